What follows belongs to an exercise in optimizing a design on an open flow for small area; a production flow would make more cautious choices.
RTL that was checked went through simulation tests only; none was proved equivalent to the original.
The runs stand in the order in which they began. Some may have run side by side, so a run need not build on the results above it, and the first need not be the original design.
Not every run is shown, and edits may drop behaviour that the tests do not exercise.
No functional check of the RTL was part of runs 1 and 11.
Power and IR drop assume default switching activity.

[design/flow/design.v]
`default_nettype none
package wdbp_pkg;
	localparam int WORD_W  = 32;
	localparam int BYTE_W  = 8;
	localparam int COUNT_W = 16;
	localparam int POS_W   = 5;
	localparam int CFG_IDX_W = 2;
	localparam logic [POS_W-1:0] HDR_KIND_POS = POS_W'(20);
	localparam logic [POS_W-1:0] HDR_LAST_POS = POS_W'(23);
	localparam logic [POS_W-1:0] BED_LAST_POS = POS_W'(11);
	localparam logic [POS_W-1:0] VAR_LAST_POS = POS_W'(7);
	localparam logic [POS_W-1:0] FIX_LAST_POS = POS_W'(3);
	typedef logic [CFG_IDX_W-1:0] cfg_idx_t;
	localparam cfg_idx_t CFG_BYTE_SWAPPED = 2'd0;
	localparam cfg_idx_t CFG_QUERY_BEGIN  = 2'd1;
	localparam cfg_idx_t CFG_QUERY_END    = 2'd2;
	typedef enum logic [1:0] {
		KIND_NONE = 2'd0,
		KIND_BED  = 2'd1,
		KIND_VAR  = 2'd2,
		KIND_FIX  = 2'd3
	} kind_t;
	typedef struct packed {
		logic missed;
		logic hit;
	} win_t;
endpackage
`default_nettype wire
`default_nettype none
import wdbp_pkg::*;
module wdbp_window (
	input  wire logic [WORD_W-1:0] query_begin,
	input  wire logic [WORD_W-1:0] query_end,
	input  wire logic [WORD_W-1:0] seg_start,
	input  wire logic [WORD_W-1:0] seg_end,
	input  wire logic [WORD_W-1:0] row_start,
	input  wire logic [WORD_W-1:0] row_end,
	output wdbp_pkg::win_t         status
);
	logic signed [WORD_W-1:0] lo;
	logic signed [WORD_W-1:0] hi;
	always_comb begin
		lo = query_begin[WORD_W-1] ? $signed(seg_start) : $signed(query_begin);
		hi = query_end[WORD_W-1] ? $signed(seg_end) : $signed(query_end);
		status.missed = (hi < $signed(seg_start)) || (lo > $signed(seg_end)) || (hi < lo);
		status.hit = ($signed(row_start) <= hi) && ($signed(row_end) >= lo);
	end
endmodule
`default_nettype wire
`default_nettype none
import wdbp_pkg::*;
module wig_data_block_parser (
	input  wire logic              clk,
	input  wire logic              arst_n,
	input  wire logic              in_valid,
	output wire logic              in_ready,
	input  wire logic [BYTE_W-1:0] in_data,
	input  wire logic              in_last,
	output wire logic              row_valid,
	input  wire logic              row_ready,
	output wire logic [WORD_W-1:0] row_start,
	output wire logic [WORD_W-1:0] row_end,
	output wire logic [WORD_W-1:0] row_value,
	output wire logic [WORD_W-1:0] row_chrom,
	output wire logic              row_bad,
	output wire logic              row_final,
	input  wire logic              cfg_valid,
	output wire logic              cfg_ready,
	input  wire logic [CFG_IDX_W-1:0] cfg_addr,
	input  wire logic [WORD_W-1:0] cfg_wdata
);
	logic               swap_q;
	logic [WORD_W-1:0]  qbegin_q;
	logic [WORD_W-1:0]  qend_q;
	logic [POS_W-1:0]   pos_q;
	logic               in_header_q;
	logic [WORD_W-1:0]  asm_q;
	logic [WORD_W-1:0]  chrom_q;
	logic [WORD_W-1:0]  seg_start_q;
	logic [WORD_W-1:0]  seg_end_q;
	logic [WORD_W-1:0]  step_q;
	logic [WORD_W-1:0]  span_q;
	wdbp_pkg::kind_t    kind_q;
	logic [COUNT_W-1:0] total_q;
	logic [COUNT_W-1:0] index_q;
	logic [WORD_W-1:0]  held_start_q;
	logic [WORD_W-1:0]  held_end_q;
	logic               missed_q;
	logic [WORD_W-1:0]  fix_start_q;
	logic [WORD_W-1:0]  fix_end_q;
	logic               out_valid_q;
	logic [WORD_W-1:0]  out_start_q;
	logic [WORD_W-1:0]  out_end_q;
	logic [WORD_W-1:0]  out_value_q;
	logic [WORD_W-1:0]  out_chrom_q;
	logic               out_bad_q;
	logic               out_final_q;
	logic               accept;
	logic [1:0]         lane;
	logic [WORD_W-1:0]  word_base;
	logic [WORD_W-1:0]  word;
	wdbp_pkg::kind_t    kind_dec;
	logic               active_rec;
	logic               hdr_done;
	logic               row_done;
	logic               cap_start;
	logic               cap_end;
	logic [WORD_W-1:0]  rs;
	logic [WORD_W-1:0]  re;
	logic [COUNT_W:0]   index_inc;
	wdbp_pkg::win_t     win;
	assign in_ready    = !out_valid_q || row_ready;
	assign accept      = in_valid && in_ready;
	assign cfg_ready   = 1'b1;
	always_comb begin
		lane = pos_q[1:0];
		word_base = (lane == 2'd0) ? '0 : asm_q;
		if (swap_q) begin
			word = {word_base[WORD_W-BYTE_W-1:0], in_data};
		end else begin
			word = word_base | ({{(WORD_W-BYTE_W){1'b0}}, in_data} << {lane, 3'b000});
		end
		if (in_data[BYTE_W-1:2] == '0 && in_data[1:0] != 2'd0) begin
			kind_dec = wdbp_pkg::kind_t'(in_data[1:0]);
		end else begin
			kind_dec = KIND_NONE;
		end
		active_rec = !in_header_q && (kind_q != KIND_NONE) && (index_q < total_q);
		hdr_done = in_header_q && (pos_q >= HDR_LAST_POS);
		unique case (kind_q)
			KIND_BED: begin
				row_done = (pos_q == BED_LAST_POS);
				rs = held_start_q;
				re = held_end_q;
			end
			KIND_VAR: begin
				row_done = (pos_q == VAR_LAST_POS);
				rs = held_start_q;
				re = held_end_q;
			end
			KIND_FIX: begin
				row_done = (pos_q == FIX_LAST_POS);
				rs = fix_start_q;
				re = fix_end_q;
			end
			KIND_NONE: begin
				row_done = 1'b0;
				rs = '0;
				re = '0;
			end
		endcase
		row_done  = row_done && active_rec;
		cap_start = active_rec && !row_done && (lane == 2'd3) && (pos_q[POS_W-1:2] == '0);
		cap_end   = active_rec && !row_done && (lane == 2'd3) && (pos_q[POS_W-1:2] != '0);
		index_inc = {1'b0, index_q} + 1'b1;
	end
	wdbp_window u_window (
		.query_begin (qbegin_q),
		.query_end   (qend_q),
		.seg_start   (seg_start_q),
		.seg_end     (seg_end_q),
		.row_start   (rs),
		.row_end     (re),
		.status      (win)
	);
	always_ff @(posedge clk or negedge arst_n) begin
		if (!arst_n) begin
			swap_q   <= 1'b0;
			qbegin_q <= '1;
			qend_q   <= '1;
		end else if (cfg_valid) begin
			unique case (cfg_addr)
				CFG_BYTE_SWAPPED: swap_q <= cfg_wdata[0];
				CFG_QUERY_BEGIN:  qbegin_q <= cfg_wdata;
				CFG_QUERY_END:    qend_q <= cfg_wdata;
				default: ;
			endcase
		end
	end
	always_ff @(posedge clk or negedge arst_n) begin
		if (!arst_n) begin
			pos_q        <= '0;
			in_header_q  <= 1'b1;
			asm_q        <= '0;
			chrom_q      <= '0;
			seg_start_q  <= '0;
			seg_end_q    <= '0;
			step_q       <= '0;
			span_q       <= '0;
			kind_q       <= KIND_NONE;
			total_q      <= '0;
			index_q      <= '0;
			held_start_q <= '0;
			held_end_q   <= '0;
			missed_q     <= 1'b0;
			fix_start_q  <= '0;
			fix_end_q    <= '0;
		end else if (accept) begin
			if (in_header_q || active_rec) begin
				asm_q <= word;
			end
			if (in_header_q) begin
				if (pos_q == HDR_KIND_POS) begin
					kind_q <= kind_dec;
				end
				if (lane == 2'd3) begin
					unique case (pos_q[POS_W-1:2])
						3'd0: chrom_q <= word;
						3'd1: seg_start_q <= word;
						3'd2: seg_end_q <= word;
						3'd3: step_q <= word;
						3'd4: span_q <= word;
						default: total_q <= swap_q ? word[COUNT_W-1:0] : word[WORD_W-1:COUNT_W];
					endcase
				end
				if (hdr_done) begin
					in_header_q <= 1'b0;
					pos_q       <= '0;
					index_q     <= '0;
					missed_q    <= win.missed;
					fix_start_q <= seg_start_q;
					fix_end_q   <= seg_start_q + span_q;
				end else begin
					pos_q <= pos_q + 1'b1;
				end
			end else if (active_rec) begin
				if (row_done) begin
					pos_q       <= '0;
					index_q     <= index_inc[COUNT_W-1:0];
					fix_start_q <= fix_start_q + step_q;
					fix_end_q   <= fix_end_q + step_q;
				end else begin
					pos_q <= pos_q + 1'b1;
				end
				if (cap_start) begin
					held_start_q <= word;
					if (kind_q == KIND_VAR) begin
						held_end_q <= word + span_q;
					end
				end
				if (cap_end) begin
					held_end_q <= word;
				end
			end
			if (in_last) begin
				in_header_q <= 1'b1;
				pos_q       <= '0;
				asm_q       <= '0;
			end
		end
	end
	always_ff @(posedge clk or negedge arst_n) begin
		if (!arst_n) begin
			out_valid_q <= 1'b0;
		end else if (accept && hdr_done && kind_q == KIND_NONE) begin
			out_valid_q <= 1'b1;
		end else if (accept && row_done && !missed_q && win.hit) begin
			out_valid_q <= 1'b1;
		end else if (row_ready) begin
			out_valid_q <= 1'b0;
		end
	end
	always_ff @(posedge clk) begin
		if (accept && hdr_done && kind_q == KIND_NONE) begin
			out_start_q <= '0;
			out_end_q   <= '0;
			out_value_q <= '0;
			out_chrom_q <= chrom_q;
			out_bad_q   <= 1'b1;
			out_final_q <= 1'b0;
		end else if (accept && row_done && !missed_q && win.hit) begin
			out_start_q <= rs;
			out_end_q   <= re;
			out_value_q <= word;
			out_chrom_q <= chrom_q;
			out_bad_q   <= 1'b0;
			out_final_q <= (index_inc == {1'b0, total_q});
		end
	end
	assign row_valid = out_valid_q;
	assign row_start = out_start_q;
	assign row_end   = out_end_q;
	assign row_value = out_value_q;
	assign row_chrom = out_chrom_q;
	assign row_bad   = out_bad_q;
	assign row_final = out_final_q;
endmodule
`default_nettype wire
[design/flow/run.sh]
#!/bin/bash
# synth_recipe.tcl (not shown) runs the flow's synth.tcl, then flattens the netlist and writes it again
# the make line also repeats each setting of config.mk as NAME=value (left out here)
make -C /OpenROAD-flow-scripts/flow DESIGN_CONFIG=/design/flow/config.mk WORK_HOME=/design/flow/orfs CLKGATE_MAP_FILE= SYNTH_SCRIPT=/design/flow/synth_recipe.tcl finish
[design/flow/config.mk]
export PLATFORM = sky130hd
export DESIGN_NAME = wig_data_block_parser
export DESIGN_NICKNAME = wig_data_block_parser
export VERILOG_FILES = /design/flow/design.v
export SDC_FILE = /design/flow/constraint.sdc
export NUM_CORES = 4
export LEC_CHECK = 0
export CAP_MARGIN = 20
export CORE_MARGIN = 2
export CORE_UTILIZATION = 40
export SLEW_MARGIN = 20
[design/flow/constraint.sdc]
create_clock -name core_clock -period 8.0 [get_ports {clk}]
set_input_delay 1.6000 -clock core_clock [delete_from_list [all_inputs] [get_ports {clk}]]
set_output_delay 1.6000 -clock core_clock [all_outputs]
set_load 0.01 [all_outputs]
==> qor.csv, run 1 <==
metric,value,unit
yosysTopAreaCell,dfrtp_1,
synthMuxAreaShare,7.22,%
fin_skew,0.0574,ns
avgSynthCellArea,8.83,sq um
synth_nets,4244,
postCtsSetupBuffers,0,
drtIter0Drc,2492,
slowest_stage,buf_4,
synth_comb_area_leader,compound AO/OA/AOI/OAI gates,
cp_data_arrival_time,6.65,ns
grt_pass1_wl,179000,um
synth_edf_count,32,
htree_levels,3,
synth_async_sr_flop_share,76.7,%
final_common_cell,nor2_1,
cts_buffers,67,
maxSlewViolCount,0,
overflow,0,
synthSimpleGateAreaFrac,14.4,%
drtPass1Iterations,6,
place_congestion,0.924,
rsz0062_at_grt,false,
ir_drop,0.192,mV
synth-seq-cells,557,
drive_gt1_share,8.64,%
yosys_most_used_dff,dfrtp_1,
yosys.area.top_type_share,26.4,%
synthAdderAreaFrac,11.3,%
path_delay_family,simple AND/OR/NAND/NOR gates,
seq_area_frac_synth,39.9,%
yosys_warnings,2,
fin_crit_sh,77.4,%
grt.total_usage,26.6,%
hold_viol_final,0,
synth.distinct_cells,83,
crit_path_max_incr_delay,0.82,ns
area_growth,15.6,%
hp-class,reg2reg,
synth_compound_area_share,19.4,%
total_power,11.1,mW
start_kind,flop,
crit_buf_inv,2,
clockBufferDepth,3,
path_cells,ha_2 -> buf_4 -> nand2_1 -> o21ai_0 -> ha_1 -> nand4_1 -> or4_1 -> o41ai_1 -> mux2i_1 -> nor3_4 -> buf_4 -> mux2i_1 -> nor2_1,
chipWidth,297,um
avgRoutedWirePerCell,22.9,um
num_io_pins,181,
clkTransAtPathRegs,0.07,ns
cts_tree,done,
critPathCaptureType,flop,
powerDensity,281,nW/um^2
layout_setup_ws,1.81,ns
netlist_instances,3888,
drc,0,
worst-path-stages,13,
vias,29300,
finalCriticalPeriod,6.19,ns
dp_hpwl,86900,um
dp_slack,2.01,ns
cellLeakagePower,18.0,nW
status,no timing/DRC/antenna violations,
cp_max_fo,55,
utilization,46.6,%
fp.dieH,297,um
final_nets,4354,
post_cts_resized,0,
fillerInstances,8260,
mappedNetlistArea,34300,sq um
rows,107,
cts.sinks,557,
core,85100,sq um
synth-xor-area-share,2.88,%
die-area,88200,sq um
viasPerCell,5.64,
grt_max_degree,145,
min_delay_path_depth,0,
routed_wl,119000,um
cts_root_buffer,clkbuf_16,
grt_pass1_vias,27800,
whs,0.437,ns
grt_antenna_before_repair,1,
clk_latency,0.64,ns
maxCapViolations,0,
tightest_slew,1.18,ns
r2r_cells,13,
final_cell_mix,"486 x nor2_1, 441 x a21oi_1, 364 x nand2_1, 361 x dfrtp_1, 302 x ha_1",
setup_tns,0,ns
cp.required,8.46,ns
start_util,40.3,%
maxSlewHeadroom,20.6,%
fmaxAchievable,0.162,GHz
yosys-top-cells-area,"dfrtp_1 26%, ha_1 11%, a21oi_1 6.4%",
worst-setup-path-type,reg2reg,
io_buffer_count,179,
antenna_left,0,
ctsHoldBuffers,0,
setup_viol,0,
[cell usage after synthesis, types with 49 or more instances]
library cell  instances
mux2_2               69
dfxtp_1              98
o21a_1               49
a21oi_1             441
xnor2_1              72
nand2_1             364
o21ai_0             291
dfrtp_1             362
nor2_1              488
a211oi_1             64
ha_1                304
mux2i_1             170
a21o_1               93
inv_1               218
dfstp_2              65
clkbuf_1            147
[metrics by stage]
step / cell area, sq um / instances
2_1_floorplan: 34300 / 3888
3_3_place_gp: 37300 / 5071
3_5_place_dp: 37300 / 5073
4_1_cts: 39700 / 5197
5_1_grt: 39700 / 5197
6_report: 39700 / 5198
[kinds of logic after synthesis]
kind of cell | after synthesis
and+or+nand+nor | 1134
AOI/OAI and AO/OA | 1119
DFF | 557
buffers and inverters | 417
adders and majority gates | 308
muxes | 239
xor gates and xnor gates | 113
other | 1
[metal layers]
| metal | wire length (um) | track usage [%] |
|---|---|---|
| met4 | 5600 | 11.7 |
| met1 | 52500 | 36.6 |
| met3 | 8870 | 5.19 |
| met5 | 0 | 0 |
| met2 | 52300 | 40.5 |
[report_power, final]
part	internal [mW]	leakage, nW	switching (mW)
Sequential	3.32	6.43	0.546
Clock	1.97	1.18	1.36
Combinational	1.52	10.4	2.41
Total	6.82	18.0	4.32
[layout make-up]
class                           count  area, sq um  area share [%]
Antenna cell                        1         2.50         0.00631
Clock buffer                       91         1990            5.03
Clock inverter                     33          415            1.05
Inverter                          219          822            2.07
Multi-Input combinational cell   2914        19100            48.0
Sequential cell                   557        13700            34.5
Tap cell                         1144         1430            3.61
Timing Repair Buffer              239         2270            5.72
[worst paths after layout]
check                                       endpoint               startpoint  slack (ns)
max                        out_end_q[6]$_SDFFE_PP0P_    kind_q[1]$_DFFE_PN0P_        1.81
min                        out_chrom_q[27]$_DFFE_PP_  chrom_q[27]$_DFFE_PN0P_        0.44
max reg2reg                out_end_q[6]$_SDFFE_PP0P_    kind_q[1]$_DFFE_PN0P_        1.81
min reg2reg                out_chrom_q[27]$_DFFE_PP_  chrom_q[27]$_DFFE_PN0P_        0.44
max in group asynchronous  held_end_q[4]$_DFFE_PN0P_                   arst_n        5.50
min in group asynchronous    index_q[10]$_DFFE_PN0P_                   arst_n        0.94
==> inputs of run 2 (changes only) <==
==> design/flow/design.v (replaced) <==
`default_nettype none
package wdbp_pkg;
	localparam int WORD_W  = 32;
	localparam int BYTE_W  = 8;
	localparam int COUNT_W = 16;
	localparam int POS_W   = 5;
	localparam int CFG_IDX_W = 2;
	typedef logic [CFG_IDX_W-1:0] cfg_idx_t;
	localparam cfg_idx_t CFG_BYTE_SWAPPED = 2'd0;
	localparam cfg_idx_t CFG_QUERY_BEGIN  = 2'd1;
	localparam cfg_idx_t CFG_QUERY_END    = 2'd2;
	typedef enum logic [1:0] {
		KIND_NONE = 2'd0,
		KIND_BED  = 2'd1,
		KIND_VAR  = 2'd2,
		KIND_FIX  = 2'd3
	} kind_t;
endpackage
`default_nettype wire
`default_nettype none
import wdbp_pkg::*;
module wdbp_window (
	input  wire logic [WORD_W-1:0] lo,
	input  wire logic [WORD_W-1:0] hi,
	input  wire logic [WORD_W-1:0] a,
	input  wire logic [WORD_W-1:0] b,
	output logic                   below,
	output logic                   above,
	output logic                   empty
);
	function automatic logic less(input logic [WORD_W-1:0] x, input logic [WORD_W-1:0] y,
		input logic signed_cmp);
		logic c;
		c = 1'b0;
		for (int i = 0; i < WORD_W - 1; i++) begin
			c = (!x[i] && y[i]) || ((!x[i] || y[i]) && c);
		end
		if (signed_cmp) begin
			c = (x[WORD_W-1] && !y[WORD_W-1]) || ((x[WORD_W-1] || !y[WORD_W-1]) && c);
		end
		less = c;
	endfunction
	always_comb begin
		below = less(hi, a, 1'b1);
		above = less(b, lo, 1'b1);
		empty = !lo[WORD_W-1] && !hi[WORD_W-1] && less(hi, lo, 1'b0);
	end
endmodule
`default_nettype wire
`default_nettype none
import wdbp_pkg::*;
module wig_data_block_parser (
	input  wire logic              clk,
	input  wire logic              arst_n,
	input  wire logic              in_valid,
	output wire logic              in_ready,
	input  wire logic [BYTE_W-1:0] in_data,
	input  wire logic              in_last,
	output wire logic              row_valid,
	input  wire logic              row_ready,
	output wire logic [WORD_W-1:0] row_start,
	output wire logic [WORD_W-1:0] row_end,
	output wire logic [WORD_W-1:0] row_value,
	output wire logic [WORD_W-1:0] row_chrom,
	output wire logic              row_bad,
	output wire logic              row_final,
	input  wire logic              cfg_valid,
	output wire logic              cfg_ready,
	input  wire logic [CFG_IDX_W-1:0] cfg_addr,
	input  wire logic [WORD_W-1:0] cfg_wdata
);
	logic               swap_q;
	logic               qb_sign_q;
	logic [WORD_W-1:0]  qb_q;
	logic               qe_sign_q;
	logic [WORD_W-1:0]  qe_q;
	logic [POS_W-1:0]   pos_q;
	logic               in_header_q;
	wdbp_pkg::kind_t    kind_q;
	logic               missed_q;
	logic [COUNT_W-1:0] left_q;
	logic [WORD_W-1:0]  chrom_q;
	logic [WORD_W-1:0]  start_q;
	logic [WORD_W-1:0]  end_q;
	logic [WORD_W-1:0]  inc_q;
	logic [WORD_W-1:0]  value_q;
	logic               out_valid_q;
	logic               accept;
	logic               hdr_take;
	logic               rec_take;
	logic               active_rec;
	logic               row_done;
	logic               hdr_done;
	logic               clear_pos;
	logic [3:0]         lane_en;
	logic [3:0]         lane_clr;
	logic [2:0]         field;
	logic [BYTE_W-1:0]  din;
	logic [WORD_W-1:0]  din_w;
	logic [WORD_W-1:0]  sum;
	logic [WORD_W-1:0]  lo;
	logic [WORD_W-1:0]  hi;
	logic               below;
	logic               above;
	logic               empty;
	logic               is_bed;
	logic               is_var;
	logic               is_fix;
	logic               is_none;
	logic               left_zero;
	wdbp_pkg::kind_t    kind_dec;
	assign in_ready  = !out_valid_q || row_ready;
	assign accept    = in_valid && in_ready;
	assign cfg_ready = 1'b1;
	always_comb begin
		is_bed  = (kind_q == KIND_BED);
		is_var  = (kind_q == KIND_VAR);
		is_fix  = (kind_q == KIND_FIX);
		is_none = (kind_q == KIND_NONE);
		left_zero  = (left_q == '0);
		active_rec = !in_header_q && !is_none && !left_zero;
		hdr_take   = accept && in_header_q;
		rec_take   = accept && active_rec;
		hdr_done   = in_header_q && (pos_q == POS_W'(23));
		clear_pos  = in_header_q && (pos_q == POS_W'(21));
		row_done   = active_rec && ((is_bed && pos_q == POS_W'(11)) ||
			(is_var && pos_q == POS_W'(7)) || (is_fix && pos_q[1:0] == 2'd3));
		field = pos_q[4:2];
		for (int g = 0; g < 4; g++) begin
			lane_en[g] = ((swap_q ? ~pos_q[1:0] : pos_q[1:0]) == 2'(g));
		end
		lane_clr = lane_en | {4{clear_pos}};
		din   = clear_pos ? '0 : in_data;
		din_w = {4{din}};
		if (in_data[BYTE_W-1:2] == '0 && in_data[1:0] != 2'd0) begin
			kind_dec = wdbp_pkg::kind_t'(in_data[1:0]);
		end else begin
			kind_dec = KIND_NONE;
		end
		sum = (pos_q[0] ? end_q : start_q) + inc_q;
		lo = {qb_sign_q & qb_q[WORD_W-1], qb_q[WORD_W-2:0]};
		hi = {qe_sign_q & qe_q[WORD_W-1], qe_q[WORD_W-2:0]};
	end
	wdbp_window u_window (
		.lo    (lo),
		.hi    (hi),
		.a     (start_q),
		.b     (end_q),
		.below (below),
		.above (above),
		.empty (empty)
	);
	always_ff @(posedge clk or negedge arst_n) begin
		if (!arst_n) begin
			swap_q      <= 1'b0;
			qb_sign_q   <= 1'b1;
			qe_sign_q   <= 1'b1;
			pos_q       <= '0;
			in_header_q <= 1'b1;
			out_valid_q <= 1'b0;
		end else begin
			if (cfg_valid) begin
				unique case (cfg_addr)
					CFG_BYTE_SWAPPED: swap_q <= cfg_wdata[0];
					CFG_QUERY_BEGIN:  qb_sign_q <= cfg_wdata[WORD_W-1];
					CFG_QUERY_END:    qe_sign_q <= cfg_wdata[WORD_W-1];
					default: ;
				endcase
			end
			if (accept) begin
				if (in_last) begin
					in_header_q <= 1'b1;
					pos_q       <= '0;
				end else if (in_header_q) begin
					if (hdr_done) begin
						in_header_q <= 1'b0;
						pos_q       <= '0;
					end else begin
						pos_q <= pos_q + 1'b1;
					end
				end else if (active_rec) begin
					if (row_done) begin
						pos_q <= is_fix ? POS_W'(4) : '0;
					end else begin
						pos_q <= pos_q + 1'b1;
					end
				end
			end
			if (accept && ((hdr_done && is_none) || (row_done && !missed_q && !below && !above))) begin
				out_valid_q <= 1'b1;
			end else if (row_ready) begin
				out_valid_q <= 1'b0;
			end
		end
	end
	always_ff @(posedge clk) begin
		if (cfg_valid && cfg_addr == CFG_QUERY_BEGIN) begin
			qb_q <= cfg_wdata;
		end else if (hdr_take && field == 3'd1 && qb_sign_q) begin
			for (int g = 0; g < 4; g++) begin
				if (lane_en[g]) qb_q[8*g +: 8] <= din_w[8*g +: 8];
			end
		end
		if (cfg_valid && cfg_addr == CFG_QUERY_END) begin
			qe_q <= cfg_wdata;
		end else if (hdr_take && field == 3'd2 && qe_sign_q) begin
			for (int g = 0; g < 4; g++) begin
				if (lane_en[g]) qe_q[8*g +: 8] <= din_w[8*g +: 8];
			end
		end
		if (hdr_take && pos_q == POS_W'(20)) kind_q <= kind_dec;
		if (hdr_take && pos_q == POS_W'(12)) missed_q <= below || above || empty;
		for (int g = 0; g < 4; g++) begin
			if (hdr_take && field == 3'd0 && lane_en[g]) chrom_q[8*g +: 8] <= din_w[8*g +: 8];
		end
		if (hdr_take && pos_q[4:1] == 4'd11) begin
			if (pos_q[0] ^ swap_q) left_q[15:8] <= din;
			else left_q[7:0] <= din;
		end else if (rec_take && row_done) begin
			left_q <= left_q - 1'b1;
		end
		if (rec_take && is_fix && pos_q == POS_W'(4)) begin
			start_q <= sum;
		end else begin
			for (int g = 0; g < 4; g++) begin
				if (lane_clr[g] && ((hdr_take && field == 3'd1) || (hdr_take && clear_pos && !is_fix) ||
						(rec_take && !is_fix && field == 3'd0))) begin
					start_q[8*g +: 8] <= din_w[8*g +: 8];
				end
			end
		end
		if ((hdr_take && is_fix && pos_q == POS_W'(22)) ||
				(rec_take && is_var && pos_q == POS_W'(4)) ||
				(rec_take && is_fix && pos_q == POS_W'(5))) begin
			end_q <= sum;
		end else begin
			for (int g = 0; g < 4; g++) begin
				if (lane_clr[g] && ((hdr_take && (field == 3'd2 || field == 3'd3)) ||
						(hdr_take && clear_pos && !is_fix) || (rec_take && is_bed && field == 3'd1))) begin
					end_q[8*g +: 8] <= din_w[8*g +: 8];
				end
			end
		end
		if (hdr_take && is_fix && pos_q == POS_W'(22)) begin
			inc_q <= end_q;
		end else begin
			for (int g = 0; g < 4; g++) begin
				if (lane_en[g] && hdr_take && field == 3'd4) inc_q[8*g +: 8] <= din_w[8*g +: 8];
			end
		end
		for (int g = 0; g < 4; g++) begin
			if (lane_clr[g] && ((hdr_take && clear_pos) ||
					(rec_take && ((is_bed && field == 3'd2) || (is_var && field == 3'd1) || is_fix)))) begin
				value_q[8*g +: 8] <= din_w[8*g +: 8];
			end
		end
	end
	assign row_valid = out_valid_q;
	assign row_start = start_q;
	assign row_end   = end_q;
	assign row_value = value_q;
	assign row_chrom = chrom_q;
	assign row_bad   = is_none;
	assign row_final = left_zero && !is_none;
endmodule
`default_nettype wire
==> qor.csv, run 2 <==
metric,value,unit,change
io_buffer_count,179,,unchanged
fillerInstances,3085,,-63%
clk_latency,0.54,ns,-0.10 ns
dp_hpwl,34500,um,-60%
synth_common_cells,"243 x edfxtp_1, 240 x nand2_1, 110 x o21ai_0, 93 x inv_1, 59 x a21oi_1",,
grt_antenna_before_repair,0,,-1
drtPass1Iterations,9,,+3
antenna_left,0,,unchanged
rsz0062_at_grt,false,,
hold_start,qe_sign_q$_DFFE_PN1P_,,
drc,0,,unchanged
chipWidth,189,um,-37%
crit_path_max_incr_delay,0.62,ns,-0.20 ns
synth_nets,1382,,-67%
synth_edf_count,243,,+660%
drtIter0Drc,1071,,-57%
yosys.area.top_type_share,53.6,%,+27 points
cp_max_fo,34,,-38%
start_kind,flop,,
holdPathEnd,qe_sign_q$_DFFE_PN1P_,,
area_growth,23.0,%,
final_common_cell,edfxtp_1,,
hold_viol_final,0,,unchanged
r2r_cells,16,,+3
layout_setup_ws,3.02,ns,+1.21 ns
num_io_pins,181,,unchanged
ir_drop,0.163,mV,-15%
viasPerCell,5.65,,+0.24%
dp_slack,3.16,ns,+1.15 ns
maxSlewHeadroom,30.3,%,+9.6 points
grt_pass1_wl,66300,um,-63%
grt_max_degree,45,,-69%
cts.sinks,253,,-55%
fin_crit_sh,62.3,%,-15 points
cp.required,8.25,ns,-0.21 ns
setup_tns,0,ns,unchanged
ctsHoldBuffers,0,,unchanged
yosysMostFrequentCell,edfxtp_1,,
avgSynthCellArea,10.5,sq um,+19%
cts_buffers,29,,-57%
place_congestion,0.925,,about the same
mappedNetlistArea,13600,sq um,-60%
fp.dieH,189,um,-37%
core,33500,sq um,-61%
maxSlewViolCount,0,,unchanged
min_delay_path_depth,2,,+2
die-area,35500,sq um,-60%
routed_wl,45100,um,-62%
vias,11000,,-63%
path_delay_family,compound AO/OA/AOI/OAI gates,,
hp-class,reg2reg,,
start_util,40.6,%,+0.30 points
setup_viol,0,,unchanged
yosys_warnings,2,,unchanged
r2r_end,end_q[31]$_DFFE_PP_,,
netlist_instances,1297,,-67%
cp_data_arrival_time,5.24,ns,-1.41 ns
drive_gt1_share,6.44,%,-2.2 points
cp-startpoint,pos_q[0]$_DFFE_PN0P_,,
grt_pass1_vias,10800,,-61%
cellLeakagePower,6.51,nW,-64%
yosys_most_used_dff,edfxtp_1,,
final_cell_mix,"243 x edfxtp_1, 240 x nand2_1, 179 x clkdlybuf4s50_1, 100 x o21ai_0, 93 x inv_1",,
slowest_stage,dfrtp_2,,
powerDensity,186,nW/um^2,-34%
overflow,0,,unchanged
ff_latch_area,7550,sq um,-45%
final_nets,1558,,-64%
cts_tree,done,,
worst-setup-path-type,reg2reg,,
grt.total_usage,25.1,%,-1.5 points
yosys-top-cells-area,"edfxtp_1 54%, nand2_1 6.6%, o21ai_0 4.0%",,
synth-seq-cells,253,,-55%
clkTransAtPathRegs,0.06,ns,about the same
crit_buf_inv,2,,unchanged
seq_area_frac_synth,55.5,%,+16 points
clockBufferDepth,3,,unchanged
tightest_slew,1.05,ns,-0.132 ns
rows,67,,-37%
path_cells,buf_4 -> mux2i_1 -> inv_1 -> ha_1 -> a21o_1 -> a21oi_1 -> o21ai_0 -> a2111o_1 -> a21oi_1 -> o211ai_1 -> nand2b_1 -> a21boi_0 -> o41a_1 -> a41oi_1 -> mux2i_1 -> o31ai_1,,
avgRoutedWirePerCell,23.3,um,+1.4%
cts_root_buffer,clkbuf_16,,
post_cts_resized,0,,unchanged
maxCapViolations,0,,unchanged
synth.distinct_cells,68,,-18%
critPathCaptureType,flop,,
htree_levels,1,,-2
multiInputGateArea,5560,sq um,-71%
r2r-start,pos_q[0]$_DFFE_PN0P_,,
fmaxAchievable,0.201,GHz,+24%
synth_async_sr_flop_share,3.95,%,-73 points
status,no timing/DRC/antenna violations,,
yosysTopAreaCell,edfxtp_1,,
ff2ff_setup_slack,3.02,ns,+1.21 ns
finalCriticalPeriod,4.98,ns,-1.21 ns
postCtsSetupBuffers,0,,unchanged
fin_skew,0.00883,ns,-0.0486 ns
run 2: changes by cell type in the layout (fill, tap and decap cells not counted), sizes merged, moves of 98 or more:
cell	change
dfxtp	-98
inv	-131
o21ai	-187
mux2i	-163
dfrtp	-355
nand2	-124
a21oi	-382
nor2	-432
ha	-268
edfxtp	+211
run 2: where the power goes:
| part | leakage, nW | switching (mW) | total [mW] | internal (mW) |
|---|---|---|---|---|
| combinational | 3.71 | 0.238 | 0.386 | 0.147 |
| sequential | 2.38 | 0.0254 | 1.51 | 1.49 |
| clock | 0.413 | 0.527 | 1.21 | 0.685 |
run 2: worst max-delay path by stage:
stage,endpoint,cells after the start
after global placement,end_q[31]$_DFFE_PP_,16
after detailed placement,end_q[31]$_DFFE_PP_,16
final,end_q[31]$_DFFE_PP_,16
after floorplan,end_q[31]$_DFFE_PP_,17
after global routing,end_q[31]$_DFFE_PP_,16
after CTS,end_q[31]$_DFFE_PP_,16
run 2: worst register-to-register path, delay by kind of cell (launching register included):
| kind | cells | cell delay [ns] |
|---|---|---|
| AO/OA/AOI/OAI | 10 | 2.46 |
| adder cells (fa/ha/maj) | 1 | 0.27 |
| buffers and inverters | 2 | 0.55 |
| flip-flops | 1 | 0.62 |
| multiplexers | 2 | 0.67 |
| AND/OR/NAND/NOR | 1 | 0.12 |
run 2: layer usage:
layer  up-vias  GRT usage [%]  part of all wire [%]
met3        96           5.74                   9.6
met1      5279           32.5                    40
li1       5028              -                     -
met5         -              0                     0
met2       562           41.7                    47
met4         0           7.81                   3.2
run 2: area by class of cell:
cell class / count / share of cell area, %
clock inverter: 15 / 0.568
timing repair buffer: 194 / 11.3
clock buffer: 33 / 4.42
antenna: 1 / 0.0149
inverter: 93 / 2.08
sequential: 253 / 45.1
multi-input combinational: 902 / 33.2
tap: 448 / 3.35
run 2: logic make-up after synthesis:
| kind of cell | after synthesis | synth area share [%] |
|---|---|---|
| AND/OR/NAND/NOR | 446 | 14.9 |
| AO/OA/AOI/OAI | 313 | 14.6 |
| flip-flops | 253 | 55.5 |
| buffers and inverters | 142 | 3.94 |
| adder cells (fa/ha/maj) | 75 | 6.31 |
| XOR/XNOR | 42 | 2.70 |
| multiplexers | 25 | 2.00 |
| other | 1 | 0.0275 |
run 2: per-stage QoR:
stage	hold slack [ns]	cells	power, mW	area [sq um]	utilization (%)
2_1_floorplan	0.446	1297	1.75	13600	-
3_3_place_gp	0.465	1887	1.92	15900	47.4
3_5_place_dp	0.467	1888	1.92	15900	47.4
4_1_cts	0.477	1936	3.12	16700	49.9
5_1_grt	0.513	1938	3.21	16800	50.0
6_report	0.470	1939	3.11	16800	50.0
==> inputs of run 3 (changes only) <==
--- a/design/flow/config.mk
+++ b/design/flow/config.mk
@@ -10,2 +10,3 @@
 export CORE_UTILIZATION = 40
+export CTS_BUF_LIST = sky130_fd_sc_hd__clkbuf_2 sky130_fd_sc_hd__clkbuf_4 sky130_fd_sc_hd__clkbuf_8
 export SLEW_MARGIN = 20
==> qor.csv, run 3 <==
metric,value,unit,change
num_io_pins,181,,unchanged
grt.total_usage,25.2,%,+0.13 points
overflow,0,,unchanged
critPathCaptureType,flop,,
ctsHoldBuffers,0,,unchanged
drtIter0Drc,1061,,-0.93%
drive_gt1_share,8.55,%,+2.1 points
drtPass1Iterations,6,,-3
status,no timing/DRC/antenna violations,,
fin_skew,0.0359,ns,+0.0271 ns
grt_antenna_before_repair,0,,unchanged
maxSlewHeadroom,28.5,%,-1.7 points
cts_tree,done,,
setup_viol,0,,unchanged
rsz0062_at_grt,false,,
ir_drop,0.141,mV,-14%
hold_start,qe_sign_q$_DFFE_PN1P_,,
maxCapViolations,0,,unchanged
swShare,26.0,%,+0.64 points
die-area,35500,sq um,unchanged
final_common_cell,edfxtp_1,,
core,33500,sq um,unchanged
htree_levels,2,,+1
clockBufferDepth,3,,unchanged
clkTransAtPathRegs,0.06,ns,about the same
worst-setup-path-type,reg2reg,,
synth_common_cells,"243 x edfxtp_1, 240 x nand2_1, 110 x o21ai_0, 93 x inv_1, 59 x a21oi_1",,
whs,0.473,ns,+0.00247 ns
synth.distinct_cells,68,,unchanged
cts_buffers,46,,+59%
yosys.area.top_type_share,53.6,%,unchanged
dp.cells,1888,,unchanged
tightest_slew,1.07,ns,+0.0257 ns
yosys_most_used_dff,edfxtp_1,,
powerDensity,185,nW/um^2,-0.23%
cts.sinks,253,,unchanged
mappedNetlistArea,13600,sq um,unchanged
avgSynthCellArea,10.5,sq um,unchanged
netlist_instances,1297,,unchanged
dp_hpwl,34500,um,unchanged
clockPowerShare,39.0,%,about the same
routed_wl,45300,um,+0.43%
grt_pass1_vias,11000,,+1.3%
fmaxAchievable,0.202,GHz,+0.42%
grt_max_degree,45,,unchanged
area_growth,23.3,%,
final_nets,1574,,+1.0%
chipWidth,189,um,unchanged
io_buffer_count,179,,unchanged
fin_cells,1968,,+1.5%
maxSlewViolCount,0,,unchanged
cellLeakagePower,6.56,nW,+0.88%
pwr-share-comb,12.4,%,about the same
cp-startpoint,pos_q[0]$_DFFE_PN0P_,,
cp.required,8.28,ns,+0.03 ns
hold_viol_final,0,,unchanged
clk_latency,0.58,ns,+0.04 ns
antenna_left,0,,unchanged
finalCriticalPeriod,4.96,ns,-0.0207 ns
r2r-start,pos_q[0]$_DFFE_PN0P_,,
setup_tns,0,ns,unchanged
start_kind,flop,,
synth_async_sr_flop_share,3.95,%,unchanged
cts_root_buffer,clkbuf_8,,
grt_pass1_wl,66400,um,+0.21%
p_int,2.30,mW,-0.86%
postCtsSetupBuffers,0,,unchanged
rows,67,,unchanged
post_cts_resized,0,,unchanged
place_congestion,0.925,,unchanged
fin_crit_sh,62.0,%,-0.26 points
seq_area_frac_synth,55.5,%,unchanged
synth_nets,1382,,unchanged
yosysMostFrequentCell,edfxtp_1,,
diodes,0,,-1
yosysTopAreaCell,edfxtp_1,,
synth_edf_count,243,,unchanged
vias,11000,,+0.57%
fp.dieH,189,um,unchanged
cp_max_fo,34,,unchanged
fillerInstances,3117,,+1.0%
switchingPower,0.811,mW,+2.5%
cp_data_arrival_time,5.24,ns,about the same
viasPerCell,5.60,,-0.92%
hp-class,reg2reg,,
seqPwrFrac,48.7,%,about the same
avgRoutedWirePerCell,23.0,um,-1.1%
drc,0,,unchanged
yosys_warnings,2,,unchanged
yosys-top-cells-area,"edfxtp_1 54%, nand2_1 6.6%, o21ai_0 4.0%",,
synth-seq-cells,253,,unchanged
final_cell_mix,"243 x edfxtp_1, 240 x nand2_1, 179 x clkdlybuf4s50_1, 100 x o21ai_0, 93 x inv_1",,
start_util,40.6,%,unchanged
==> run 3: cell types whose count changed in the layout (fill, tap and decap cells not counted), sizes merged <==
cell,change
clkinvlp,-1
diode,-1
clkinv,-2
buf,-1
clkbuf,+32
inv,+2
==> run 3: logic make-up after synthesis <==
family          Yosys count  synth area share (%)
simple gates            446                  14.9
xor+xnor                 42                  2.70
fa+ha+maj                75                  6.31
buf+inv                 142                  3.94
mux                      25                  2.00
compound gates          313                  14.6
other cells               1                0.0275
flops                   253                  55.5
==> run 3: area by class of cell <==
type / instances / area (sq um) / share of cell area (%)
Clock inverter: 14 / 95.1 / 0.566
Sequential cell: 253 / 7550 / 45.0
Multi-Input combinational cell: 902 / 5560 / 33.1
Timing Repair Buffer: 193 / 1890 / 11.3
Inverter: 93 / 349 / 2.08
Tap cell: 448 / 561 / 3.34
Clock buffer: 65 / 788 / 4.69
==> run 3: critical path, cell delays in order (launching register included) <==
cell and delay [ns]:
dfrtp_2 0.62, buf_4 0.45, mux2i_1 0.34, inv_1 0.08
ha_1 0.27, a21o_1 0.18, a21oi_1 0.22, o21ai_0 0.16
a2111o_1 0.48, a21oi_1 0.24, o211ai_1 0.21, nand2b_1 0.12
a21boi_0 0.12, o41a_1 0.39, a41oi_1 0.35, mux2i_1 0.30
o31ai_1 0.11
==> run 3: layer usage <==
metal  wire (um)  vias up  track usage [%]
met5           0        -                0
met4        1540        0             8.44
met3        4430      109             6.41
met2       21200      548             41.5
met1       18100     5297             32.4
li1            -     5073                -
==> run 3: path summary, 6_finish.rpt <==
check                           slack [ns]                    end  depth (start not counted)
worst max-delay path                  3.04    end_q[31]$_DFFE_PP_                         16
worst min-delay path                  0.47  qe_sign_q$_DFFE_PN1P_                          2
worst max register to register        3.04    end_q[31]$_DFFE_PP_                         16
max in group asynchronous             6.25   pos_q[0]$_DFFE_PN0P_                          1
worst min register to register        0.47  qe_sign_q$_DFFE_PN1P_                          2
min in group asynchronous             1.36     swap_q$_DFFE_PN0P_                          1
==> run 3: power groups by stage <==
| stage | sequential [mW] | clock [mW] | combinational (mW) |
|---|---|---|---|
| after CTS | 1.52 | 1.24 | 0.380 |
| after global routing | 1.52 | 1.29 | 0.417 |
| after floorplan | 1.54 | 0 | 0.217 |
| after global placement | 1.54 | 0 | 0.374 |
| after detailed placement | 1.54 | 0 | 0.377 |
| final | 1.52 | 1.21 | 0.384 |
==> run 3: metrics by stage <==
| step | instance area, sq um | worst slack, ns | power [mW] | utilization [%] |
|---|---|---|---|---|
| floorplan | 13600 | 3.78 | 1.75 | - |
| global placement | 15900 | 3.23 | 1.92 | 47.4 |
| detailed placement | 15900 | 3.16 | 1.92 | 47.4 |
| CTS | 16800 | 3.15 | 3.13 | 50.0 |
| global route | 16800 | 2.74 | 3.23 | 50.1 |
| finish | 16800 | 3.04 | 3.11 | 50.1 |
==> inputs of run 4 (changes only) <==
--- a/design/flow/config.mk
+++ b/design/flow/config.mk
@@ -10,3 +10,3 @@
 export CORE_UTILIZATION = 40
-export CTS_BUF_LIST = sky130_fd_sc_hd__clkbuf_2 sky130_fd_sc_hd__clkbuf_4 sky130_fd_sc_hd__clkbuf_8
+export CTS_BUF_LIST = sky130_fd_sc_hd__clkbuf_4
 export SLEW_MARGIN = 20
==> qor.csv, run 4 <==
metric,value,unit,change
grt.total_usage,25.4,%,+0.21 points
maxSlewHeadroom,30.8,%,+2.2 points
clkTransAtPathRegs,0.07,ns,about the same
fin_skew,0.0760,ns,+0.0401 ns
synth_async_sr_flop_share,3.95,%,unchanged
crit_path_max_incr_delay,0.62,ns,about the same
fmaxAchievable,0.202,GHz,+0.13%
grt_antenna_before_repair,1,,+1
total_power,3.09,mW,-0.89%
io_buffer_count,179,,unchanged
yosys-top-cells-area,"edfxtp_1 54%, nand2_1 6.6%, o21ai_0 4.0%",,
yosysMostFrequentCell,edfxtp_1,,
cp_max_fo,34,,unchanged
slowest_stage,dfrtp_2,,
dp_hpwl,34500,um,unchanged
viasPerCell,5.55,,-1.0%
grt_max_degree,45,,unchanged
cellLeakagePower,6.63,nW,+1.0%
fillerInstances,3138,,+0.67%
start_util,40.6,%,unchanged
yosys_most_used_dff,edfxtp_1,,
synth_comb_area_leader,simple AND/OR/NAND/NOR gates,,
post_cts_resized,0,,unchanged
vias,11200,,+1.7%
hold_viol_final,0,,unchanged
place_congestion,0.925,,unchanged
maxCapViolations,0,,unchanged
cts_root_buffer,clkbuf_4,,
final_common_cell,edfxtp_1,,
synth-seq-cells,253,,unchanged
yosys_warnings,2,,unchanged
mappedNetlistArea,13600,sq um,unchanged
start_kind,flop,,
yosys.area.top_type_share,53.6,%,unchanged
status,no timing/DRC/antenna violations,,
maxSlewViolCount,0,,unchanged
overflow,0,,unchanged
fp.dieH,189,um,unchanged
final_nets,1600,,+1.7%
netlist_instances,1297,,unchanged
setup_viol,0,,unchanged
avgSynthCellArea,10.5,sq um,unchanged
drc,0,,unchanged
powerDensity,183,nW/um^2,-1.0%
fin_area,16800,sq um,+0.16%
synth_edf_count,243,,unchanged
grt_pass1_wl,66500,um,+0.10%
postCtsSetupBuffers,0,,unchanged
synthMuxAreaShare,2.00,%,unchanged
synth_nets,1382,,unchanged
setup_tns,0,ns,unchanged
dpl_cell_area,15900,sq um,unchanged
hp-class,reg2reg,,
synthSimpleGateAreaFrac,14.9,%,unchanged
synth.distinct_cells,68,,unchanged
ir_drop,0.155,mV,+10%
clk_latency,0.74,ns,+0.16 ns
num_io_pins,181,,unchanged
routed_wl,45400,um,+0.18%
tightest_slew,1.04,ns,-0.0334 ns
core,33500,sq um,unchanged
critPathCaptureType,flop,,
cp_data_arrival_time,5.38,ns,+0.14 ns
path_cells,buf_4 -> mux2i_1 -> inv_1 -> ha_1 -> a21o_1 -> a21oi_1 -> o21ai_0 -> a2111o_1 -> a21oi_1 -> o211ai_1 -> nand2b_1 -> a21boi_0 -> o41a_1 -> a41oi_1 -> mux2i_1 -> o31ai_1,,
final_cell_mix,"243 x edfxtp_1, 240 x nand2_1, 179 x clkdlybuf4s50_1, 105 x clkbuf_4, 100 x o21ai_0",,
seq_area_frac_synth,55.5,%,unchanged
htree_levels,3,,+1
avgRoutedWirePerCell,22.5,um,-2.4%
rsz0062_at_grt,false,,
chipWidth,189,um,unchanged
synth-xor-area-share,2.70,%,unchanged
cts.sinks,253,,unchanged
cts_buffers,72,,+57%
grt_pass1_vias,11200,,+2.3%
clockBufferDepth,3,,unchanged
drtPass1Iterations,5,,-1
yosysTopAreaCell,edfxtp_1,,
cp.required,8.43,ns,+0.15 ns
fin_crit_sh,61.9,%,-0.079 points
antenna_left,0,,unchanged
drive_gt1_share,10.8,%,+2.2 points
cts_tree,done,,
rows,67,,unchanged
synth_common_cells,"243 x edfxtp_1, 240 x nand2_1, 110 x o21ai_0, 93 x inv_1, 59 x a21oi_1",,
worst-setup-path-type,reg2reg,,
die-area,35500,sq um,unchanged
area_growth,23.5,%,
synthAdderAreaFrac,6.31,%,unchanged
synth_compound_area_share,14.6,%,unchanged
drtIter0Drc,983,,-7.4%
finalCriticalPeriod,4.95,ns,-0.00629 ns
ctsHoldBuffers,0,,unchanged
-- run 4: cell count changes in the layout (fill, tap and decap cells not counted), sizes merged --
cell    delta
clkbuf    +40
diode      +1
clkinv    +13
bufinv     -1
-- run 4: layout make-up --
class / count / area, sq um / area share, %
Clock buffer: 105 / 788 / 4.69
Sequential cell: 253 / 7550 / 44.9
Tap cell: 448 / 561 / 3.33
Inverter: 93 / 349 / 2.08
Antenna cell: 1 / 2.50 / 0.0149
Timing Repair Buffer: 193 / 1890 / 11.2
Multi-Input combinational cell: 902 / 5560 / 33.0
Clock inverter: 26 / 119 / 0.707
-- run 4: metal layers --
metal / track usage [%] / share of wire (%) / vias up
met1: 31.7 / 39 / 5322
li1: - / - / 5184
met5: 0 / 0 / -
met3: 7.51 / 10 / 112
met4: 10.6 / 3.5 / 0
met2: 41.2 / 47 / 591
-- run 4: final timing paths --
path / startpoint / endpoint / slack [ns] / cells after the start
min reg2reg: qe_sign_q$_DFFE_PN1P_ / qe_sign_q$_DFFE_PN1P_ / 0.47 / 2
max in group asynchronous: arst_n / pos_q[0]$_DFFE_PN0P_ / 6.40 / 1
min in group asynchronous: arst_n / pos_q[4]$_DFFE_PN0P_ / 1.22 / 1
max reg2reg: pos_q[0]$_DFFE_PN0P_ / end_q[31]$_DFFE_PP_ / 3.05 / 16
min: qe_sign_q$_DFFE_PN1P_ / qe_sign_q$_DFFE_PN1P_ / 0.47 / 2
max: pos_q[0]$_DFFE_PN0P_ / end_q[31]$_DFFE_PP_ / 3.05 / 16
-- run 4: power by group --
group | internal [mW] | switching (mW) | leakage (nW)
logic | 0.147 | 0.237 | 3.71
clock network | 0.608 | 0.579 | 0.542
registers | 1.49 | 0.0251 | 2.38
total | 2.24 | 0.841 | 6.63
-- run 4: per-stage QoR --
stage	cells	setup slack, ns	hold WS [ns]	util (%)
final	2021	3.05	0.472	50.2
after detailed placement	1888	3.16	0.467	47.4
after global routing	2021	2.74	0.515	50.2
after floorplan	1297	3.78	0.446	-
after CTS	2019	3.01	0.477	50.1
after global placement	1887	3.23	0.465	47.4
-- run 4: cell families (layout without fill, tap and decap cells) --
family / Yosys count / in the layout
flops: 253 / 253
mux: 25 / 25
xor+xnor: 42 / 42
compound gates: 313 / 313
fa+ha+maj: 75 / 75
buf+inv: 142 / 417
other cells: 1 / 2
simple gates: 446 / 446
-- run 4: worst max-delay path, delay by kind of cell (launching register included) --
family	cells	cell delay, ns
compound gates	10	2.47
fa+ha+maj	1	0.27
buf+inv	2	0.54
flops	1	0.62
mux	2	0.63
simple gates	1	0.12
==> inputs of run 5 (changes only) <==
==> design/flow/flow/run.sh (new file) <==
#!/bin/bash
# The standard layout (standard.sh) with two changes that only affect buffering:
#  - the port buffers are the smallest buffer cell (buf_1) instead of the resizer's default;
#  - clock tree synthesis uses clkbuf_4 and inserts no dummy loads.
set -euo pipefail
bash standard.sh \
  "BUFFER_PORTS_ARGS=-buffer_cell sky130_fd_sc_hd__buf_1" \
  "CTS_ARGS=-sink_clustering_enable -repair_clock_nets -buf_list sky130_fd_sc_hd__clkbuf_4 -dont_use_dummy_load" \
  finish > standard_make.log 2>&1
==> design/flow/standard.sh (new file) <==
#!/bin/bash
# synth_recipe.tcl (not shown) runs the flow's synth.tcl, then flattens the netlist and writes it again
# the make line also repeats each setting of config.mk as NAME=value (left out here)
make -C /OpenROAD-flow-scripts/flow DESIGN_CONFIG=/design/flow/config.mk WORK_HOME=/design/flow/orfs CLKGATE_MAP_FILE= SYNTH_SCRIPT=/design/flow/synth_recipe.tcl "${@:-finish}"
--- a/design/flow/config.mk
+++ b/design/flow/config.mk
@@ -10,3 +10,2 @@
 export CORE_UTILIZATION = 40
-export CTS_BUF_LIST = sky130_fd_sc_hd__clkbuf_4
 export SLEW_MARGIN = 20
removed: design/flow/run.sh
==> qor.csv, run 5 <==
metric,value,unit,change
cellLeakagePower,5.94,nW,-10%
setup_tns,0,ns,unchanged
synth-seq-cells,253,,unchanged
critPathCaptureType,flop,,
cp_max_fo,30,,-12%
status,no timing/DRC/antenna violations,,
top_usage_layer,met2,,
path_delay_family,compound AO/OA/AOI/OAI gates,,
drtPass1Iterations,7,,+2
place_congestion,0.923,,-0.16%
grt_use_met3,7.10,%,-0.41 points
fin_crit_sh,60.8,%,-1.2 points
area_growth,12.7,%,
whs,0.475,ns,+0.00247 ns
dp_hpwl,33600,um,-2.7%
synth_edf_count,243,,unchanged
ctsHoldBuffers,0,,unchanged
ir_drop,0.141,mV,-9.4%
met1_usage,31.3,%,-0.41 points
yosys-top-cells-area,"edfxtp_1 54%, nand2_1 6.6%, o21ai_0 4.0%",,
postCtsSetupBuffers,0,,unchanged
utilization,45.8,%,-4.4 points
vias,11100,,-0.95%
powerDensity,178,nW/um^2,-3.0%
synth_common_cells,"243 x edfxtp_1, 240 x nand2_1, 110 x o21ai_0, 93 x inv_1, 59 x a21oi_1",,
synth_async_sr_flop_share,3.95,%,unchanged
fin_skew,0.0816,ns,+0.00557 ns
netlist_instances,1297,,unchanged
num_io_pins,181,,unchanged
seq_area_frac_synth,55.5,%,unchanged
yosys_most_used_dff,edfxtp_1,,
fillerInstances,3254,,+3.7%
crit_path_max_incr_delay,0.68,ns,+0.06 ns
clockBufferDepth,3,,unchanged
viasPerCell,5.66,,+2.1%
crit_buf_inv,2,,unchanged
fp.dieH,189,um,unchanged
rsz0062_at_grt,false,,
grt_pass1_vias,11000,,-2.2%
clk_latency,0.69,ns,-0.05 ns
dp.cells,1890,,+0.11%
cts_buffers,70,,-2.8%
post_cts_resized,0,,unchanged
io_buffer_count,179,,unchanged
slowest_stage,dfrtp_2,,
maxSlewViolCount,0,,unchanged
die-area,35500,sq um,unchanged
final_nets,1599,,-0.063%
synth_nets,1382,,unchanged
cts_root_buffer,clkbuf_4,,
core,33500,sq um,unchanged
drc,0,,unchanged
cts_tree,done,,
yosys_warnings,2,,unchanged
avgRoutedWirePerCell,22.5,um,+0.32%
final_cell_mix,"243 x edfxtp_1, 240 x nand2_1, 179 x buf_1, 103 x o21ai_0, 93 x inv_1",,
yosys.area.top_type_share,53.6,%,unchanged
grtUsageMet2,39.3,%,-1.9 points
maxCapViolations,0,,unchanged
worst-setup-path-type,reg2reg,,
grt_max_degree,45,,unchanged
antenna_left,0,,unchanged
tightest_slew,0.918,ns,-0.120 ns
grt_pass1_wl,64700,um,-2.7%
hp-class,reg2reg,,
cp.required,8.42,ns,about the same
grt_antenna_before_repair,2,,+1
final_common_cell,edfxtp_1,,
cp_data_arrival_time,5.28,ns,-0.10 ns
yosysTopAreaCell,edfxtp_1,,
chipWidth,189,um,unchanged
grt.total_usage,24.5,%,-0.85 points
start_kind,flop,,
drtIter0Drc,988,,+0.51%
avgSynthCellArea,10.5,sq um,unchanged
yosysMostFrequentCell,edfxtp_1,,
fin_cells,1961,,-3.0%
htree_levels,3,,unchanged
cts.sinks,253,,unchanged
routed_wl,44200,um,-2.7%
setup_viol,0,,unchanged
mappedNetlistArea,13600,sq um,unchanged
drive_gt1_share,8.47,%,-2.3 points
hold_viol_final,0,,unchanged
path_cells,buf_4 -> mux2i_1 -> inv_1 -> ha_1 -> a21o_1 -> a21oi_1 -> o21ai_0 -> a2111o_1 -> a21oi_1 -> o211ai_1 -> nand2b_1 -> a21boi_0 -> o41a_1 -> a41oi_1 -> mux2i_1 -> o31ai_1,,
maxSlewHeadroom,38.8,%,+8.0 points
rows,67,,unchanged
finalCriticalPeriod,4.86,ns,-0.0922 ns
clkTransAtPathRegs,0.07,ns,about the same
overflow,0,,unchanged
fmaxAchievable,0.206,GHz,+1.9%
synth.distinct_cells,68,,unchanged
start_util,40.6,%,unchanged
run 5: kinds of logic after synthesis:
group / synth area share (%)
buffers and inverters: 3.94
and+or+nand+nor: 14.9
AOI/OAI and AO/OA: 14.6
adders and majority gates: 6.31
muxes: 2.00
DFF: 55.5
other: 0.0275
xor gates and xnor gates: 2.70
run 5: final cells by class:
cell class / count / area [sq um] / share of cell area, %
clock buffers: 70 / 526 / 3.42
diodes: 1 / 2.50 / 0.0163
flip-flops and latches: 253 / 7550 / 49.2
well taps: 448 / 561 / 3.65
repair buffers: 194 / 805 / 5.24
inverters: 93 / 349 / 2.27
multi-input cells: 902 / 5560 / 36.2
run 5: tightest hold or removal path, cell delays in order, from the launching register on:
cell and delay [ns]:
dfstp_2 0.37, nand2_1 0.05, nand2_1 0.05
run 5: worst paths after layout:
path	from	end	slack (ns)	cells past startpoint
max in group asynchronous	arst_n	pos_q[0]$_DFFE_PN0P_	6.66	1
min in group asynchronous	arst_n	out_valid_q$_DFFE_PN0P_	0.90	1
hold / removal	qe_sign_q$_DFFE_PN1P_	qe_sign_q$_DFFE_PN1P_	0.47	2
setup reg to reg	pos_q[0]$_DFFE_PN0P_	start_q[31]$_DFFE_PP_	3.14	16
setup / recovery	pos_q[0]$_DFFE_PN0P_	start_q[31]$_DFFE_PP_	3.14	16
hold reg to reg	qe_sign_q$_DFFE_PN1P_	qe_sign_q$_DFFE_PN1P_	0.47	2
run 5: report_power, final:
group          total (mW)  switching, mW  internal (mW)
sequential           1.52         0.0265           1.49
combinational       0.339          0.226          0.113
clock               0.875          0.478          0.397
run 5: layer usage:
| metal | vias up | share of wire (%) | wire (um) |
|---|---|---|---|
| met1 | 5330 | 40 | 17700 |
| met2 | 568 | 47 | 20600 |
| met5 | - | 0 | 0 |
| met4 | 0 | 3.6 | 1610 |
| met3 | 98 | 9.8 | 4340 |
| li1 | 5107 | - | - |
run 5: stage by stage:
stage / worst slack (ns) / power (mW) / area [sq um]
global placement: 3.17 / 1.87 / 14800
global route: 2.81 / 2.84 / 15300
CTS: 3.16 / 2.76 / 15300
finish: 3.14 / 2.73 / 15300
floorplan: 3.78 / 1.75 / 13600
detailed placement: 3.14 / 1.88 / 14800
==> inputs of run 6 (changes only) <==
--- a/design/flow/design.v
+++ b/design/flow/design.v
@@ -111,2 +111,24 @@
 	wdbp_pkg::kind_t    kind_dec;
+	localparam int ADD_BLK = 5;
+	function automatic logic [WORD_W-1:0] add_ci(input logic [WORD_W-1:0] x,
+		input logic [WORD_W-1:0] y);
+		logic c;
+		logic cb;
+		logic ones;
+		logic [WORD_W-1:0] s0;
+		cb = 1'b0;
+		for (int b = 0; b < WORD_W; b += ADD_BLK) begin
+			c = 1'b0;
+			for (int i = b; i < b + ADD_BLK && i < WORD_W; i++) begin
+				s0[i] = x[i] ^ y[i] ^ c;
+				c = (x[i] & y[i]) | (c & (x[i] ^ y[i]));
+			end
+			ones = 1'b1;
+			for (int i = b; i < b + ADD_BLK && i < WORD_W; i++) begin
+				add_ci[i] = s0[i] ^ (cb & ones);
+				ones = ones & s0[i];
+			end
+			cb = c | (cb & ones);
+		end
+	endfunction
 	assign in_ready  = !out_valid_q || row_ready;
@@ -139,3 +161,3 @@
 		end
-		sum = (pos_q[0] ? end_q : start_q) + inc_q;
+		sum = add_ci(pos_q[0] ? end_q : start_q, inc_q);
 		lo = {qb_sign_q & qb_q[WORD_W-1], qb_q[WORD_W-2:0]};
==> design/flow/flow/run.sh (replaced) <==
#!/bin/bash
# The standard layout (standard.sh) with two changes that only affect buffering:
#  - the port buffers are the smallest buffer cell (buf_1) instead of the resizer's default;
#  - clock tree synthesis uses clkbuf_4 in clusters of at most 8 sinks and inserts no dummy
#    loads.
set -euo pipefail
bash standard.sh \
  "BUFFER_PORTS_ARGS=-buffer_cell sky130_fd_sc_hd__buf_1" \
  "CTS_ARGS=-sink_clustering_enable -repair_clock_nets -buf_list sky130_fd_sc_hd__clkbuf_4 -sink_clustering_size 8 -sink_clustering_max_diameter 50 -dont_use_dummy_load" \
  finish > standard_make.log 2>&1
==> qor.csv, run 6 <==
metric,value,unit,change
overflow,0,,unchanged
fmaxAchievable,0.178,GHz,-13%
start_kind,flop,,
netlist_instances,1158,,-11%
yosys_warnings,2,,unchanged
status,no timing/DRC/antenna violations,,
yosys-top-cells-area,"edfxtp_1 55%, a21o_1 4.8%, fa_1 3.6%",,
synth_nets,1248,,-9.7%
rsz0062_at_grt,false,,
final_common_cell,edfxtp_1,,
fin_skew,0.0590,ns,-0.0226 ns
clkTransAtPathRegs,0.09,ns,+0.02 ns
setup_viol,0,,unchanged
clockBufferDepth,3,,unchanged
start_util,40.9,%,+0.31 points
yosys.area.top_type_share,54.5,%,+0.94 points
cellLeakagePower,5.72,nW,-3.7%
synth_common_cells,"243 x edfxtp_1, 124 x nand2_1, 111 x inv_1, 85 x a21o_1, 72 x o21ai_0",,
drtPass1Iterations,6,,-1
grt_max_degree,44,,-2.2%
viasPerCell,5.62,,-0.73%
worst-setup-path-type,reg2reg,,
drc,0,,unchanged
ctsHoldBuffers,0,,unchanged
drive_gt1_share,7.56,%,-0.90 points
yosysMostFrequentCell,edfxtp_1,,
hold_viol_final,0,,unchanged
grt.total_usage,23.6,%,-0.95 points
maxSlewViolCount,0,,unchanged
vias,10200,,-8.6%
cp_data_arrival_time,6.02,ns,+0.74 ns
grt_pass1_vias,9750,,-11%
post_cts_resized,0,,unchanged
yosysTopAreaCell,edfxtp_1,,
grt_antenna_before_repair,1,,-1
synth.distinct_cells,77,,+13%
cts_buffers,39,,-44%
dp.cells,1765,,-6.6%
avgRoutedWirePerCell,23.1,um,+2.7%
hp-class,reg2reg,,
final_nets,1454,,-9.1%
rows,66,,-1.5%
powerDensity,170,nW/um^2,-4.6%
avgSynthCellArea,11.6,sq um,+10%
yosys_most_used_dff,edfxtp_1,,
fin_crit_sh,70.3,%,+9.5 points
fp.dieH,187,um,-0.85%
num_io_pins,181,,unchanged
cp_max_fo,43,,+43%
setup_tns,0,ns,unchanged
tightest_slew,1.08,ns,+0.158 ns
area_growth,11.4,%,
synth_async_sr_flop_share,3.95,%,unchanged
maxCapViolations,0,,unchanged
antenna_left,0,,unchanged
cts_root_buffer,clkbuf_4,,
die-area,34900,sq um,-1.7%
fillerInstances,3122,,-4.1%
mappedNetlistArea,13400,sq um,-1.7%
ir_drop,0.0811,mV,-42%
maxSlewHeadroom,27.8,%,-11 points
clk_latency,0.67,ns,-0.02 ns
finalCriticalPeriod,5.62,ns,+0.759 ns
seq_area_frac_synth,56.4,%,+0.97 points
synth-seq-cells,253,,unchanged
cts.sinks,253,,unchanged
fin_area,14900,sq um,-2.9%
synth_edf_count,243,,unchanged
htree_levels,2,,-1
routed_wl,41800,um,-5.4%
final_cell_mix,"243 x edfxtp_1, 179 x buf_1, 124 x nand2_1, 111 x inv_1, 85 x a21o_1",,
postCtsSetupBuffers,0,,unchanged
grt_pass1_wl,61500,um,-4.9%
drtIter0Drc,1065,,+7.8%
cts_tree,done,,
chipWidth,187,um,-0.85%
place_congestion,0.909,,-1.6%
cp.required,8.40,ns,-0.02 ns
io_buffer_count,179,,unchanged
ff2ff_setup_slack,2.38,ns,-0.76 ns
dpl_cell_area,14600,sq um,-1.4%
dp_hpwl,31900,um,-5.0%
fin_cells,1806,,-7.9%
core,32700,sq um,-2.5%
critPathCaptureType,flop,,
==> run 6: changes by cell type in the layout (fill, tap and decap cells not counted), moves of 12 or more <==
cell      before  now
ha_1          36   18
nand2_1      240  124
inv_1         93  111
a21oi_1       59   45
nand3_1       21    9
clkbuf_4      70   39
fa_1           1   24
a21o_1        45   85
mux2i_1        7   20
and2_1        21    6
o21ai_0      103   67
==> run 6: area by class of cell <==
cell class,count,area [sq um],share of cell area [%]
Sequential cell,253,7550,50.7
Multi-Input combinational cell,756,5240,35.1
Timing Repair Buffer,203,852,5.72
Tap cell,442,553,3.71
Inverter,111,417,2.79
Clock buffer,39,293,1.96
Antenna cell,2,5.00,0.0336
==> run 6: critical path, stage by stage (launching register included) <==
cell,delay [ns]
dfrtp_2,0.35
buf_4,0.50
mux2_2,0.28
ha_1,0.13
inv_1,0.05
fa_1,0.35
inv_1,0.07
fa_1,0.17
fa_1,0.16
inv_1,0.05
fa_1,0.40
or4b_1,0.56
o31ai_2,0.37
a41oi_2,0.28
o21ai_2,0.25
a31o_2,0.21
nand2_1,0.10
nor2_1,0.17
a21o_1,0.16
ha_1,0.15
xor2_1,0.18
xnor2_1,0.15
xnor2_1,0.16
o21bai_1,0.08
==> run 6: power by group <==
| part | leakage, nW | total, mW | switching [mW] | internal (mW) |
|---|---|---|---|---|
| clock | 0.179 | 0.659 | 0.435 | 0.224 |
| sequential | 2.33 | 1.53 | 0.0352 | 1.50 |
| combinational | 3.20 | 0.340 | 0.217 | 0.122 |
| total | 5.72 | 2.53 | 0.687 | 1.84 |
==> run 6: final timing paths <==
check                                 startpoint                     to  cells past startpoint
max                         pos_q[0]$_DFFE_PN0P_  start_q[31]$_DFFE_PP_                     23
min                        qe_sign_q$_DFFE_PN1P_  qe_sign_q$_DFFE_PN1P_                      2
max reg2reg                 pos_q[0]$_DFFE_PN0P_  start_q[31]$_DFFE_PP_                     23
min reg2reg                qe_sign_q$_DFFE_PN1P_  qe_sign_q$_DFFE_PN1P_                      2
max in group asynchronous                 arst_n   pos_q[0]$_DFFE_PN0P_                      1
min in group asynchronous                 arst_n     swap_q$_DFFE_PN0P_                      1
==> run 6: routing by layer <==
layer,vias up,wire length (um),GRT usage (%)
li1,4615,-,-
met1,4935,18100,33.9
met2,506,18400,35.3
met3,95,3620,4.33
met4,0,1660,9.49
met5,-,0,0
==> run 6: per-stage QoR <==
step,setup WS [ns],power [mW],hold WS (ns),utilization (%)
floorplan,2.65,1.77,0.446,-
global placement,2.47,1.89,0.463,44.7
detailed placement,2.35,1.90,0.463,44.7
CTS,2.38,2.54,0.478,45.6
global route,2.01,2.63,0.507,45.6
finish,2.38,2.53,0.480,45.6
==> run 6: cells by family after synthesis <==
kind of cell | count (synthesis) | share of synthesized area, %
AOI/OAI and AO/OA | 298 | 15.2
xor gates and xnor gates | 33 | 2.16
adders and majority gates | 70 | 7.37
buffers and inverters | 149 | 4.43
DFF | 253 | 56.4
muxes | 35 | 2.76
other | 1 | 0.0280
and+or+nand+nor | 319 | 11.6
==> inputs of run 7 (changes only) <==
--- a/design/flow/config.mk
+++ b/design/flow/config.mk
@@ -9,3 +9,4 @@
 export CORE_MARGIN = 2
-export CORE_UTILIZATION = 40
+export CORE_UTILIZATION = 55
+export GPL_TIMING_DRIVEN = 0
 export SLEW_MARGIN = 20
==> qor.csv, run 7 <==
metric,value,unit,change
maxSlewHeadroom,31.7,%,+3.9 points
powerDensity,171,nW/um^2,+0.94%
total_power,2.53,mW,-0.13%
yosys-top-cells-area,"edfxtp_1 55%, a21o_1 4.8%, fa_1 3.6%",,
synth.distinct_cells,77,,unchanged
hold_start,qb_sign_q$_DFFE_PN1P_,,
tightest_slew,1.01,ns,-0.0625 ns
grt.total_usage,31.7,%,+8.2 points
path_delay_family,adder cells,,
avgSynthCellArea,11.6,sq um,unchanged
rows,57,,-14%
maxSlewViolCount,0,,unchanged
crit_buf_inv,5,,+1
cp_data_arrival_time,7.06,ns,+1.04 ns
grt_antenna_before_repair,1,,unchanged
clockBufferDepth,3,,unchanged
met2WireLength,17300,um,-5.8%
finalCriticalPeriod,6.62,ns,+1.00 ns
synth-seq-cells,253,,unchanged
cellLeakagePower,5.66,nW,-0.99%
dp_slack,1.51,ns,-0.844 ns
area_growth,10.2,%,
grt_max_degree,15,,-66%
r2r_end,start_q[31]$_DFFE_PP_,,
overflow,0,,unchanged
whs,0.478,ns,-0.00204 ns
crit_path_max_incr_delay,0.67,ns,+0.11 ns
setup_viol,0,,unchanged
route.top_layer_used,met4,,
holdPathEnd,qb_sign_q$_DFFE_PN1P_,,
drc,0,,unchanged
critPathCaptureType,flop,,
ff2ff_setup_slack,1.38,ns,-1.00 ns
dp.cells,1661,,-5.9%
ctsHoldBuffers,0,,unchanged
drive_gt1_share,6.25,%,-1.3 points
routed_wl,40300,um,-3.7%
fin_skew,0.0951,ns,+0.0361 ns
hold_viol_final,0,,unchanged
rsz0062_at_grt,false,,
start_util,55.5,%,+15 points
start_kind,flop,,
synth_common_cells,"243 x edfxtp_1, 124 x nand2_1, 111 x inv_1, 85 x a21o_1, 72 x o21ai_0",,
yosysTopAreaCell,edfxtp_1,,
drtPass1Iterations,8,,+2
r2r-start,pos_q[0]$_DFFE_PN0P_,,
drtIter0Drc,1240,,+16%
ir_drop,0.0997,mV,+23%
fin_cells,1700,,-5.9%
grt_pass1_vias,9884,,+1.4%
core,24100,sq um,-26%
fmaxAchievable,0.151,GHz,-15%
seq_area_frac_synth,56.4,%,unchanged
crit_top_cell,fa_1,,
min_delay_path_depth,2,,unchanged
cts_buffers,38,,-2.6%
cp_max_fo,10,,-77%
yosysMostFrequentCell,edfxtp_1,,
synth_nets,1248,,unchanged
fin_crit_sh,82.8,%,+12 points
avgRoutedWirePerCell,23.7,um,+2.3%
grt_pass1_wl,59800,um,-2.9%
chipWidth,160,um,-14%
yosys_warnings,2,,unchanged
netlist_instances,1158,,unchanged
vias,10300,,+1.1%
dp_hpwl,30800,um,-3.6%
num_io_pins,181,,unchanged
worst-setup-path-type,reg2reg,,
met3_length,4270,um,+18%
htree_levels,2,,unchanged
antenna_left,0,,unchanged
final_nets,1467,,+0.89%
final_common_cell,edfxtp_1,,
clkTransAtPathRegs,0.10,ns,about the same
io_buffer_count,179,,unchanged
yosys_most_used_dff,edfxtp_1,,
slowest_stage,buf_1,,
fp.dieH,160,um,-14%
maxCapViolations,0,,unchanged
final_cell_mix,"243 x edfxtp_1, 182 x buf_1, 124 x nand2_1, 111 x inv_1, 85 x a21o_1",,
setup_tns,0,ns,unchanged
cp.required,8.44,ns,+0.04 ns
drt-met1-wl,17200,um,-5.4%
cts.sinks,253,,unchanged
cts_tree,done,,
place_congestion,0.965,,+6.2%
hp-class,reg2reg,,
synth_edf_count,243,,unchanged
post_cts_resized,0,,unchanged
mappedNetlistArea,13400,sq um,unchanged
yosys.area.top_type_share,54.5,%,unchanged
cts_root_buffer,clkbuf_4,,
synth_async_sr_flop_share,3.95,%,unchanged
r2r_cells,24,,+4.3%
clk_latency,0.69,ns,+0.02 ns
viasPerCell,6.04,,+7.4%
path_cells,buf_1 -> buf_1 -> mux2_2 -> ha_1 -> inv_1 -> fa_1 -> inv_1 -> fa_1 -> fa_1 -> inv_1 -> fa_1 -> or4b_1 -> o31ai_2 -> a41oi_2 -> o21ai_2 -> a31o_2 -> nand2_1 -> nor2_1 -> a21o_1 -> ha_1 -> xor2_1 -> xnor2_1 -> xnor2_1 -> o21bai_1,,
status,no timing/DRC/antenna violations,,
postCtsSetupBuffers,0,,unchanged
layout_setup_ws,1.38,ns,-1.00 ns
die-area,25600,sq um,-27%
-- run 7: power by group --
| group | switching [mW] | internal, mW | leakage, nW |
|---|---|---|---|
| Combinational | 0.230 | 0.121 | 3.15 |
| Sequential | 0.0303 | 1.50 | 2.33 |
| Clock | 0.429 | 0.219 | 0.175 |
-- run 7: worst max-delay path by stage --
stage / endpoint / startpoint / cells past startpoint
2_1_floorplan: end_q[31]$_DFFE_PP_ / pos_q[0]$_DFFE_PN0P_ / 24
3_3_place_gp: start_q[31]$_DFFE_PP_ / pos_q[0]$_DFFE_PN0P_ / 24
3_5_place_dp: start_q[31]$_DFFE_PP_ / pos_q[0]$_DFFE_PN0P_ / 24
4_1_cts: start_q[31]$_DFFE_PP_ / pos_q[0]$_DFFE_PN0P_ / 24
5_1_grt: start_q[31]$_DFFE_PP_ / pos_q[0]$_DFFE_PN0P_ / 24
6_report: start_q[31]$_DFFE_PP_ / pos_q[0]$_DFFE_PN0P_ / 24
-- run 7: area by class of cell --
cell class / instances / area, sq um
diodes: 1 / 2.50
plain buffers: 38 / 176
clock buffers: 38 / 285
fillers: 2079 / 9350
inverters: 111 / 417
multi-input cells: 756 / 5240
flip-flops and latches: 253 / 7550
well taps: 324 / 405
repair buffers: 179 / 672
-- run 7: routing by layer --
layer | global-route usage, % | vias up
met1 | 46.4 | 4935
li1 | - | 4635
met4 | 11.6 | 0
met5 | 0 | -
met2 | 47.2 | 594
met3 | 6.83 | 98
-- run 7: cell families (layout without fill, tap and decap cells) --
family | Yosys count | count (layout) | share of synthesized area [%]
XOR/XNOR | 33 | 33 | 2.16
AO/OA/AOI/OAI | 298 | 298 | 15.2
multiplexers | 35 | 35 | 2.76
flip-flops | 253 | 253 | 56.4
AND/OR/NAND/NOR | 319 | 319 | 11.6
adder cells (fa/ha/maj) | 70 | 70 | 7.37
buffers and inverters | 149 | 366 | 4.43
other | 1 | 2 | 0.0280
-- run 7: per-stage QoR --
step	cell area, sq um	util (%)
floorplan	13400	-
global placement	14500	60.0
detailed placement	14500	60.0
CTS	14700	61.2
global route	14800	61.2
finish	14800	61.2
-- run 7: tightest hold or removal path, cell delays in order, from the launching register on --
cell     delay (ns)
dfstp_2        0.38
nand2_1        0.05
nand2_1        0.05
==> inputs of run 8 (changes only) <==
--- a/design/flow/design.v
+++ b/design/flow/design.v
@@ -100,2 +100,4 @@
 	logic [WORD_W-1:0]  sum;
+	logic               bus_sum;
+	logic [WORD_W-1:0]  bus;
 	logic [WORD_W-1:0]  lo;
@@ -162,2 +164,4 @@
 		sum = add_ci(pos_q[0] ? end_q : start_q, inc_q);
+		bus_sum = in_header_q ? (pos_q == POS_W'(22)) : (!is_bed && pos_q[4:1] == 4'd2);
+		bus = bus_sum ? sum : din_w;
 		lo = {qb_sign_q & qb_q[WORD_W-1], qb_q[WORD_W-2:0]};
@@ -243,22 +247,16 @@
 		end
-		if (rec_take && is_fix && pos_q == POS_W'(4)) begin
-			start_q <= sum;
-		end else begin
-			for (int g = 0; g < 4; g++) begin
-				if (lane_clr[g] && ((hdr_take && field == 3'd1) || (hdr_take && clear_pos && !is_fix) ||
-						(rec_take && !is_fix && field == 3'd0))) begin
-					start_q[8*g +: 8] <= din_w[8*g +: 8];
-				end
-			end
-		end
-		if ((hdr_take && is_fix && pos_q == POS_W'(22)) ||
-				(rec_take && is_var && pos_q == POS_W'(4)) ||
-				(rec_take && is_fix && pos_q == POS_W'(5))) begin
-			end_q <= sum;
-		end else begin
-			for (int g = 0; g < 4; g++) begin
-				if (lane_clr[g] && ((hdr_take && (field == 3'd2 || field == 3'd3)) ||
-						(hdr_take && clear_pos && !is_fix) || (rec_take && is_bed && field == 3'd1))) begin
-					end_q[8*g +: 8] <= din_w[8*g +: 8];
-				end
+		for (int g = 0; g < 4; g++) begin
+			if ((rec_take && is_fix && pos_q == POS_W'(4)) ||
+					(lane_clr[g] && ((hdr_take && field == 3'd1) || (hdr_take && clear_pos && !is_fix) ||
+					(rec_take && !is_fix && field == 3'd0)))) begin
+				start_q[8*g +: 8] <= bus[8*g +: 8];
+			end
+		end
+		for (int g = 0; g < 4; g++) begin
+			if ((hdr_take && is_fix && pos_q == POS_W'(22)) ||
+					(rec_take && is_var && pos_q == POS_W'(4)) ||
+					(rec_take && is_fix && pos_q == POS_W'(5)) ||
+					(lane_clr[g] && ((hdr_take && (field == 3'd2 || field == 3'd3)) ||
+					(hdr_take && clear_pos && !is_fix) || (rec_take && is_bed && field == 3'd1)))) begin
+				end_q[8*g +: 8] <= bus[8*g +: 8];
 			end
--- a/design/flow/config.mk
+++ b/design/flow/config.mk
@@ -7,6 +7,5 @@
 export LEC_CHECK = 0
-export CAP_MARGIN = 20
+export CAP_MARGIN = 5
 export CORE_MARGIN = 2
-export CORE_UTILIZATION = 55
-export GPL_TIMING_DRIVEN = 0
-export SLEW_MARGIN = 20
+export CORE_UTILIZATION = 40
+export SLEW_MARGIN = 5
==> qor.csv, run 8 <==
metric,value,unit,change
status,no timing/DRC/antenna violations,,
final_nets,1429,,-2.6%
vias,9943,,-3.1%
clockBufferDepth,3,,unchanged
overflow,0,,unchanged
cp_max_fo,24,,+14
met1_usage,31.1,%,-15 points
dpl_cell_area,14500,sq um,+0.36%
place_congestion,0.936,,-3.0%
grt.total_usage,23.9,%,-7.8 points
postCtsSetupBuffers,0,,unchanged
grt_max_degree,42,,+27
htree_levels,2,,unchanged
io_buffer_count,179,,unchanged
seq_area_frac_synth,57.1,%,+0.64 points
avgSynthCellArea,11.7,sq um,+1.4%
fmaxAchievable,0.168,GHz,+12%
yosysMostFrequentCell,edfxtp_1,,
routed_wl,41100,um,+2.0%
num_io_pins,181,,unchanged
drc,0,,unchanged
yosys.area.top_type_share,55.1,%,+0.62 points
synth_nets,1219,,-2.3%
fp.dieH,186,um,+16%
clk_latency,0.67,ns,-0.02 ns
maxCapViolations,0,,unchanged
yosys_warnings,2,,unchanged
critPathCaptureType,flop,,
grt_pass1_vias,9565,,-3.2%
fillerInstances,3101,,+49%
maxSlewHeadroom,33.5,%,+1.8 points
start_util,40.7,%,-15 points
drtPass1Iterations,6,,-2
cts.sinks,253,,unchanged
r2r-start,pos_q[0]$_DFFE_PN0P_,,
drive_gt1_share,7.63,%,+1.4 points
grtUsageMet2,38.5,%,-8.6 points
r2r_end,end_q[31]$_DFFE_PP_,,
cellLeakagePower,5.61,nW,-0.89%
final_common_cell,edfxtp_1,,
finalCriticalPeriod,5.94,ns,-0.683 ns
yosys-top-cells-area,"edfxtp_1 55%, fa_1 3.6%, a21o_1 3.6%",,
cp_data_arrival_time,6.26,ns,-0.80 ns
grt_use_met3,4.89,%,-1.9 points
avgRoutedWirePerCell,23.1,um,-2.6%
r2r_cells,18,,-25%
cts_buffers,39,,+2.6%
antenna_left,0,,unchanged
mappedNetlistArea,13200,sq um,-1.1%
fin_crit_sh,74.2,%,-8.5 points
grt_antenna_before_repair,3,,+2
tightest_slew,0.991,ns,-0.0230 ns
min_delay_path_depth,2,,unchanged
dp_hpwl,30300,um,-1.5%
synth_async_sr_flop_share,3.95,%,unchanged
netlist_instances,1129,,-2.5%
synth_edf_count,243,,unchanged
holdPathEnd,qb_sign_q$_DFFE_PN1P_,,
cts_root_buffer,clkbuf_4,,
ir_drop,0.0658,mV,-34%
synth_common_cells,"243 x edfxtp_1, 115 x nand2_1, 113 x inv_1, 81 x o21ai_0, 64 x a21o_1",,
hold_viol_final,0,,unchanged
synth.distinct_cells,77,,unchanged
fin_area,14800,sq um,+0.42%
rows,66,,+16%
start_kind,flop,,
maxSlewViolCount,0,,unchanged
synth-seq-cells,253,,unchanged
yosys_most_used_dff,edfxtp_1,,
hp-class,reg2reg,,
grt_pass1_wl,60000,um,+0.41%
viasPerCell,5.58,,-7.5%
ctsHoldBuffers,0,,unchanged
ff2ff_setup_slack,2.06,ns,+0.68 ns
die-area,34500,sq um,+35%
cts_tree,done,,
hold_start,qb_sign_q$_DFFE_PN1P_,,
rsz0062_at_grt,false,,
setup_tns,0,ns,unchanged
post_cts_resized,0,,unchanged
powerDensity,175,nW/um^2,+2.0%
yosysTopAreaCell,edfxtp_1,,
final_cell_mix,"243 x edfxtp_1, 179 x buf_1, 115 x nand2_1, 113 x inv_1, 78 x o21ai_0",,
area_growth,12.0,%,
worst-setup-path-type,reg2reg,,
clkTransAtPathRegs,0.10,ns,about the same
chipWidth,186,um,+16%
fin_skew,0.0735,ns,-0.0216 ns
core,32500,sq um,+35%
cp.required,8.32,ns,-0.12 ns
setup_viol,0,,unchanged
drtIter0Drc,991,,-20%
top_usage_layer,met2,,
run 8: report_power, final:
group | total [mW] | internal, mW | switching (mW) | leakage, nW
registers | 1.55 | 1.50 | 0.0466 | 2.33
logic | 0.378 | 0.134 | 0.243 | 3.10
clock network | 0.659 | 0.224 | 0.435 | 0.179
run 8: worst max path at each step:
stage | from | end | slack (ns)
finish | pos_q[0]$_DFFE_PN0P_ | end_q[31]$_DFFE_PP_ | 2.06
global route | pos_q[0]$_DFFE_PN0P_ | start_q[31]$_DFFE_PP_ | 1.79
CTS | pos_q[0]$_DFFE_PN0P_ | start_q[31]$_DFFE_PP_ | 2.05
detailed placement | pos_q[0]$_DFFE_PN0P_ | start_q[31]$_DFFE_PP_ | 2.03
global placement | pos_q[0]$_DFFE_PN0P_ | end_q[31]$_DFFE_PP_ | 2.17
floorplan | pos_q[0]$_DFFE_PN0P_ | end_q[31]$_DFFE_PP_ | 2.19
run 8: worst max-delay path, stage by stage (launching register included):
cell and delay [ns]:
dfrtp_2 0.71, buf_4 0.48, mux2i_1 0.18, fa_1 0.43
fa_1 0.41, fa_1 0.40, fa_1 0.51, o31ai_4 0.31
nand3b_4 0.15, o41ai_4 0.32, nand3b_4 0.15, o41ai_4 0.39
a31o_4 0.27, a41o_2 0.21, ha_1 0.15, xor2_1 0.17
xnor2_1 0.16, xnor2_1 0.13, o21ai_0 0.11
run 8: cells by family after synthesis:
family          synth area share [%]
mux                             2.50
buf+inv                         4.23
fa+ha+maj                       7.68
simple gates                    12.4
compound gates                  13.9
flops                           57.1
xor+xnor                        2.18
other cells                   0.0283
run 8: cell type report:
class | count | area (sq um) | share of cell area [%]
clock buffer | 39 | 293 | 1.98
inverter | 113 | 424 | 2.86
sequential | 253 | 7550 | 51.0
timing repair buffer | 204 | 860 | 5.80
antenna | 2 | 5.00 | 0.0338
multi-input combinational | 728 | 5130 | 34.6
tap | 442 | 553 | 3.73
run 8: layer usage:
metal,up-vias,part of all wire [%]
li1,4506,-
met2,438,46
met5,-,0.029
met4,2,4.5
met1,4895,41
met3,102,8.1
run 8: per-stage QoR:
step           setup WS [ns]  instances  power [mW]  utilization (%)  hold slack [ns]
2_1_floorplan           2.19       1129        1.81                -            0.446
3_3_place_gp            2.17       1740        1.95             44.6            0.466
3_5_place_dp            2.03       1740        1.95             44.6            0.467
4_1_cts                 2.05       1779        2.60             45.5            0.480
5_1_grt                 1.79       1781        2.69             45.5            0.523
6_report                2.06       1781        2.59             45.5            0.480
==> inputs of run 9 (changes only) <==
--- a/design/flow/config.mk
+++ b/design/flow/config.mk
@@ -7,5 +7,5 @@
 export LEC_CHECK = 0
-export CAP_MARGIN = 5
+export CAP_MARGIN = 20
 export CORE_MARGIN = 2
 export CORE_UTILIZATION = 40
-export SLEW_MARGIN = 5
+export SLEW_MARGIN = 20
==> qor.csv, run 9 <==
metric,value,unit,change
yosys_warnings,2,,unchanged
start_util,40.7,%,unchanged
setup_tns,0,ns,unchanged
synth-seq-cells,253,,unchanged
drtIter0Drc,991,,unchanged
drc,0,,unchanged
fin_cells,1781,,unchanged
drive_gt1_share,7.63,%,unchanged
fin_area,14800,sq um,unchanged
dp_hpwl,30300,um,unchanged
cp_max_fo,24,,unchanged
cts_tree,done,,
num_io_pins,181,,unchanged
maxSlewViolCount,0,,unchanged
dp.cells,1740,,unchanged
core,32500,sq um,unchanged
ff2ff_setup_slack,2.06,ns,about the same
area_growth,12.0,%,unchanged
whs,0.480,ns,unchanged
rsz0062_at_grt,false,,
viasPerCell,5.58,,unchanged
routed_wl,41100,um,unchanged
synth_async_sr_flop_share,3.95,%,unchanged
io_buffer_count,179,,unchanged
synth_nets,1219,,unchanged
ctsHoldBuffers,0,,unchanged
ir_drop,0.0658,mV,unchanged
cts.sinks,253,,unchanged
fp.dieH,186,um,unchanged
p_int,1.86,mW,unchanged
r2r_cells,18,,unchanged
synth.distinct_cells,77,,unchanged
maxCapViolations,0,,unchanged
yosys_most_used_dff,edfxtp_1,,
synth_common_cells,"243 x edfxtp_1, 115 x nand2_1, 113 x inv_1, 81 x o21ai_0, 64 x a21o_1",,
dpl_cell_area,14500,sq um,unchanged
chipWidth,186,um,unchanged
overflow,0,,unchanged
grt_max_degree,42,,unchanged
critPathCaptureType,flop,,
netlist_instances,1129,,unchanged
avgSynthCellArea,11.7,sq um,unchanged
swShare,28.0,%,unchanged
fmaxAchievable,0.168,GHz,unchanged
switchingPower,0.725,mW,unchanged
total_power,2.59,mW,unchanged
start_kind,flop,,
avgRoutedWirePerCell,23.1,um,unchanged
cp_data_arrival_time,6.26,ns,about the same
yosysMostFrequentCell,edfxtp_1,,
clk_latency,0.67,ns,about the same
seq_area_frac_synth,57.1,%,unchanged
yosys-top-cells-area,"edfxtp_1 55%, fa_1 3.6%, a21o_1 3.6%",,
cts_root_buffer,clkbuf_4,,
utilization,45.5,%,unchanged
tightest_slew,0.991,ns,unchanged
r2r_end,end_q[31]$_DFFE_PP_,,
cellLeakagePower,5.61,nW,unchanged
holdPathEnd,qb_sign_q$_DFFE_PN1P_,,
synth_edf_count,243,,unchanged
final_common_cell,edfxtp_1,,
grt_antenna_before_repair,3,,unchanged
die-area,34500,sq um,unchanged
hp-class,reg2reg,,
place_congestion,0.936,,unchanged
worst-setup-path-type,reg2reg,,
clockBufferDepth,3,,unchanged
finalCriticalPeriod,5.94,ns,unchanged
hold_viol_final,0,,unchanged
mappedNetlistArea,13200,sq um,unchanged
post_cts_resized,0,,unchanged
final_cell_mix,"243 x edfxtp_1, 179 x buf_1, 115 x nand2_1, 113 x inv_1, 78 x o21ai_0",,
powerDensity,175,nW/um^2,unchanged
cts_buffers,39,,unchanged
grt_pass1_wl,60000,um,unchanged
vias,9943,,unchanged
maxSlewHeadroom,33.5,%,unchanged
r2r-start,pos_q[0]$_DFFE_PN0P_,,
drtPass1Iterations,6,,unchanged
antenna_left,0,,unchanged
hold_start,qb_sign_q$_DFFE_PN1P_,,
clkTransAtPathRegs,0.10,ns,about the same
setup_viol,0,,unchanged
rows,66,,unchanged
clockPowerShare,25.5,%,about the same
yosys.area.top_type_share,55.1,%,unchanged
postCtsSetupBuffers,0,,unchanged
min_delay_path_depth,2,,unchanged
seqPwrFrac,59.9,%,about the same
fin_skew,0.0735,ns,unchanged
grt_pass1_vias,9565,,unchanged
htree_levels,2,,unchanged
yosysTopAreaCell,edfxtp_1,,
dp_slack,2.03,ns,unchanged
final_nets,1429,,unchanged
pwr-share-comb,14.6,%,about the same
layout_setup_ws,2.06,ns,unchanged
fin_crit_sh,74.2,%,unchanged
cp.required,8.32,ns,about the same
grt.total_usage,23.9,%,unchanged
status,no timing/DRC/antenna violations,,
[run 9: cell counts in the layout (fill, tap and decap cells not counted)]
No cell type changed its count.
[run 9: cell families (layout without fill, tap and decap cells)]
| group | after synthesis | after routing | share of synthesized area, % |
|---|---|---|---|
| mux | 32 | 32 | 2.50 |
| flops | 253 | 253 | 57.1 |
| compound gates | 267 | 267 | 13.9 |
| fa+ha+maj | 73 | 73 | 7.68 |
| buf+inv | 148 | 356 | 4.23 |
| xor+xnor | 33 | 33 | 2.18 |
| simple gates | 322 | 322 | 12.4 |
| other cells | 1 | 3 | 0.0283 |
[run 9: critical path, stage by stage, from the launching register on]
cell,delay (ns)
dfrtp_2,0.71
buf_4,0.48
mux2i_1,0.18
fa_1,0.43
fa_1,0.41
fa_1,0.40
fa_1,0.51
o31ai_4,0.31
nand3b_4,0.15
o41ai_4,0.32
nand3b_4,0.15
o41ai_4,0.39
a31o_4,0.27
a41o_2,0.21
ha_1,0.15
xor2_1,0.17
xnor2_1,0.16
xnor2_1,0.13
o21ai_0,0.11
[run 9: worst max path at each step]
stage | start | cells past startpoint | to | slack [ns]
after floorplan | pos_q[0]$_DFFE_PN0P_ | 23 | end_q[31]$_DFFE_PP_ | 2.19
after global placement | pos_q[0]$_DFFE_PN0P_ | 18 | end_q[31]$_DFFE_PP_ | 2.17
after detailed placement | pos_q[0]$_DFFE_PN0P_ | 18 | start_q[31]$_DFFE_PP_ | 2.03
after CTS | pos_q[0]$_DFFE_PN0P_ | 18 | start_q[31]$_DFFE_PP_ | 2.05
after global routing | pos_q[0]$_DFFE_PN0P_ | 18 | start_q[31]$_DFFE_PP_ | 1.79
final | pos_q[0]$_DFFE_PN0P_ | 18 | end_q[31]$_DFFE_PP_ | 2.06
[run 9: cell type report]
cell class	count	area, sq um
fillers	3101	17700
flip-flops and latches	253	7550
multi-input cells	728	5130
repair buffers	204	860
well taps	442	553
inverters	113	424
clock buffers	39	293
diodes	2	5.00
[run 9: layer usage]
metal / GRT usage, % / routed length [um]
met1: 31.1 / 16800
met2: 38.5 / 19100
met3: 4.89 / 3330
met4: 10.9 / 1830
met5: 0 / 12
[run 9: power by group through the flow]
stage	registers [mW]	clock network, mW	logic, mW
floorplan	1.57	0	0.246
global placement	1.58	0	0.368
detailed placement	1.58	0	0.373
CTS	1.55	0.678	0.376
global route	1.56	0.718	0.411
finish	1.55	0.659	0.378
==> inputs of run 10 (changes only) <==
--- a/design/flow/design.v
+++ b/design/flow/design.v
@@ -22,2 +22,3 @@
 module wdbp_window (
+	input  wire logic              clk,
 	input  wire logic [WORD_W-1:0] lo,
@@ -30,11 +31,16 @@
 );
+	localparam int HALF = WORD_W / 2;
+	logic below_lo_q;
+	logic above_lo_q;
+	logic empty_lo_q;
 	function automatic logic less(input logic [WORD_W-1:0] x, input logic [WORD_W-1:0] y,
-		input logic signed_cmp);
+		input logic c_in, input int lsb, input int msb, input logic signed_top);
 		logic c;
-		c = 1'b0;
-		for (int i = 0; i < WORD_W - 1; i++) begin
-			c = (!x[i] && y[i]) || ((!x[i] || y[i]) && c);
-		end
-		if (signed_cmp) begin
-			c = (x[WORD_W-1] && !y[WORD_W-1]) || ((x[WORD_W-1] || !y[WORD_W-1]) && c);
+		c = c_in;
+		for (int i = lsb; i < msb; i++) begin
+			if (signed_top && i == WORD_W - 1) begin
+				c = (x[i] && !y[i]) || ((x[i] || !y[i]) && c);
+			end else begin
+				c = (!x[i] && y[i]) || ((!x[i] || y[i]) && c);
+			end
 		end
@@ -42,6 +48,11 @@
 	endfunction
+	always_ff @(posedge clk) begin
+		below_lo_q <= less(hi, a, 1'b0, 0, HALF, 1'b0);
+		above_lo_q <= less(b, lo, 1'b0, 0, HALF, 1'b0);
+		empty_lo_q <= less(hi, lo, 1'b0, 0, HALF, 1'b0);
+	end
 	always_comb begin
-		below = less(hi, a, 1'b1);
-		above = less(b, lo, 1'b1);
-		empty = !lo[WORD_W-1] && !hi[WORD_W-1] && less(hi, lo, 1'b0);
+		below = less(hi, a, below_lo_q, HALF, WORD_W, 1'b1);
+		above = less(b, lo, above_lo_q, HALF, WORD_W, 1'b1);
+		empty = !lo[WORD_W-1] && !hi[WORD_W-1] && less(hi, lo, empty_lo_q, HALF, WORD_W - 1, 1'b0);
 	end
@@ -166,6 +177,7 @@
 		bus = bus_sum ? sum : din_w;
-		lo = {qb_sign_q & qb_q[WORD_W-1], qb_q[WORD_W-2:0]};
-		hi = {qe_sign_q & qe_q[WORD_W-1], qe_q[WORD_W-2:0]};
+		lo = {qb_sign_q & !qb_q[WORD_W-1], ~qb_q[WORD_W-2:0]};
+		hi = {qe_sign_q & !qe_q[WORD_W-1], ~qe_q[WORD_W-2:0]};
 	end
 	wdbp_window u_window (
+		.clk   (clk),
 		.lo    (lo),
@@ -223,6 +235,6 @@
 		if (cfg_valid && cfg_addr == CFG_QUERY_BEGIN) begin
-			qb_q <= cfg_wdata;
+			qb_q <= ~cfg_wdata;
 		end else if (hdr_take && field == 3'd1 && qb_sign_q) begin
 			for (int g = 0; g < 4; g++) begin
-				if (lane_en[g]) qb_q[8*g +: 8] <= din_w[8*g +: 8];
+				if (lane_en[g]) qb_q[8*g +: 8] <= ~din_w[8*g +: 8];
 			end
@@ -230,6 +242,6 @@
 		if (cfg_valid && cfg_addr == CFG_QUERY_END) begin
-			qe_q <= cfg_wdata;
+			qe_q <= ~cfg_wdata;
 		end else if (hdr_take && field == 3'd2 && qe_sign_q) begin
 			for (int g = 0; g < 4; g++) begin
-				if (lane_en[g]) qe_q[8*g +: 8] <= din_w[8*g +: 8];
+				if (lane_en[g]) qe_q[8*g +: 8] <= ~din_w[8*g +: 8];
 			end
@@ -237,3 +249,3 @@
 		if (hdr_take && pos_q == POS_W'(20)) kind_q <= kind_dec;
-		if (hdr_take && pos_q == POS_W'(12)) missed_q <= below || above || empty;
+		if (hdr_take && pos_q == POS_W'(16)) missed_q <= below || above || empty;
 		for (int g = 0; g < 4; g++) begin
@@ -258,3 +270,3 @@
 					(rec_take && is_fix && pos_q == POS_W'(5)) ||
-					(lane_clr[g] && ((hdr_take && (field == 3'd2 || field == 3'd3)) ||
+					(lane_clr[g] && ((hdr_take && field == 3'd2) ||
 					(hdr_take && clear_pos && !is_fix) || (rec_take && is_bed && field == 3'd1)))) begin
@@ -264,3 +276,3 @@
 		if (hdr_take && is_fix && pos_q == POS_W'(22)) begin
-			inc_q <= end_q;
+			inc_q <= value_q;
 		end else begin
@@ -271,3 +283,3 @@
 		for (int g = 0; g < 4; g++) begin
-			if (lane_clr[g] && ((hdr_take && clear_pos) ||
+			if (lane_clr[g] && ((hdr_take && clear_pos && !is_fix) || (hdr_take && field == 3'd3) ||
 					(rec_take && ((is_bed && field == 3'd2) || (is_var && field == 3'd1) || is_fix)))) begin
==> qor.csv, run 10 <==
metric,value,unit,change
core,31600,sq um,-2.8%
clockPowerShare,26.4,%,+0.9 points
crit_top_cell,fa_1,,
cp.required,8.32,ns,about the same
synth.distinct_cells,74,,-3.9%
swShare,26.3,%,-1.7 points
hold_viol_final,0,,unchanged
powerDensity,174,nW/um^2,-0.18%
drive_gt1_share,7.35,%,-0.28 points
drt-met1-wl,17000,um,+1.0%
viasPerCell,5.78,,+3.6%
maxSlewHeadroom,39.1,%,+5.6 points
ir_drop,0.141,mV,+110%
yosys_warnings,2,,unchanged
seqPwrFrac,61.7,%,+1.8 points
final_cell_mix,"243 x edfxtp_1, 179 x buf_1, 100 x a21oi_1, 89 x nand2_1, 83 x nor2_1",,
worst-setup-path-type,reg2reg,,
met2WireLength,17500,um,-8.1%
synth_common_cells,"243 x edfxtp_1, 101 x a21oi_1, 89 x nand2_1, 84 x nor2_1, 79 x inv_1",,
clkTransAtPathRegs,0.10,ns,about the same
met3_length,3530,um,+6.2%
status,no timing/DRC/antenna violations,,
cp_max_fo,13,,-46%
grt_pass1_vias,9559,,-0.063%
cts.sinks,256,,+1.2%
grt.total_usage,23.5,%,-0.46 points
place_congestion,0.905,,-3.3%
die-area,33600,sq um,-2.7%
critPathCaptureType,flop,,
fmaxAchievable,0.174,GHz,+3.1%
ctsHoldBuffers,0,,unchanged
setup_tns,0,ns,unchanged
post_cts_resized,0,,unchanged
mappedNetlistArea,12900,sq um,-2.8%
start_kind,flop,,
routed_wl,39500,um,-3.8%
chipWidth,183,um,-1.4%
grt_antenna_before_repair,1,,-2
setup_viol,0,,unchanged
slowest_stage,or4b_4,,
fin_area,14300,sq um,-3.2%
start_util,40.7,%,about the same
dpl_cell_area,14000,sq um,-3.5%
vias,9731,,-2.1%
avgSynthCellArea,11.9,sq um,+1.8%
path_cells,mux2_2 -> ha_1 -> inv_1 -> fa_1 -> inv_1 -> fa_1 -> fa_1 -> inv_1 -> fa_1 -> or4b_4 -> o31ai_4 -> a41o_1 -> a41o_1 -> nand3b_2 -> o41ai_2 -> nand3b_1 -> nor3_2 -> a21o_1 -> ha_1 -> xor2_1 -> xnor2_1 -> xnor2_1 -> o21ai_0,,
drtIter0Drc,1120,,+13%
total_power,2.50,mW,-3.4%
cts_tree,done,,
crit_path_max_incr_delay,0.60,ns,-0.11 ns
yosys.area.top_type_share,56.7,%,+1.6 points
drc,0,,unchanged
grt_max_degree,42,,unchanged
cts_root_buffer,clkbuf_4,,
final_common_cell,edfxtp_1,,
fin_skew,0.0697,ns,-0.00372 ns
clk_latency,0.66,ns,about the same
crit_buf_inv,3,,+2
htree_levels,2,,unchanged
rows,65,,-1.5%
dp_hpwl,30200,um,-0.24%
route.top_layer_used,met4,,
path_delay_family,adder cells,,
maxCapViolations,0,,unchanged
tightest_slew,0.913,ns,-0.0775 ns
hp-class,reg2reg,,
cellLeakagePower,5.30,nW,-5.5%
overflow,0,,unchanged
synth-seq-cells,256,,+1.2%
antenna_left,0,,unchanged
yosysMostFrequentCell,edfxtp_1,,
cts_buffers,40,,+2.6%
switchingPower,0.658,mW,-9.2%
fillerInstances,2993,,-3.5%
pwr-share-comb,11.9,%,-2.7 points
yosysTopAreaCell,edfxtp_1,,
final_nets,1371,,-4.1%
cp_data_arrival_time,6.08,ns,-0.18 ns
maxSlewViolCount,0,,unchanged
seq_area_frac_synth,59.2,%,+2.1 points
grt_pass1_wl,58400,um,-2.7%
p_int,1.84,mW,-1.2%
fin_crit_sh,72.0,%,-2.2 points
finalCriticalPeriod,5.76,ns,-0.180 ns
synth_async_sr_flop_share,3.91,%,-0.046 points
num_io_pins,181,,unchanged
avgRoutedWirePerCell,23.5,um,+1.8%
yosys_most_used_dff,edfxtp_1,,
clockBufferDepth,3,,unchanged
drtPass1Iterations,6,,unchanged
synth_edf_count,243,,unchanged
yosys-top-cells-area,"edfxtp_1 57%, a21oi_1 3.9%, fa_1 3.7%",,
synth_nets,1168,,-4.2%
postCtsSetupBuffers,0,,unchanged
io_buffer_count,179,,unchanged
area_growth,11.5,%,
rsz0062_at_grt,false,,
fp.dieH,183,um,-1.4%
netlist_instances,1078,,-4.5%
==> run 10: cell types whose count changed after synthesis, moves of 8 or more <==
cell	before	now
o31ai_1	7	15
maj3_1	31	15
inv_1	113	79
nand2b_1	32	11
nor2b_1	30	14
a21oi_1	34	101
nor2_1	55	84
a21o_1	64	42
nand2_1	115	89
a31oi_1	3	12
o21ai_0	81	57
==> run 10: routing by layer <==
layer / up-vias / global-route usage [%]
met5: - / 0
met4: 0 / 8.77
met3: 82 / 5.34
met2: 506 / 36.1
met1: 4737 / 32.6
li1: 4406 / -
==> run 10: kinds of logic (layout without fill, tap and decap cells) <==
logic type,Yosys count,count (layout),share of synthesized area (%)
adder cells (fa/ha/maj),64,64,7.27
other,1,3,0.0292
flip-flops,256,256,59.2
XOR/XNOR,31,31,2.11
AND/OR/NAND/NOR,277,277,10.2
buffers and inverters,112,313,3.30
multiplexers,33,33,2.68
AO/OA/AOI/OAI,304,304,15.2
==> run 10: worst reg2reg max path, stage by stage (launching register included) <==
cell	delay (ns)
dfrtp_2	0.55
mux2_2	0.30
ha_1	0.13
inv_1	0.04
fa_1	0.35
inv_1	0.08
fa_1	0.20
fa_1	0.19
inv_1	0.05
fa_1	0.40
or4b_4	0.60
o31ai_4	0.25
a41o_1	0.27
a41o_1	0.24
nand3b_2	0.15
o41ai_2	0.32
nand3b_1	0.21
nor3_2	0.24
a21o_1	0.16
ha_1	0.14
xor2_1	0.17
xnor2_1	0.15
xnor2_1	0.14
o21ai_0	0.11
==> run 10: layout make-up <==
cell class	instances	area, sq um	area share [%]
diodes	2	5.00	0.0349
multi-input cells	710	4830	33.7
well taps	402	503	3.51
inverters	79	297	2.07
clock buffers	40	300	2.09
repair buffers	194	786	5.48
flip-flops and latches	256	7610	53.1
==> run 10: power by group through the flow <==
| stage | logic [mW] | registers, mW | clock network, mW |
|---|---|---|---|
| 2_1_floorplan | 0.191 | 1.56 | 0 |
| 3_3_place_gp | 0.288 | 1.57 | 0 |
| 3_5_place_dp | 0.293 | 1.57 | 0 |
| 4_1_cts | 0.295 | 1.54 | 0.677 |
| 5_1_grt | 0.327 | 1.55 | 0.723 |
| 6_report | 0.298 | 1.54 | 0.661 |
==> run 10: final timing paths <==
path	start	end	slack [ns]	depth (start not counted)
max in group asynchronous	arst_n	pos_q[1]$_DFFE_PN0P_	6.49	1
max	pos_q[0]$_DFFE_PN0P_	end_q[31]$_DFFE_PP_	2.24	23
min reg2reg	qe_sign_q$_DFFE_PN1P_	qe_sign_q$_DFFE_PN1P_	0.50	2
max reg2reg	pos_q[0]$_DFFE_PN0P_	end_q[31]$_DFFE_PP_	2.24	23
min	qe_sign_q$_DFFE_PN1P_	qe_sign_q$_DFFE_PN1P_	0.50	2
min in group asynchronous	arst_n	pos_q[0]$_DFFE_PN0P_	0.98	1
==> run 10: through the flow <==
| step | std cells | util (%) | setup WS [ns] | hold WS (ns) |
|---|---|---|---|---|
| global placement | 1639 | 44.3 | 2.46 | 0.481 |
| detailed placement | 1639 | 44.3 | 2.27 | 0.475 |
| finish | 1683 | 45.3 | 2.24 | 0.497 |
| floorplan | 1078 | - | 2.29 | 0.444 |
| global route | 1683 | 45.3 | 1.81 | 0.524 |
| CTS | 1679 | 45.2 | 2.20 | 0.497 |
==> inputs of run 11 (changes only) <==
--- a/design/flow/design.v
+++ b/design/flow/design.v
@@ -124,3 +124,3 @@
 	wdbp_pkg::kind_t    kind_dec;
-	localparam int ADD_BLK = 5;
+	localparam int ADD_BLK = 8;
 	function automatic logic [WORD_W-1:0] add_ci(input logic [WORD_W-1:0] x,
==> qor.csv, run 11 <==
metric,value,unit,change
status,no timing/DRC/antenna violations,,
cp_data_arrival_time,6.50,ns,+0.42 ns
slowest_stage,buf_4,,
synth-seq-cells,256,,unchanged
crit_path_max_incr_delay,0.51,ns,-0.09 ns
hp-class,reg2reg,,
htree_levels,2,,unchanged
yosysMostFrequentCell,edfxtp_1,,
ctsHoldBuffers,0,,unchanged
grt_max_degree,44,,+4.8%
cp_max_fo,43,,+30
post_cts_resized,0,,unchanged
routed_wl,39600,um,+0.28%
overflow,0,,unchanged
fillerInstances,3007,,+0.47%
synth-xor-area-share,1.96,%,-0.15 points
vias,9922,,+2.0%
start_kind,flop,,
netlist_instances,1132,,+5.0%
crit_top_cell,fa_1,,
die-area,33900,sq um,+0.86%
rows,65,,unchanged
utilization,45.5,%,+0.23 points
layout_setup_ws,1.90,ns,-0.343 ns
yosys.area.top_type_share,56.2,%,-0.49 points
area_growth,11.3,%,
whs,0.479,ns,-0.0182 ns
postCtsSetupBuffers,0,,unchanged
finalCriticalPeriod,6.10,ns,+0.343 ns
yosys_warnings,2,,unchanged
cts_buffers,40,,unchanged
clkTransAtPathRegs,0.09,ns,about the same
start_util,40.9,%,+0.25 points
avgRoutedWirePerCell,22.8,um,-2.7%
seq_area_frac_synth,58.7,%,-0.51 points
clockBufferDepth,3,,unchanged
place_congestion,0.895,,-1.1%
final_nets,1421,,+3.6%
dp.cells,1693,,+3.3%
yosys_most_used_dff,edfxtp_1,,
rsz0062_at_grt,false,,
grt.total_usage,23.3,%,-0.15 points
core,31700,sq um,+0.26%
synth_edf_count,243,,unchanged
grt_pass1_vias,9710,,+1.6%
ir_drop,0.123,mV,-13%
fin_skew,0.0778,ns,+0.00806 ns
critPathCaptureType,flop,,
io_buffer_count,179,,unchanged
dpl_cell_area,14100,sq um,+0.87%
drtPass1Iterations,6,,unchanged
synth_common_cells,"243 x edfxtp_1, 153 x nand2_1, 100 x a21oi_1, 78 x inv_1",,
cts.sinks,256,,unchanged
fin_cells,1735,,+3.1%
synth.distinct_cells,78,,+5.4%
synth_comb_area_leader,compound AO/OA/AOI/OAI gates,,
maxSlewViolCount,0,,unchanged
fin_area,14400,sq um,+0.76%
path_cells,buf_4 -> mux2i_1 -> fa_1 -> fa_1 -> fa_1 -> fa_1 -> fa_1 -> fa_1 -> fa_1 -> o41ai_4 -> nand4b_2 -> o41ai_4 -> nand3_1 -> nor2_1 -> nand2_1 -> xnor2_1 -> o21ai_0,,
fmaxAchievable,0.164,GHz,-5.6%
synth_async_sr_flop_share,3.91,%,unchanged
final_cell_mix,"243 x edfxtp_1, 179 x buf_1, 153 x nand2_1, 100 x a21oi_1, 78 x inv_1",,
synth_nets,1219,,+4.4%
antenna_left,0,,unchanged
total_power,2.69,mW,+7.5%
cellLeakagePower,5.07,nW,-4.3%
dp_hpwl,30500,um,+0.87%
mappedNetlistArea,13000,sq um,+0.88%
drc,0,,unchanged
fp.dieH,184,um,+0.43%
viasPerCell,5.72,,-1.1%
powerDensity,186,nW/um^2,+6.7%
synthMuxAreaShare,2.57,%,-0.11 points
cts_root_buffer,clkbuf_4,,
hold_start,qe_sign_q$_DFFE_PN1P_,,
final_common_cell,edfxtp_1,,
drtIter0Drc,1021,,-8.8%
tightest_slew,0.857,ns,-0.0564 ns
num_io_pins,181,,unchanged
setup_tns,0,ns,unchanged
cts_tree,done,,
yosys-top-cells-area,"edfxtp_1 56%, nand2_1 4.4%, fa_1 4.2%",,
hold_viol_final,0,,unchanged
synthSimpleGateAreaFrac,13.2,%,+2.9 points
setup_viol,0,,unchanged
r2r-start,pos_q[0]$_DFFE_PN0P_,,
maxSlewHeadroom,42.7,%,+3.5 points
worst-setup-path-type,reg2reg,,
avgSynthCellArea,11.5,sq um,-3.9%
chipWidth,184,um,+0.43%
maxCapViolations,0,,unchanged
synthAdderAreaFrac,6.66,%,-0.60 points
grt_pass1_wl,58600,um,+0.40%
fin_crit_sh,76.3,%,+4.3 points
grt_antenna_before_repair,1,,unchanged
clk_latency,0.66,ns,about the same
drive_gt1_share,6.83,%,-0.52 points
synth_compound_area_share,13.6,%,-1.6 points
cp.required,8.40,ns,+0.08 ns
cp-startpoint,pos_q[0]$_DFFE_PN0P_,,
yosysTopAreaCell,edfxtp_1,,
dp_slack,1.85,ns,-0.420 ns
-- run 11: power by group --
group,switching (mW),internal (mW)
sequential,0.0592,1.54
combinational,0.279,0.148
clock,0.431,0.230
-- run 11: cells by family (layout without fill, tap and decap cells) --
group / count (synthesis) / count (layout)
AO/OA/AOI/OAI: 281 / 281
adder cells (fa/ha/maj): 56 / 56
buffers and inverters: 115 / 315
multiplexers: 32 / 32
AND/OR/NAND/NOR: 362 / 362
XOR/XNOR: 29 / 29
flip-flops: 256 / 256
other: 1 / 2
-- run 11: final cells by class --
| type | instances | area, sq um | area share, % |
|---|---|---|---|
| clock buffers | 40 | 300 | 2.08 |
| flip-flops and latches | 256 | 7610 | 52.7 |
| inverters | 78 | 293 | 2.03 |
| repair buffers | 197 | 805 | 5.57 |
| multi-input cells | 761 | 4930 | 34.1 |
| well taps | 402 | 503 | 3.48 |
| diodes | 1 | 2.50 | 0.0173 |
-- run 11: worst max-delay path: cells and delay by family (launching register included) --
family / cells / cell delay (ns)
multiplexers: 1 / 0.22
adder cells (fa/ha/maj): 7 / 2.88
AO/OA/AOI/OAI: 3 / 0.96
buffers and inverters: 1 / 0.51
XOR/XNOR: 1 / 0.12
AND/OR/NAND/NOR: 4 / 0.80
flip-flops: 1 / 0.37
-- run 11: worst paths after layout --
| path | to | slack, ns | depth (start not counted) |
|---|---|---|---|
| setup / recovery | start_q[30]$_DFFE_PP_ | 1.90 | 17 |
| hold / removal | qe_sign_q$_DFFE_PN1P_ | 0.48 | 2 |
| setup reg to reg | start_q[30]$_DFFE_PP_ | 1.90 | 17 |
| hold reg to reg | qe_sign_q$_DFFE_PN1P_ | 0.48 | 2 |
| max in group asynchronous | pos_q[0]$_DFFE_PN0P_ | 6.36 | 1 |
| min in group asynchronous | pos_q[4]$_DFFE_PN0P_ | 1.03 | 1 |
-- run 11: routing by layer --
metal	track usage, %	wire [um]	vias up
met3	4.43	3610	90
met5	0	0	-
met4	8.06	1270	0
met2	38.1	18500	501
li1	-	-	4553
met1	31.2	16300	4778
==> inputs of run 12 (changes only) <==
--- a/design/flow/design.v
+++ b/design/flow/design.v
@@ -28,4 +28,3 @@
 	output logic                   below,
-	output logic                   above,
-	output logic                   empty
+	output logic                   above
 );
@@ -34,3 +33,2 @@
 	logic above_lo_q;
-	logic empty_lo_q;
 	function automatic logic less(input logic [WORD_W-1:0] x, input logic [WORD_W-1:0] y,
@@ -51,3 +49,2 @@
 		above_lo_q <= less(b, lo, 1'b0, 0, HALF, 1'b0);
-		empty_lo_q <= less(hi, lo, 1'b0, 0, HALF, 1'b0);
 	end
@@ -56,3 +53,2 @@
 		above = less(b, lo, above_lo_q, HALF, WORD_W, 1'b1);
-		empty = !lo[WORD_W-1] && !hi[WORD_W-1] && less(hi, lo, empty_lo_q, HALF, WORD_W - 1, 1'b0);
 	end
@@ -98,2 +94,5 @@
 	logic               out_valid_q;
+	logic               empty_q;
+	logic               empty_sel_q;
+	logic [1:0]         empty_wait_q;
 	logic               accept;
@@ -117,3 +116,4 @@
 	logic               above;
-	logic               empty;
+	logic               cfg_qb;
+	logic               cfg_qe;
 	logic               is_bed;
@@ -124,3 +124,3 @@
 	wdbp_pkg::kind_t    kind_dec;
-	localparam int ADD_BLK = 8;
+	localparam int ADD_BLK = 5;
 	function automatic logic [WORD_W-1:0] add_ci(input logic [WORD_W-1:0] x,
@@ -176,3 +176,5 @@
 		bus_sum = in_header_q ? (pos_q == POS_W'(22)) : (!is_bed && pos_q[4:1] == 4'd2);
-		bus = bus_sum ? sum : din_w;
+		cfg_qb = cfg_valid && cfg_addr == CFG_QUERY_BEGIN;
+		cfg_qe = cfg_valid && cfg_addr == CFG_QUERY_END;
+		bus = bus_sum ? sum : (cfg_valid ? cfg_wdata : din_w);
 		lo = {qb_sign_q & !qb_q[WORD_W-1], ~qb_q[WORD_W-2:0]};
@@ -187,4 +189,3 @@
 		.below (below),
-		.above (above),
-		.empty (empty)
+		.above (above)
 	);
@@ -249,3 +250,14 @@
 		if (hdr_take && pos_q == POS_W'(20)) kind_q <= kind_dec;
-		if (hdr_take && pos_q == POS_W'(16)) missed_q <= below || above || empty;
+		if (hdr_take && pos_q == POS_W'(16)) begin
+			missed_q <= below || above || (empty_q && !qb_sign_q && !qe_sign_q);
+		end
+		if (cfg_qb || cfg_qe) begin
+			empty_sel_q  <= cfg_qe;
+			empty_wait_q <= 2'd2;
+		end else if (empty_wait_q != 2'd0) begin
+			empty_wait_q <= empty_wait_q - 1'b1;
+		end
+		if (!(cfg_qb || cfg_qe) && empty_wait_q == 2'd1) begin
+			empty_q <= empty_sel_q ? above : below;
+		end
 		for (int g = 0; g < 4; g++) begin
@@ -260,3 +272,3 @@
 		for (int g = 0; g < 4; g++) begin
-			if ((rec_take && is_fix && pos_q == POS_W'(4)) ||
+			if (cfg_qb || (rec_take && is_fix && pos_q == POS_W'(4)) ||
 					(lane_clr[g] && ((hdr_take && field == 3'd1) || (hdr_take && clear_pos && !is_fix) ||
@@ -267,3 +279,3 @@
 		for (int g = 0; g < 4; g++) begin
-			if ((hdr_take && is_fix && pos_q == POS_W'(22)) ||
+			if (cfg_qe || (hdr_take && is_fix && pos_q == POS_W'(22)) ||
 					(rec_take && is_var && pos_q == POS_W'(4)) ||
==> qor.csv, run 12 <==
metric,value,unit,change
fp.dieH,183,um,-0.73%
yosysTopAreaCell,edfxtp_1,,
avgRoutedWirePerCell,23.0,um,+0.89%
cp_data_arrival_time,6.22,ns,-0.28 ns
clkTransAtPathRegs,0.09,ns,about the same
synth_async_sr_flop_share,3.86,%,-0.045 points
vias,9663,,-2.6%
utilization,45.3,%,-0.26 points
cts_tree,done,,
cp_max_fo,23,,-47%
cp.required,8.51,ns,+0.11 ns
synth_common_cells,"245 x edfxtp_1, 161 x a21oi_1, 129 x nand2_1, 107 x nor2_1, 55 x inv_1",,
met1_usage,33.0,%,+1.8 points
overflow,0,,unchanged
drive_gt1_share,7.34,%,+0.50 points
layout_setup_ws,2.29,ns,+0.391 ns
ir_drop,0.110,mV,-10%
fmaxAchievable,0.175,GHz,+6.9%
synth_nets,1193,,-2.1%
place_congestion,0.924,,+3.2%
critPathCaptureType,flop,,
final_cell_mix,"245 x edfxtp_1, 178 x buf_1, 161 x a21oi_1, 129 x nand2_1, 107 x nor2_1",,
cts_root_buffer,clkbuf_4,,
yosys-top-cells-area,"edfxtp_1 58%, a21oi_1 6.3%, nand2_1 3.8%",,
fin_area,14300,sq um,-1.3%
die-area,33400,sq um,-1.5%
drc,0,,unchanged
cellLeakagePower,4.96,nW,-2.1%
grtUsageMet2,36.5,%,-1.6 points
netlist_instances,1101,,-2.7%
chipWidth,183,um,-0.73%
cts.sinks,259,,+1.2%
maxCapViolations,0,,unchanged
yosysMostFrequentCell,edfxtp_1,,
io_buffer_count,179,,unchanged
yosys_warnings,2,,unchanged
cp-startpoint,pos_q[0]$_DFFE_PN0P_,,
grt_pass1_vias,9352,,-3.7%
ctsHoldBuffers,0,,unchanged
finalCriticalPeriod,5.71,ns,-0.391 ns
grt_max_degree,61,,+39%
avgSynthCellArea,11.6,sq um,+1.3%
r2r-start,pos_q[0]$_DFFE_PN0P_,,
dp_hpwl,29600,um,-2.9%
tightest_slew,1.13,ns,+0.269 ns
area_growth,11.5,%,
post_cts_resized,0,,unchanged
drtPass1Iterations,7,,+1
drtIter0Drc,1188,,+16%
clk_latency,0.67,ns,about the same
postCtsSetupBuffers,0,,unchanged
grt_pass1_wl,57600,um,-1.8%
hp-class,reg2reg,,
maxSlewViolCount,0,,unchanged
dpl_cell_area,13900,sq um,-1.5%
grt_antenna_before_repair,1,,unchanged
grt.total_usage,23.3,%,about the same
top_usage_layer,met2,,
start_kind,flop,,
core,31500,sq um,-0.77%
grt_use_met3,4.39,%,-0.038 points
num_io_pins,181,,unchanged
setup_tns,0,ns,unchanged
final_common_cell,edfxtp_1,,
ff2ff_setup_slack,2.29,ns,+0.39 ns
final_nets,1389,,-2.3%
fin_crit_sh,71.4,%,-4.9 points
yosys_most_used_dff,edfxtp_1,,
htree_levels,2,,unchanged
whs,0.505,ns,+0.0264 ns
setup_viol,0,,unchanged
fin_skew,0.0570,ns,-0.0208 ns
antenna_left,0,,unchanged
synth_edf_count,245,,+0.82%
rows,65,,unchanged
status,no timing/DRC/antenna violations,,
powerDensity,196,nW/um^2,+5.1%
seq_area_frac_synth,60.2,%,+1.5 points
routed_wl,39100,um,-1.2%
yosys.area.top_type_share,57.6,%,+1.3 points
synth-seq-cells,259,,+1.2%
cts_buffers,41,,+2.5%
hold_start,qe_sign_q$_DFFE_PN1P_,,
mappedNetlistArea,12800,sq um,-1.5%
dp_slack,2.27,ns,+0.423 ns
viasPerCell,5.69,,-0.55%
start_util,40.6,%,-0.30 points
synth.distinct_cells,73,,-6.4%
maxSlewHeadroom,24.4,%,-18 points
rsz0062_at_grt,false,,
worst-setup-path-type,reg2reg,,
clockBufferDepth,3,,unchanged
hold_viol_final,0,,unchanged
run 12: path summary, 6_finish.rpt:
path,end,depth (start not counted)
max,end_q[31]$_DFFE_PP_,23
min,qe_sign_q$_DFFE_PN1P_,2
max reg2reg,end_q[31]$_DFFE_PP_,23
min reg2reg,qe_sign_q$_DFFE_PN1P_,2
max in group asynchronous,pos_q[0]$_DFFE_PN0P_,1
min in group asynchronous,swap_q$_DFFE_PN0P_,1
run 12: power by group:
part	leakage [nW]	switching (mW)	total [mW]	internal, mW
clock network	0.189	0.436	0.672	0.236
logic	2.39	0.311	0.486	0.174
registers	2.39	0.0615	1.63	1.57
total	4.96	0.809	2.79	1.98
run 12: logic make-up (layout without fill, tap and decap cells):
| kind of cell | count (synthesis) | after routing | share of synthesized area (%) |
|---|---|---|---|
| other cells | 1 | 3 | 0.0293 |
| compound gates | 288 | 288 | 13.3 |
| buf+inv | 98 | 292 | 2.91 |
| xor+xnor | 34 | 34 | 2.33 |
| flops | 259 | 259 | 60.2 |
| simple gates | 330 | 330 | 11.8 |
| mux | 38 | 38 | 3.08 |
| fa+ha+maj | 53 | 53 | 6.44 |
run 12: area by class of cell:
cell class | count | area (sq um)
antenna | 2 | 5.00
clock buffer | 41 | 308
sequential | 259 | 7690
tap | 402 | 503
multi-input combinational | 744 | 4740
timing repair buffer | 195 | 797
inverter | 56 | 210
fill | 2989 | 17200
run 12: critical path, cell delays in order, from the launching register on:
cell and delay [ns]:
dfrtp_2 0.82, mux2_2 0.29, ha_1 0.13, inv_1 0.04, fa_1 0.35, inv_1 0.07, fa_1 0.19, fa_1 0.18
inv_1 0.05, fa_1 0.40, or4b_4 0.54, o31a_4 0.34, o41ai_4 0.40, a41o_2 0.31, nand3b_4 0.11, o32a_2 0.25
nor3_4 0.16, a21o_2 0.16, ha_1 0.14, xnor2_1 0.13, xnor2_1 0.15, xnor2_1 0.14, nor2_1 0.05, a21oi_1 0.18
run 12: metal layers:
| metal | vias to the layer above | share of wire (%) | wire length [um] |
|---|---|---|---|
| met3 | 89 | 9.0 | 3520 |
| li1 | 4423 | - | - |
| met1 | 4646 | 43 | 16800 |
| met2 | 505 | 45 | 17600 |
| met4 | 0 | 3.1 | 1220 |
| met5 | - | 0 | 0 |
run 12: per-stage QoR:
| stage | power, mW | instances |
|---|---|---|
| after detailed placement | 2.14 | 1655 |
| after global placement | 2.13 | 1655 |
| after CTS | 2.80 | 1696 |
| after floorplan | 1.97 | 1101 |
| final | 2.79 | 1699 |
| after global routing | 2.91 | 1699 |
==> inputs of run 13 (changes only) <==
--- a/design/flow/design.v
+++ b/design/flow/design.v
@@ -235,14 +235,8 @@
 	always_ff @(posedge clk) begin
-		if (cfg_valid && cfg_addr == CFG_QUERY_BEGIN) begin
-			qb_q <= ~cfg_wdata;
-		end else if (hdr_take && field == 3'd1 && qb_sign_q) begin
-			for (int g = 0; g < 4; g++) begin
-				if (lane_en[g]) qb_q[8*g +: 8] <= ~din_w[8*g +: 8];
+		for (int g = 0; g < 4; g++) begin
+			if (cfg_qb || (hdr_take && field == 3'd1 && qb_sign_q && lane_en[g])) begin
+				qb_q[8*g +: 8] <= ~bus[8*g +: 8];
 			end
-		end
-		if (cfg_valid && cfg_addr == CFG_QUERY_END) begin
-			qe_q <= ~cfg_wdata;
-		end else if (hdr_take && field == 3'd2 && qe_sign_q) begin
-			for (int g = 0; g < 4; g++) begin
-				if (lane_en[g]) qe_q[8*g +: 8] <= ~din_w[8*g +: 8];
+			if (cfg_qe || (hdr_take && field == 3'd2 && qe_sign_q && lane_en[g])) begin
+				qe_q[8*g +: 8] <= ~bus[8*g +: 8];
 			end
==> qor.csv, run 13 <==
metric,value,unit,change
start_util,40.8,%,+0.18 points
r2r_cells,22,,-4.3%
grt_max_degree,44,,-28%
crit_end,qe_q[31]$_DFFE_PP_,,
hold_viol_final,0,,unchanged
fp.dieH,181,um,-0.92%
rows,64,,-1.5%
drive_gt1_share,8.20,%,+0.86 points
met3_length,3180,um,-9.8%
num_io_pins,181,,unchanged
start_kind,flop,,
cp-startpoint,pos_q[0]$_DFFE_PN0P_,,
place_congestion,0.893,,-3.3%
final_nets,1302,,-6.3%
cts_tree,done,,
grt_pass1_vias,8700,,-7.0%
synth_common_cells,"245 x edfxtp_1, 84 x nor2_1, 81 x inv_1, 66 x a21oi_1, 55 x nand2_1",,
fin_cells,1605,,-5.5%
clk_latency,0.65,ns,-0.02 ns
cellLeakagePower,5.13,nW,+3.3%
yosys-top-cells-area,"edfxtp_1 59%, fa_1 3.8%, a21o_1 2.9%",,
io_buffer_count,179,,unchanged
powerDensity,188,nW/um^2,-4.0%
route.top_layer_used,met4,,
crit_top_cell,fa_1,,
fin_skew,0.0682,ns,+0.0112 ns
status,no timing/DRC/antenna violations,,
grt.total_usage,21.6,%,-1.7 points
dp_hpwl,26600,um,-10%
yosys.area.top_type_share,58.7,%,+1.1 points
ir_drop,0.128,mV,+16%
cts_buffers,41,,unchanged
avgRoutedWirePerCell,22.1,um,-4.1%
vias,8860,,-8.3%
cts_root_buffer,clkbuf_4,,
netlist_instances,997,,-9.4%
cts.sinks,259,,unchanged
maxSlewHeadroom,27.3,%,+2.9 points
yosys_most_used_dff,edfxtp_1,,
final_common_cell,edfxtp_1,,
overflow,0,,unchanged
clockBufferDepth,3,,unchanged
synth_nets,1089,,-8.7%
synth.distinct_cells,68,,-6.8%
final_cell_mix,"245 x edfxtp_1, 178 x buf_1, 84 x nor2_1, 81 x inv_1, 66 x a21oi_1",,
tightest_slew,1.09,ns,-0.0393 ns
avgSynthCellArea,12.6,sq um,+8.4%
r2r-start,pos_q[0]$_DFFE_PN0P_,,
mappedNetlistArea,12500,sq um,-1.9%
met2WireLength,16200,um,-8.1%
routed_wl,35500,um,-9.4%
ff2ff_setup_slack,1.62,ns,-0.67 ns
viasPerCell,5.52,,-2.9%
yosys_warnings,2,,unchanged
post_cts_resized,0,,unchanged
grt_antenna_before_repair,1,,unchanged
worst-setup-path-type,reg2reg,,
switchingPower,0.717,mW,-11%
pwr-share-comb,14.3,%,-3.1 points
synth_edf_count,245,,unchanged
path_cells,mux2_2 -> ha_1 -> inv_1 -> fa_1 -> fa_1 -> fa_1 -> fa_1 -> nor4b_4 -> nand2_2 -> a211o_1 -> o41ai_4 -> nand3b_2 -> o41ai_4 -> a31oi_2 -> nor3_4 -> a21o_1 -> ha_1 -> xor2_1 -> xnor2_1 -> xnor2_1 -> mux2i_1 -> inv_1,,
htree_levels,2,,unchanged
chipWidth,181,um,-0.92%
yosysTopAreaCell,edfxtp_1,,
postCtsSetupBuffers,0,,unchanged
seq_area_frac_synth,61.3,%,+1.1 points
yosysMostFrequentCell,edfxtp_1,,
fin_crit_sh,79.7,%,+8.4 points
ff_latch_area,7690,sq um,unchanged
cp_data_arrival_time,6.76,ns,+0.54 ns
slowest_stage,dfrtp_2,,
rsz0062_at_grt,false,,
cp.required,8.38,ns,-0.13 ns
synth_async_sr_flop_share,3.86,%,unchanged
cp_max_fo,25,,+8.7%
fillerInstances,2880,,-3.6%
p_int,1.93,mW,-2.6%
area_growth,12.2,%,
swShare,27.1,%,-1.9 points
core,30700,sq um,-2.3%
crit_path_max_incr_delay,0.88,ns,+0.06 ns
grt_pass1_wl,53200,um,-7.7%
ctsHoldBuffers,0,,unchanged
synth-seq-cells,259,,unchanged
die-area,32800,sq um,-1.8%
setup_viol,0,,unchanged
maxCapViolations,0,,unchanged
drt-met1-wl,15100,um,-10%
drc,0,,unchanged
critPathCaptureType,flop,,
clockPowerShare,25.5,%,+1.4 points
drtIter0Drc,688,,-42%
hp-class,reg2reg,,
multiInputGateArea,4430,sq um,-6.4%
r2r_end,qe_q[31]$_DFFE_PP_,,
fmaxAchievable,0.157,GHz,-11%
setup_tns,0,ns,unchanged
clkTransAtPathRegs,0.11,ns,+0.02 ns
finalCriticalPeriod,6.38,ns,+0.671 ns
antenna_left,0,,unchanged
seqPwrFrac,60.3,%,+1.8 points
maxSlewViolCount,0,,unchanged
drtPass1Iterations,5,,-2
dp.cells,1563,,-5.6%
==> run 13: changes by cell type in the layout (fill, tap and decap cells not counted), sizes merged, moves of 6 or more <==
cell,before,now
a211oi,3,9
a21o,3,49
a21oi,161,66
a31oi,17,8
buf,194,201
inv,55,81
nand2,129,56
nand3,9,18
nor2,107,84
nor3,12,22
==> run 13: layout make-up <==
cell class	count	area share, %
multi-input cells	625	31.5
diodes	1	0.0178
repair buffers	202	6.01
inverters	81	2.16
well taps	396	3.52
flip-flops and latches	259	54.6
clock buffers	41	2.19
==> run 13: metrics by stage <==
stage	power [mW]	util [%]	area, sq um	hold WS [ns]	setup slack, ns
after floorplan	1.87	-	12500	0.454	2.09
after global placement	1.99	44.8	13800	0.487	1.75
after detailed placement	2.00	44.8	13800	0.490	1.60
after CTS	2.66	45.8	14100	0.499	1.54
after global routing	2.76	45.8	14100	0.509	1.16
final	2.64	45.8	14100	0.501	1.62
==> run 13: how the worst min path moves through the flow <==
stage	from	endpoint	cells past startpoint
2_1_floorplan	qe_sign_q$_DFFE_PN1P_	qe_sign_q$_DFFE_PN1P_	2
3_3_place_gp	qe_sign_q$_DFFE_PN1P_	qe_sign_q$_DFFE_PN1P_	2
3_5_place_dp	qe_sign_q$_DFFE_PN1P_	qe_sign_q$_DFFE_PN1P_	2
4_1_cts	qe_sign_q$_DFFE_PN1P_	qe_sign_q$_DFFE_PN1P_	2
5_1_grt	qe_sign_q$_DFFE_PN1P_	qe_sign_q$_DFFE_PN1P_	2
6_report	qe_sign_q$_DFFE_PN1P_	qe_sign_q$_DFFE_PN1P_	2
==> run 13: worst max-delay path, delay by kind of cell, from the launching register on <==
family	cells	cell delay [ns]
AND/OR/NAND/NOR	4	0.84
XOR/XNOR	3	0.41
AO/OA/AOI/OAI	5	1.40
multiplexers	2	0.50
flip-flops	1	0.88
adder cells (fa/ha/maj)	6	1.92
buffers and inverters	2	0.13
==> run 13: power by group through the flow <==
stage	Combinational, mW	Clock, mW	Sequential [mW]
final	0.378	0.673	1.59
after floorplan	0.251	0	1.61
after detailed placement	0.376	0	1.62
after global routing	0.420	0.738	1.60
after CTS	0.378	0.693	1.59
after global placement	0.368	0	1.62
==> run 13: logic make-up (layout without fill, tap and decap cells) <==
logic type,Yosys count,count (layout),share of synthesized area (%)
compound gates,249,249,13.2
simple gates,246,246,9.61
other cells,1,2,0.0299
flops,259,259,61.3
xor+xnor,34,34,2.37
fa+ha+maj,53,53,6.54
mux,42,42,3.48
buf+inv,113,324,3.41
==> run 13: layer usage <==
layer  GRT usage (%)  vias to the layer above
met5               0                        -
met4            6.67                        0
met3            5.62                       68
met2            34.3                      392
met1            29.3                     4307
li1                -                     4093
==> inputs of run 14 (changes only) <==
--- a/design/flow/design.v
+++ b/design/flow/design.v
@@ -174,3 +174,3 @@
 		end
-		sum = add_ci(pos_q[0] ? end_q : start_q, inc_q);
+		sum = add_ci(pos_q[0] ? end_q : start_q, ~inc_q);
 		bus_sum = in_header_q ? (pos_q == POS_W'(22)) : (!is_bed && pos_q[4:1] == 4'd2);
@@ -282,6 +282,6 @@
 		if (hdr_take && is_fix && pos_q == POS_W'(22)) begin
-			inc_q <= value_q;
+			inc_q <= ~value_q;
 		end else begin
 			for (int g = 0; g < 4; g++) begin
-				if (lane_en[g] && hdr_take && field == 3'd4) inc_q[8*g +: 8] <= din_w[8*g +: 8];
+				if (lane_en[g] && hdr_take && field == 3'd4) inc_q[8*g +: 8] <= ~din_w[8*g +: 8];
 			end
==> qor.csv, run 14 <==
metric,value,unit,change
maxSlewViolCount,0,,unchanged
layout_setup_ws,2.11,ns,+0.488 ns
grt.total_usage,21.5,%,-0.15 points
clk_latency,0.67,ns,+0.02 ns
start_kind,flop,,
min_delay_path_depth,2,,unchanged
core,30700,sq um,unchanged
grt_antenna_before_repair,4,,+3
fin_crit_sh,73.7,%,-6.1 points
die-area,32800,sq um,unchanged
powerDensity,197,nW/um^2,+5.0%
dp.cells,1574,,+0.70%
dp_hpwl,26600,um,about the same
fmaxAchievable,0.170,GHz,+8.3%
cp_data_arrival_time,6.23,ns,-0.53 ns
grt_pass1_vias,8734,,+0.39%
setup_viol,0,,unchanged
yosysTopAreaCell,edfxtp_1,,
io_buffer_count,179,,unchanged
ctsHoldBuffers,0,,unchanged
switchingPower,0.788,mW,+9.9%
status,no timing/DRC/antenna violations,,
crit_end,qb_q[31]$_DFFE_PP_,,
synth_edf_count,245,,unchanged
grt_pass1_wl,52800,um,-0.58%
p_int,1.98,mW,+3.0%
clockBufferDepth,3,,unchanged
netlist_instances,1010,,+1.3%
r2r-start,pos_q[0]$_DFFE_PN0P_,,
drive_gt1_share,9.77,%,+1.6 points
rsz0062_at_grt,false,,
cts_tree,done,,
synth.distinct_cells,72,,+5.9%
r2r_end,qb_q[31]$_DFFE_PP_,,
avgSynthCellArea,12.4,sq um,-1.3%
mappedNetlistArea,12500,sq um,unchanged
synth-seq-cells,259,,unchanged
ff_latch_area,7690,sq um,unchanged
fin_area,14100,sq um,-0.13%
clkTransAtPathRegs,0.10,ns,about the same
rows,64,,unchanged
ff2ff_setup_slack,2.11,ns,+0.49 ns
swShare,28.4,%,+1.3 points
final_common_cell,edfxtp_1,,
viasPerCell,5.62,,+1.8%
yosys.area.top_type_share,58.7,%,unchanged
postCtsSetupBuffers,0,,unchanged
tightest_slew,0.924,ns,-0.164 ns
maxCapViolations,0,,unchanged
critPathCaptureType,flop,,
synth_async_sr_flop_share,3.86,%,unchanged
grt_max_degree,48,,+9.1%
dp_slack,2.23,ns,+0.624 ns
vias,9078,,+2.5%
fillerInstances,2899,,+0.66%
yosys-top-cells-area,"edfxtp_1 59%, a21oi_1 4.0%, fa_1 3.8%",,
start_util,40.8,%,unchanged
setup_tns,0,ns,unchanged
routed_wl,35800,um,+1.0%
cts_root_buffer,clkbuf_4,,
synth_common_cells,"245 x edfxtp_1, 101 x a21oi_1, 83 x inv_1, 74 x nor2_1, 65 x nand2_1",,
avgRoutedWirePerCell,22.2,um,+0.34%
fp.dieH,181,um,unchanged
area_growth,12.1,%,
hp-class,reg2reg,,
drtPass1Iterations,7,,+2
drtIter0Drc,751,,+9.2%
num_io_pins,181,,unchanged
ir_drop,0.0898,mV,-30%
r2r_cells,18,,-18%
finalCriticalPeriod,5.89,ns,-0.488 ns
clockPowerShare,24.0,%,-1.5 points
chipWidth,181,um,unchanged
worst-setup-path-type,reg2reg,,
yosys_warnings,2,,unchanged
pwr-share-comb,17.0,%,+2.7 points
dpl_cell_area,13800,sq um,-0.10%
synth_nets,1102,,+1.2%
seqPwrFrac,59.0,%,-1.3 points
fin_cells,1616,,+0.69%
hold_viol_final,0,,unchanged
place_congestion,0.871,,-2.6%
total_power,2.77,mW,+4.8%
cp-startpoint,pos_q[0]$_DFFE_PN0P_,,
antenna_left,0,,unchanged
htree_levels,2,,unchanged
cp.required,8.33,ns,-0.05 ns
cellLeakagePower,4.98,nW,-3.0%
final_cell_mix,"245 x edfxtp_1, 178 x buf_1, 101 x a21oi_1, 83 x inv_1, 74 x nor2_1",,
cp_max_fo,23,,-8.0%
yosys_most_used_dff,edfxtp_1,,
yosysMostFrequentCell,edfxtp_1,,
post_cts_resized,0,,unchanged
cts.sinks,259,,unchanged
final_nets,1312,,+0.77%
seq_area_frac_synth,61.3,%,unchanged
overflow,0,,unchanged
cts_buffers,40,,-2.4%
maxSlewHeadroom,38.0,%,+11 points
fin_skew,0.122,ns,+0.0535 ns
drc,0,,unchanged
multiInputGateArea,4430,sq um,-0.14%
==> run 14: metrics by stage <==
step	utilization [%]	hold WS (ns)
5_1_grt	45.7	0.525
3_5_place_dp	44.7	0.486
3_3_place_gp	44.7	0.473
2_1_floorplan	-	0.454
6_report	45.7	0.498
4_1_cts	45.7	0.502
==> run 14: logic make-up after synthesis <==
| family | Yosys count | synth area share, % |
|---|---|---|
| other | 1 | 0.0299 |
| flip-flops | 259 | 61.3 |
| adder cells (fa/ha/maj) | 56 | 6.82 |
| XOR/XNOR | 34 | 2.37 |
| buffers and inverters | 115 | 3.51 |
| AO/OA/AOI/OAI | 270 | 13.4 |
| AND/OR/NAND/NOR | 238 | 9.22 |
| multiplexers | 37 | 3.29 |
==> run 14: worst min-delay path by stage <==
stage | from | endpoint
detailed placement | qe_sign_q$_DFFE_PN1P_ | qe_sign_q$_DFFE_PN1P_
CTS | qe_sign_q$_DFFE_PN1P_ | qe_sign_q$_DFFE_PN1P_
finish | qe_sign_q$_DFFE_PN1P_ | qe_sign_q$_DFFE_PN1P_
floorplan | qe_sign_q$_DFFE_PN1P_ | qe_sign_q$_DFFE_PN1P_
global route | qe_sign_q$_DFFE_PN1P_ | qe_sign_q$_DFFE_PN1P_
global placement | qe_sign_q$_DFFE_PN1P_ | qe_sign_q$_DFFE_PN1P_
==> run 14: critical path, cell delays in order, from the launching register on <==
cell and delay (ns):
dfrtp_2 0.74, mux2_2 0.40, ha_1 0.19, fa_1 0.39, fa_1 0.40, fa_1 0.42, fa_1 0.44, and4_1 0.26
a31oi_1 0.41, o41ai_2 0.19, a31o_2 0.29, a31oi_2 0.34, o31ai_1 0.13, ha_1 0.20, xnor2_1 0.18, xnor2_1 0.15
xnor2_1 0.08, a21oi_1 0.25, inv_1 0.10
==> run 14: area by class of cell <==
cell class                 instances  share of cell area, %
inverter                          83                   2.22
tap                              396                   3.52
sequential                       259                   54.7
antenna                            2                 0.0356
multi-input combinational        636                   31.5
clock buffer                      40                   2.14
timing repair buffer             200                   5.91
==> run 14: layer usage <==
layer | track usage [%] | up-vias | routed length, um
met5 | 0 | - | 25
met4 | 6.15 | 4 | 784
met3 | 5.48 | 62 | 2980
met1 | 28.9 | 4463 | 15500
li1 | - | 4175 | -
met2 | 34.5 | 374 | 16600
==> run 14: power by group through the flow <==
stage / combinational, mW / clock (mW) / sequential, mW
2_1_floorplan: 0.311 / 0 / 1.66
5_1_grt: 0.519 / 0.738 / 1.65
4_1_cts: 0.472 / 0.686 / 1.64
3_3_place_gp: 0.460 / 0 / 1.66
6_report: 0.470 / 0.665 / 1.64
3_5_place_dp: 0.470 / 0 / 1.67

[re-timing with driven ports]
In the flow no input, the clock included, has a driving cell. The finished layouts below were timed again as built, in two steps. Step 1, drivers: a clkbuf_16 drives clk and a buf_2 each remaining input, both assumed. Step 2 adds t to the input delays and takes it off the output delays; t is the mean of the earliest and latest rising clock arrival at the registers after step 1. Input paths then give back, and output paths get back, about the clock's delay inside the block. Slacks: ideal / step 1 / step 2; pairs: ideal / step 1.
| run | t, ns | slack for setup (ns) | worst setup path at the end | worst data-port slew with drivers (ns) | cell pins on the clock port's net |
|---|---|---|---|---|---|
| run 1 | 0.678 | 1.809 / 1.809 / 1.809 | register to register | 0.07 | 1 |
| run 2 | 0.588 | 3.019 / 3.019 / 3.019 | register to register | 0.05 | 1 |
| run 3 | 0.605 | 3.039 / 3.039 / 3.039 | register to register | 0.05 | 1 |
| run 4 | 0.743 | 3.045 / 3.045 / 3.045 | register to register | 0.05 | 1 |
| run 5 | 0.701 | 3.138 / 3.138 / 3.138 | register to register | 0.04 | 1 |
| run 6 | 0.683 | 2.379 / 2.379 / 2.379 | register to register | 0.04 | 1 |
| run 7 | 0.680 | 1.379 / 1.379 / 1.379 | register to register | 0.04 | 1 |
| run 8 | 0.684 | 2.063 / 2.063 / 2.063 | register to register | 0.07 | 1 |
| run 9 | 0.684 | 2.063 / 2.063 / 2.063 | register to register | 0.07 | 1 |
| run 10 | 0.670 | 2.242 / 2.242 / 2.242 | register to register | 0.07 | 1 |
| run 11 | 0.664 | 1.900 / 1.900 / 1.900 | register to register | 0.04 | 1 |
| run 12 | 0.692 | 2.291 / 2.291 / 2.291 | register to register | 0.05 | 1 |
| run 13 | 0.663 | 1.620 / 1.620 / 1.620 | register to register | 0.07 | 1 |
| run 14 | 0.644 | 2.108 / 2.108 / 2.108 | register to register | 0.09 | 1 |
After both steps every run listed still meets setup and hold.
